Source: an optimization exercise on an open RTL-to-GDS flow (aim: small area). Production flows keep margins and buffers that such runs may drop.
RTL that was checked went through simulation tests only; none was proved equivalent to the original.
Runs are listed by start time; runs that overlapped did not see each other's results, and the first one shown may already differ from the original design.
Some runs may be left out. An edit can pass the tests and still lose a function that they never use.
No functional check of the RTL was part of runs 1 and 2.

[run.sh]
#!/bin/bash
# synth_recipe.tcl (not shown) runs the flow's synth.tcl, then flattens the netlist and writes it again
# the make line also repeats each setting of config.mk as NAME=value (left out here)
make -C /OpenROAD-flow-scripts/flow DESIGN_CONFIG=/design/flow/config.mk WORK_HOME=/design/flow/orfs CLKGATE_MAP_FILE= SYNTH_SCRIPT=/design/flow/synth_recipe.tcl finish
[constraint.sdc]
create_clock -name core_clock -period 210.0 [get_ports {Clk}]
set_input_delay 42.0000 -clock core_clock [delete_from_list [all_inputs] [get_ports {Clk}]]
set_output_delay 42.0000 -clock core_clock [all_outputs]
set_load 0.01 [all_outputs]
[design.v]
module execute_unit (
    input  logic        Clk,
    input  logic        Reset,
    input  logic [4:0]  Opcode,
    input  logic        I,
    input  logic [31:0] Op1,
    input  logic [31:0] Op2,
    input  logic [31:0] Immx,
    input  logic [31:0] BranchTarget,
    output logic [31:0] AluResult,
    output logic [4:0]  AluSignal,
    output logic [1:0]  Flags,
    output logic        IsSt,
    output logic        IsLd,
    output logic        IsBeq,
    output logic        IsBgt,
    output logic        IsRet,
    output logic        IsImmediate,
    output logic        IsWb,
    output logic        IsUBranch,
    output logic        IsCall,
    output logic [31:0] BranchPC,
    output logic        IsBranchTaken
);
    localparam logic [4:0] OP_CMP = 5'd5;
    localparam logic [4:0] OP_NOP = 5'd13;
    logic        op_valid;
    logic [31:0] alu_a, alu_b;
    logic [31:0] div_q, mod_r;
    logic [1:0]  flags_q;
    logic        cmp_eq, cmp_gt;
    assign op_valid = (Opcode <= 5'd20);
    always_comb begin
        IsLd        = 1'b0;
        IsSt        = 1'b0;
        IsBeq       = 1'b0;
        IsBgt       = 1'b0;
        IsRet       = 1'b0;
        IsCall      = 1'b0;
        IsUBranch   = 1'b0;
        IsImmediate = 1'b0;
        IsWb        = 1'b0;
        AluSignal   = OP_NOP;
        if (op_valid) begin
            IsLd        = (Opcode == 5'd14);
            IsSt        = (Opcode == 5'd15);
            IsBeq       = (Opcode == 5'd16);
            IsBgt       = (Opcode == 5'd17);
            IsCall      = (Opcode == 5'd19);
            IsRet       = (Opcode == 5'd20);
            IsUBranch   = (Opcode == 5'd18) || (Opcode == 5'd19) || (Opcode == 5'd20);
            IsImmediate = I;
            IsWb        = (Opcode <= 5'd4) || ((Opcode >= 5'd6) && (Opcode <= 5'd12))
                          || (Opcode == 5'd14) || (Opcode == 5'd19);
            if (Opcode <= 5'd12)
                AluSignal = Opcode;
            else if (Opcode == 5'd14 || Opcode == 5'd15)
                AluSignal = 5'd0;
        end
    end
    assign alu_a = Op1;
    assign alu_b = IsImmediate ? Immx : Op2;
    always_comb begin
        div_q = 32'd0;
        mod_r = 32'd0;
        if (alu_b == 32'd0) begin
            div_q = 32'hFFFF_FFFF;
            mod_r = alu_a;
        end else if (alu_a == 32'h8000_0000 && alu_b == 32'hFFFF_FFFF) begin
            div_q = 32'h8000_0000;
            mod_r = 32'd0;
        end else begin
            div_q = $signed(alu_a) / $signed(alu_b);
            mod_r = $signed(alu_a) % $signed(alu_b);
        end
    end
    always_comb begin
        AluResult = 32'd0;
        case (AluSignal)
            5'd0:    AluResult = alu_a + alu_b;
            5'd1:    AluResult = alu_a - alu_b;
            5'd2:    AluResult = alu_a * alu_b;
            5'd3:    AluResult = div_q;
            5'd4:    AluResult = mod_r;
            5'd5:    AluResult = alu_a - alu_b;
            5'd6:    AluResult = alu_a & alu_b;
            5'd7:    AluResult = alu_a | alu_b;
            5'd8:    AluResult = ~alu_b;
            5'd9:    AluResult = alu_b;
            5'd10:   AluResult = alu_a << alu_b[4:0];
            5'd11:   AluResult = alu_a >> alu_b[4:0];
            5'd12:   AluResult = $signed(alu_a) >>> alu_b[4:0];
            default: AluResult = 32'd0;
        endcase
    end
    assign cmp_eq = (alu_a == alu_b);
    assign cmp_gt = ($signed(alu_a) > $signed(alu_b));
    always_ff @(posedge Clk or negedge Reset) begin
        if (!Reset)
            flags_q <= 2'b00;
        else if (Opcode == OP_CMP)
            flags_q <= {cmp_gt, cmp_eq};
    end
    assign Flags         = flags_q;
    assign BranchPC      = IsRet ? Op1 : BranchTarget;
    assign IsBranchTaken = IsUBranch | (IsBeq & flags_q[0]) | (IsBgt & flags_q[1]);
endmodule
[config.mk]
export PLATFORM = sky130hd
export DESIGN_NAME = execute_unit
export DESIGN_NICKNAME = execute_unit
export VERILOG_FILES = /design/flow/design.v
export SDC_FILE = /design/flow/constraint.sdc
export NUM_CORES = 4
export LEC_CHECK = 0
export CAP_MARGIN = 20
export CORE_MARGIN = 2
export CORE_UTILIZATION = 40
export SLEW_MARGIN = 20
==> flow_metrics.py, run 1 <==
metrics = {
    "synth": {
        "synth.distinct_cells": 124,
        "ys_async_sr_fraction_pct": 100,
        "ys_warn_count": 1,
        "ys_ff_latch": 2,
        "postSynthAreaPerCell_sq_um": 6.81,
        "syn_area_sq_mm": 0.0595,
        "syn_inst": 8744,
        "ys_seq_area_share_pct": 0.0841,
        "synth_edf_count": 0,
        "synth-main-ff-cell": "dfrtp_1",
        "syn_nets": 10000,
    },
    "critical_path": {
        "cp_data_arrival_time_ps": 149590,
        "crit_type": "in2out",
        "required_ps": 168000,
        "slowest_delay_ps": 1100,
        "crit_path_end_kind": "primary output",
        "cpMostUsedCell": "ha_1",
        "cp_slowest_cell": "clkdlybuf4s50_1",
        "crit_path_max_fanout": 60,
        "cp-start-kind": "input pin",
    },
    "route": {
        "vias_per_cell": 6.69,
        "totalWireLength_microns": 348000,
        "drtAntennaViolNets": 0,
        "drc": 0,
        "drtIter0Drc": 9592,
        "num_vias": 71500,
        "wl_per_cell_microns": 32.5,
        "dr.pass1.iters": 7,
    },
    "floorplan": {
        "chipHeight_microns": 390,
        "die-area_sq_mm": 0.152,
        "fp.dieW_microns": 390,
        "rows": 141,
        "initial_utilization_pct": 40.3,
        "ios": 217,
        "fp.coreArea_sq_mm": 0.148,
    },
    "timing": {
        "final.period_utilization_pct": 91.2,
        "finalSetupViolations": 0,
        "rsz0062_at_grt": "false",
        "setup-tns-final_ps": 0,
        "period_needed_ps": 191590,
        "finalHoldViolCount": 0,
        "finClkSkew_ps": 0,
        "relSlewSlack_pct": 11.9,
        "maxSlewViolCount": 0,
        "fmax_mhz": 5.22,
        "tightest_slew_ps": 1310,
    },
    "placement": {
        "dpl.hpwl_microns": 274000,
        "place.gp.congestion": 1.15,
        "port_buffers": 215,
    },
    "global_route": {
        "grt_max_degree": 64,
        "overflow": 0,
        "grt_pass1_wl_microns": 489000,
        "grt_pass1_vias": 67400,
        "antenna_found_initial": 18,
        "grt_usage_pct": 44.1,
    },
    "cts": {
        "clk_pin_slew_ps": 30,
        "postCtsHoldBufs": 0,
        "cts_tree": "done",
        "clockBufferDepth": 2,
        "ctsResizeCount": 0,
        "post_cts_buffers": 0,
        "cts.sinks": 2,
        "cts_buffers": 3,
        "root_buffer": "clkbuf_16",
        "htreeDepth": 1,
        "clock_latency_ps": 220,
    },
    "min_path": {
        "hp-class": "reg2reg",
    },
    "cells_and_area": {
        "seqCellArea_sq_um": 50.0,
        "drive_above_1_share_pct": 5.86,
        "largest_reg_flops": 2,
        "multi_input_area_sq_mm": 0.0553,
        "final_common_cell": "nand2_1",
        "fillers": 15500,
        "regMostFlops": "flags_q",
        "area_delta_synth_final_pct": 8.19,
        "final_util_pct": 43.6,
        "nNetsFinal": 10100,
        "final_cell_mix": "nand2_1, nor2_1, ha_1",
        "top_regs": "flags_q: 2 flops",
    },
    "run": {
        "drv_cap": 0,
    },
    "outcome": {
        "status": "finished clean",
    },
}
[routing by layer]
| metal | up-vias | share of wire, % | track usage [%] |
|---|---|---|---|
| met4 | 16 | 8.4 | 29.1 |
| met5 | - | 0.028 | 0 |
| met2 | 4826 | 40 | 63.6 |
| met1 | 34600 | 39 | 57.6 |
| met3 | 1252 | 13 | 11.5 |
| li1 | 30800 | - | - |
[cell usage after synthesis (32+ instances only)]
cell | n | area share (%)
nand2_1 | 1197 | 7.5
nor2_1 | 986 | 6.2
ha_1 | 752 | 16
inv_1 | 701 | 4.4
a21oi_1 | 687 | 5.8
fa_1 | 411 | 14
o21ai_0 | 410 | 3.4
xnor2_1 | 392 | 5.8
clkbuf_1 | 316 | 2.0
nor3_1 | 276 | 2.3
a21o_1 | 200 | 2.5
nand3_1 | 198 | 1.7
xor2_1 | 184 | 2.7
o21a_1 | 142 | 1.8
a31oi_1 | 122 | 1.3
nand4_1 | 94 | 0.99
nor2b_1 | 81 | 0.85
mux2i_1 | 76 | 1.3
or3_1 | 76 | 0.80
a211oi_1 | 75 | 0.95
nand2b_1 | 72 | 0.76
o211ai_1 | 72 | 0.91
buf_1 | 66 | 0.42
nor4_1 | 60 | 0.63
o21bai_1 | 60 | 0.76
and2_1 | 58 | 0.61
o221ai_1 | 58 | 0.85
o31ai_1 | 55 | 0.69
o22ai_1 | 54 | 0.57
or2_2 | 53 | 0.56
and3_1 | 52 | 0.55
mux2_2 | 49 | 0.93
and4_1 | 32 | 0.47
o31a_1 | 32 | 0.47
[worst max-delay path, delay by kind of cell]
kind | cells | cell delay (ps)
AOI/OAI and AO/OA | 182 | 52000
xor gates and xnor gates | 2 | 1100
adders and majority gates | 32 | 10910
buffers and inverters | 33 | 8830
muxes | 6 | 2330
and+or+nand+nor | 114 | 32110
[kinds of logic (layout without fill, tap and decap cells)]
family | count (synthesis) | in the layout | share of synthesized area [%]
and+or+nand+nor | 3341 | 3341 | 25.6
adders and majority gates | 1163 | 1163 | 29.6
other | 1 | 10 | 0.00630
AOI/OAI and AO/OA | 2375 | 2375 | 26.3
xor gates and xnor gates | 578 | 578 | 8.53
muxes | 131 | 131 | 2.34
DFF | 2 | 2 | 0.0841
buffers and inverters | 1153 | 1165 | 7.51
[stage by stage]
step,std cells,cell area (sq um),hold WS (ps),setup slack [ps]
5_1_grt,10700,64400,1060,12670
3_5_place_dp,10700,64300,1030,21620
6_report,10700,64400,1130,18410
3_3_place_gp,10700,64300,1030,23150
4_1_cts,10700,64400,1040,21290
2_1_floorplan,8744,59500,528,38920
[worst paths after layout]
kind | start | end | slack (ps) | cells past startpoint
worst max-delay path | Opcode[4] | AluResult[18] | 18410 | 369
worst min-delay path | flags_q[1]$_DFFE_PN0N_ | flags_q[1]$_DFFE_PN0N_ | 1130 | 2
worst max register to register | flags_q[0]$_DFFE_PN0N_ | flags_q[0]$_DFFE_PN0N_ | 208700 | 2
worst min register to register | flags_q[1]$_DFFE_PN0N_ | flags_q[1]$_DFFE_PN0N_ | 1130 | 2
max in group asynchronous | Reset | flags_q[0]$_DFFE_PN0N_ | 167940 | 1
min in group asynchronous | Reset | flags_q[1]$_DFFE_PN0N_ | 41940 | 1
[cell type report]
cell class | instances | area share (%)
multi-input combinational | 7589 | 85.9
timing repair buffer | 434 | 5.85
inverter | 728 | 4.25
tap | 1930 | 3.75
clock buffer | 3 | 0.117
sequential | 2 | 0.0777
antenna | 9 | 0.0350
Power of run 1 is not shown: the default activity estimate is doubtful for this run.
==> run 2, diff against run 1 <==
--- a/design.v
+++ b/design.v
@@ -25,10 +25,8 @@
     localparam logic [4:0] OP_CMP = 5'd5;
     localparam logic [4:0] OP_NOP = 5'd13;
     logic        op_valid;
-    logic [31:0] alu_a, alu_b;
-    logic [31:0] div_q, mod_r;
+    logic [31:0] a, b;
     logic [1:0]  flags_q;
-    logic        cmp_eq, cmp_gt;
     assign op_valid = (Opcode <= 5'd20);
     always_comb begin
         IsLd        = 1'b0;
@@ -58,43 +56,85 @@
                 AluSignal = 5'd0;
         end
     end
-    assign alu_a = Op1;
-    assign alu_b = IsImmediate ? Immx : Op2;
-    always_comb begin
-        div_q = 32'd0;
-        mod_r = 32'd0;
-        if (alu_b == 32'd0) begin
-            div_q = 32'hFFFF_FFFF;
-            mod_r = alu_a;
-        end else if (alu_a == 32'h8000_0000 && alu_b == 32'hFFFF_FFFF) begin
-            div_q = 32'h8000_0000;
-            mod_r = 32'd0;
-        end else begin
-            div_q = $signed(alu_a) / $signed(alu_b);
-            mod_r = $signed(alu_a) % $signed(alu_b);
+    assign a = Op1;
+    assign b = IsImmediate ? Immx : Op2;
+    logic m_add, m_sub, m_mul, m_div, m_rem, m_and, m_or, m_notb, m_movb;
+    logic m_shl, m_shr, m_sra;
+    assign m_add  = (AluSignal == 5'd0);
+    assign m_sub  = (AluSignal == 5'd1) || (AluSignal == 5'd5);
+    assign m_mul  = (AluSignal == 5'd2);
+    assign m_div  = (AluSignal == 5'd3);
+    assign m_rem  = (AluSignal == 5'd4);
+    assign m_and  = (AluSignal == 5'd6);
+    assign m_or   = (AluSignal == 5'd7);
+    assign m_notb = (AluSignal == 5'd8);
+    assign m_movb = (AluSignal == 5'd9);
+    assign m_shl  = (AluSignal == 5'd10);
+    assign m_shr  = (AluSignal == 5'd11);
+    assign m_sra  = (AluSignal == 5'd12);
+    logic dr, dlike, row0only, sa, sb;
+    assign dr       = m_div | m_rem;
+    assign dlike    = dr | m_shr | m_sra;           
+    assign row0only = m_add | m_sub | m_notb | m_movb;
+    assign sa       = a[31];
+    assign sb       = b[31];
+    logic [31:0] oh;
+    always_comb begin
+        oh = 32'd0;
+        oh[b[4:0]] = 1'b1;
+    end
+    logic        inv_a, inc_a, use_a;
+    logic [31:0] n_in;
+    assign inv_a = sa & (dr | m_sra);
+    assign inc_a = sa & dr;
+    assign use_a = dlike | m_add | m_sub;
+    assign n_in  = use_a ? ((a ^ {32{inv_a}}) + {31'd0, inc_a}) : 32'd0;
+    logic [31:0] yv, y;
+    logic        sv, yinv, cin, m_sh;
+    assign m_sh = m_shl | m_shr | m_sra;
+    assign yv   = m_sh ? oh : b;
+    assign sv   = dr & sb;
+    assign yinv = (dlike & ~sv) | m_sub | m_notb;
+    assign cin  = (dlike & ~sv) | m_sub;
+    assign y    = yv ^ {32{yinv}};
+    logic [31:0] hz;
+    assign hz[0] = 1'b1;
+    genvar g;
+    generate
+        for (g = 1; g < 32; g++) begin : g_hz
+            assign hz[g] = hz[g-1] & (yv[32-g] == sv);
         end
-    end
+    endgenerate
+    logic [31:0] en;
+    always_comb begin
+        en = a & {32{m_mul | m_shl}};
+        if (row0only) en[0] = 1'b1;
+    end
+    logic [31:0] sel, r0;
+    logic        co0;
+    alu_array u_arr (.n_in(n_in), .y(y), .cin(cin), .dlike(dlike), .en(en), .hz(hz),
+                     .sel(sel), .r0(r0), .co0(co0));
+    logic        qtype, bzero, neg, xinv;
+    logic [31:0] x, arr;
+    assign qtype = m_div | m_shr | m_sra;
+    assign bzero = (b == 32'd0);
+    assign neg   = (m_div & (sa ^ sb) & ~bzero) | (m_rem & sa);
+    assign xinv  = neg | (m_sra & sa);
+    assign x     = qtype ? sel : r0;
+    assign arr   = (x ^ {32{xinv}}) + {31'd0, neg};
     always_comb begin
         AluResult = 32'd0;
-        case (AluSignal)
-            5'd0:    AluResult = alu_a + alu_b;
-            5'd1:    AluResult = alu_a - alu_b;
-            5'd2:    AluResult = alu_a * alu_b;
-            5'd3:    AluResult = div_q;
-            5'd4:    AluResult = mod_r;
-            5'd5:    AluResult = alu_a - alu_b;
-            5'd6:    AluResult = alu_a & alu_b;
-            5'd7:    AluResult = alu_a | alu_b;
-            5'd8:    AluResult = ~alu_b;
-            5'd9:    AluResult = alu_b;
-            5'd10:   AluResult = alu_a << alu_b[4:0];
-            5'd11:   AluResult = alu_a >> alu_b[4:0];
-            5'd12:   AluResult = $signed(alu_a) >>> alu_b[4:0];
-            default: AluResult = 32'd0;
-        endcase
-    end
-    assign cmp_eq = (alu_a == alu_b);
-    assign cmp_gt = ($signed(alu_a) > $signed(alu_b));
+        if (m_and)
+            AluResult = a & b;
+        else if (m_or)
+            AluResult = a | b;
+        else if (row0only | m_mul | m_shl | dlike)
+            AluResult = arr;
+    end
+    logic cmp_eq, cmp_lt, cmp_gt;
+    assign cmp_eq = (r0 == 32'd0);
+    assign cmp_lt = (sa ^ sb) ? sa : ~co0;
+    assign cmp_gt = ~cmp_lt & ~cmp_eq;
     always_ff @(posedge Clk or negedge Reset) begin
         if (!Reset)
             flags_q <= 2'b00;
@@ -105,3 +145,59 @@
     assign BranchPC      = IsRet ? Op1 : BranchTarget;
     assign IsBranchTaken = IsUBranch | (IsBeq & flags_q[0]) | (IsBgt & flags_q[1]);
 endmodule
+module alu_array(input logic [31:0] n_in, input logic [31:0] y, input logic cin, input logic dlike,
+  input logic [31:0] en, input logic [31:0] hz, output logic [31:0] sel, output logic [31:0] r0, output logic co0);
+    localparam int B = 4;
+    logic [31:0] r   [0:32];
+    logic [31:0] co;
+    assign r[32] = 32'd0;
+    genvar g;
+    generate
+        for (g = 31; g >= 0; g--) begin : g_row
+            localparam int W = 32 - g;
+            localparam int NB = (W + B - 1) / B;
+            logic [W-1:0] t, s, p, k;
+            logic [W:0]   c;
+            logic [NB:0]  bc;
+            if (W == 1) begin : g_t1
+                assign t = n_in[g];
+            end else begin : g_tn
+                assign t = {r[g+1][W-2:0], n_in[g]};
+            end
+            assign p = t | y[W-1:0];
+            assign k = t & y[W-1:0];
+            assign bc[0] = cin;
+            for (genvar q = 0; q < NB; q++) begin : g_blk
+                localparam int LO = q * B;
+                localparam int HI = (LO + B < W) ? LO + B : W;
+                logic [HI-LO:0] gg, pp;
+                assign gg[0] = 1'b0;
+                assign pp[0] = 1'b1;
+                for (genvar i = LO; i < HI; i++) begin : g_gp
+                    assign gg[i-LO+1] = k[i] | (p[i] & gg[i-LO]);
+                    assign pp[i-LO+1] = p[i] & pp[i-LO];
+                end
+                assign bc[q+1] = gg[HI-LO] | (pp[HI-LO] & bc[q]);
+                assign c[LO] = bc[q];
+                for (genvar i = LO; i < HI - 1; i++) begin : g_rip
+                    assign c[i+1] = (t[i] & y[i]) | (t[i] & c[i]) | (y[i] & c[i]);
+                end
+            end
+            assign c[W] = bc[NB];
+            for (genvar i = 0; i < W; i++) begin : g_bit
+                assign s[i] = y[i] ^ c[i];
+            end
+            assign co[g]  = c[W];
+            assign sel[g] = dlike ? (c[W] & hz[g]) : en[g];
+            logic [W-1:0] rr;
+            assign rr = t ^ (s & {W{sel[g]}});
+            if (W == 32) begin : g_r32
+                assign r[g] = rr;
+            end else begin : g_rn
+                assign r[g] = {{(32-W){1'b0}}, rr};
+            end
+        end
+    endgenerate
+    assign r0 = r[0];
+    assign co0 = co[0];
+endmodule
==> flow/run.sh (new file) <==
#!/bin/bash
# Own layout flow: the standard layout (standard.sh) with two synthesis changes.
#  - Full adders are not extracted into fa cells: the divider's carry chains must be
#    fast, and fa_1's carry path is about four times slower than plain gates.
#  - ABC maps for area only (flow/abc_area_only.script: amap); the layout's repair steps
#    then size and buffer for timing as usual.
# Everything else (floorplan, power grid, placement, CTS, routing) is standard.sh.
set -euo pipefail
W=$(pwd)
{
  echo 'proc extract_fa {args} { puts "own flow: full-adder extraction skipped" }'
  echo "proc abc {args} {"
  echo "  set i [lsearch -exact \$args -script]"
  echo "  if {\$i >= 0} { lset args [expr {\$i + 1}] $W/flow/abc_area_only.script }"
  echo "  yosys abc {*}\$args"
  echo "}"
  cat "$W/synth_recipe.tcl"
} > "$W/own_synth.tcl"
sed "s#SYNTH_SCRIPT=[^ ]*#SYNTH_SCRIPT=$W/own_synth.tcl #" "$W/standard.sh" > "$W/own_standard.sh"
bash "$W/own_standard.sh" > "$W/own_flow.log" 2>&1
==> flow/abc_area_only.script (new file) <==
strash
dch
amap
topo
==> standard.sh (new file) <==
#!/bin/bash
# synth_recipe.tcl (not shown) runs the flow's synth.tcl, then flattens the netlist and writes it again
# the make line also repeats each setting of config.mk as NAME=value (left out here)
make -C /OpenROAD-flow-scripts/flow DESIGN_CONFIG=/design/flow/config.mk WORK_HOME=/design/flow/orfs CLKGATE_MAP_FILE= SYNTH_SCRIPT=/design/flow/synth_recipe.tcl "${@:-finish}"
removed: run.sh
==> flow_metrics.py, run 2 <==
metrics = {
    "outcome": {
        "status": "finished clean",
    },
    "cells_and_area": {
        "final_common_cell": "nor2_1",
        "top_regs": "flags_q: 2 flops",
        "antenna_cells": 0,
        "final_cell_mix": "nor2_1, clkinv_1, o21ai_0",
        "nNetsFinal": 5267,
        "regMostFlops": "flags_q",
        "fillers": 6521,
        "area_delta_synth_final_pct": 19.2,
        "largest_reg_flops": 2,
        "drive_above_1_share_pct": 4.15,
    },
    "synth": {
        "syn_inst": 4799,
        "synth_top_cell_by_area": "nor2_1",
        "ys_ff_latch": 2,
        "ys_seq_area_share_pct": 0.204,
        "synth_area_leaders": "nor2_1, o21ai_0, a21oi_1, clkinv_1, o221ai_1",
        "synthMostInstantiatedCell": "nor2_1",
        "synth-main-ff-cell": "dfrtp_1",
        "ys_async_sr_fraction_pct": 100,
        "syn_nets": 4935,
        "synthTopCellsByCount": "nor2_1, clkinv_1, o21ai_0",
        "postSynthAreaPerCell_sq_um": 5.12,
        "synth_edf_count": 0,
        "synth.distinct_cells": 51,
        "syn_area_sq_mm": 0.0246,
        "synth_top_area_share_pct": 17.7,
        "ys_warn_count": 3,
    },
    "min_path": {
        "hold_depth": 1,
        "hp-class": "reg2reg",
        "hold_start": "flags_q[0]$_DFFE_PN0N_",
        "whs_endpoint": "flags_q[0]$_DFFE_PN0N_",
    },
    "global_route": {
        "grt_max_degree": 69,
        "grt_pass1_vias": 31800,
        "grt_usage_pct": 34.7,
        "grt_pass1_wl_microns": 178000,
        "overflow": 0,
        "antenna_found_initial": 2,
    },
    "critical_path": {
        "worstSetupEndpoint": "AluResult[31]",
        "rrSetupSlack_ps": 209280,
        "crit_cells": 564,
        "rr_startpoint": "flags_q[1]$_DFFE_PN0N_",
        "crit_path_end_kind": "primary output",
        "startpoint": "Opcode[2]",
        "crit_path_max_fanout": 33,
        "critPathTopFamily": "compound AO/OA/AOI/OAI gates",
        "cp_data_arrival_time_ps": 156800,
        "crit_buf_inv": 122,
        "cp_slowest_cell": "or4_1",
        "cpMostUsedCell": "clkinv_1",
        "required_ps": 168000,
        "slowest_delay_ps": 650,
        "worstReg2RegEnd": "flags_q[1]$_DFFE_PN0N_",
        "reg2reg_depth": 1,
        "crit_type": "in2out",
        "cp-start-kind": "input pin",
    },
    "run": {
        "drv_cap": 0,
    },
    "route": {
        "vias_per_cell": 6.37,
        "totalWireLength_microns": 116000,
        "drtIter0Drc": 4182,
        "wl_per_cell_microns": 19.7,
        "drtAntennaViolNets": 0,
        "dr.pass1.iters": 11,
        "drc": 0,
        "num_vias": 37600,
    },
    "timing": {
        "final.period_utilization_pct": 94.7,
        "relSlewSlack_pct": 16.0,
        "finClkSkew_ps": 0,
        "finalSetupViolations": 0,
        "tightest_slew_ps": 1240,
        "finalHoldViolCount": 0,
        "fmax_mhz": 5.03,
        "period_needed_ps": 198800,
        "hold_slack_ps": 543,
        "maxSlewViolCount": 0,
    },
    "placement": {
        "dpl.hpwl_microns": 88200,
        "place.gp.congestion": 1.03,
        "port_buffers": 215,
    },
    "floorplan": {
        "fp.dieW_microns": 252,
        "fp.coreArea_sq_mm": 0.0606,
        "chipHeight_microns": 252,
        "initial_utilization_pct": 40.6,
        "die-area_sq_mm": 0.0635,
        "rows": 90,
        "ios": 217,
    },
    "cts": {
        "root_buffer": "clkbuf_16",
        "clockBufferDepth": 2,
        "clk_pin_slew_ps": 30,
        "clock_latency_ps": 220,
        "postCtsHoldBufs": 0,
        "cts_tree": "done",
        "htreeDepth": 1,
        "cts.sinks": 2,
        "cts_buffers": 3,
    },
}
run 2: timing repair:
| action | CTS | global route |
|---|---|---|
| resized for setup | 0 | 72 |
| setup buffers | 0 | 13 |
| endpoints found under the setup margin | 0 | 32 |
run 2: worst min path at each step:
stage,start,end,slack [ps],cells after the start
after detailed placement,flags_q[1]$_DFFE_PN0N_,flags_q[1]$_DFFE_PN0N_,540,1
after CTS,flags_q[0]$_DFFE_PN0N_,flags_q[0]$_DFFE_PN0N_,540,1
after floorplan,flags_q[1]$_DFFE_PN0N_,flags_q[1]$_DFFE_PN0N_,560,1
after global placement,flags_q[1]$_DFFE_PN0N_,flags_q[1]$_DFFE_PN0N_,540,1
run 2: through the flow:
stage | std cells | cell area, sq um | setup TNS (ps) | setup WS, ps | utilization [%]
2_1_floorplan | 4799 | 24600 | 0 | 14710 | -
5_1_grt | 5911 | 29300 | -210 | -122 | 48.4
6_report | 5911 | 29300 | 0 | 11200 | 48.4
3_3_place_gp | 5895 | 28700 | 0 | 6800 | 47.4
3_5_place_dp | 5895 | 28700 | 0 | 4290 | 47.4
4_1_cts | 5898 | 28800 | 0 | 3780 | 47.6
run 2: area by class of cell:
type	instances	area, sq um	area share (%)
clock buffers	3	75.1	0.256
inverters	651	2470	8.45
multi-input cells	4145	22700	77.5
flip-flops and latches	2	50.0	0.171
well taps	782	978	3.34
repair buffers	328	3000	10.2
run 2: routing by layer:
metal / GRT usage (%) / wire length [microns] / vias to the layer above / share of wire (%)
li1: - / - / 18800 / -
met3: 5.69 / 13700 / 320 / 12
met2: 55.5 / 49500 / 2043 / 43
met4: 12.9 / 4820 / 2 / 4.1
met5: 0 / 10 / - / 0.0086
met1: 46.7 / 48300 / 16500 / 41
run 2: logic make-up (layout without fill, tap and decap cells):
family / Yosys count / in the layout / share of synthesized area, %
AOI/OAI and AO/OA: 2204 / 2204 / 57.6
and+or+nand+nor: 1931 / 1931 / 31.9
buffers and inverters: 652 / 982 / 9.97
xor gates and xnor gates: 9 / 9 / 0.321
DFF: 2 / 2 / 0.204
other: 1 / 1 / 0.0153
Power of run 2 is not shown: the default activity estimate is doubtful for this run.
==> run 3, diff against run 2 <==
--- a/design.v
+++ b/design.v
@@ -112,7 +112,7 @@
     end
     logic [31:0] sel, r0;
     logic        co0;
-    alu_array u_arr (.n_in(n_in), .y(y), .cin(cin), .dlike(dlike), .en(en), .hz(hz),
+    alu_array u_arr (.n_n(~n_in), .yq(y ^ 32'h5555_5555), .cin(cin), .dlike(dlike), .en(en), .hz(hz),
                      .sel(sel), .r0(r0), .co0(co0));
     logic        qtype, bzero, neg, xinv;
     logic [31:0] x, arr;
@@ -145,59 +145,75 @@
     assign BranchPC      = IsRet ? Op1 : BranchTarget;
     assign IsBranchTaken = IsUBranch | (IsBeq & flags_q[0]) | (IsBgt & flags_q[1]);
 endmodule
-module alu_array(input logic [31:0] n_in, input logic [31:0] y, input logic cin, input logic dlike,
-  input logic [31:0] en, input logic [31:0] hz, output logic [31:0] sel, output logic [31:0] r0, output logic co0);
-    localparam int B = 4;
-    logic [31:0] r   [0:32];
+module cell_pg_e (input logic tn, input logic yn, output logic g, output logic p);
+    assign g = ~(tn | yn);
+    assign p = ~(tn & yn);
+endmodule
+module cell_pg_o (input logic t, input logic y, output logic gn, output logic pn);
+    assign gn = ~(t & y);
+    assign pn = ~(t | y);
+endmodule
+module cell_cy_e (input logic g, input logic p, input logic c, output logic cn);
+    assign cn = ~(g | (p & c));
+endmodule
+module cell_cy_o (input logic gn, input logic pn, input logic cn, output logic c);
+    assign c = ~(gn & (pn | cn));
+endmodule
+module cell_rz #(parameter bit TI = 1'b0, parameter bit YI = 1'b0, parameter bit CI = 1'b0,
+                 parameter bit OI = 1'b0)
+    (input logic t, input logic y, input logic c, input logic sel, output logic r);
+    assign r = OI ^ ((t ^ TI) ^ (sel & ((y ^ YI) ^ (c ^ CI))));
+endmodule
+module alu_array (
+    input  logic [31:0] n_n,
+    input  logic [31:0] yq,
+    input  logic        cin,
+    input  logic        dlike,
+    input  logic [31:0] en,
+    input  logic [31:0] hz,
+    output logic [31:0] sel,
+    output logic [31:0] r0,
+    output logic        co0
+);
+    logic [31:0] rq [0:32];
     logic [31:0] co;
-    assign r[32] = 32'd0;
+    assign rq[32] = 32'd0;
     genvar g;
     generate
         for (g = 31; g >= 0; g--) begin : g_row
             localparam int W = 32 - g;
-            localparam int NB = (W + B - 1) / B;
-            logic [W-1:0] t, s, p, k;
-            logic [W:0]   c;
-            logic [NB:0]  bc;
+            logic [W-1:0] tq;        
+            logic [W:0]   cq;        
+            logic         cout;
             if (W == 1) begin : g_t1
-                assign t = n_in[g];
+                assign tq = n_n[g];
             end else begin : g_tn
-                assign t = {r[g+1][W-2:0], n_in[g]};
+                assign tq = {rq[g+1][W-2:0], n_n[g]};
             end
-            assign p = t | y[W-1:0];
-            assign k = t & y[W-1:0];
-            assign bc[0] = cin;
-            for (genvar q = 0; q < NB; q++) begin : g_blk
-                localparam int LO = q * B;
-                localparam int HI = (LO + B < W) ? LO + B : W;
-                logic [HI-LO:0] gg, pp;
-                assign gg[0] = 1'b0;
-                assign pp[0] = 1'b1;
-                for (genvar i = LO; i < HI; i++) begin : g_gp
-                    assign gg[i-LO+1] = k[i] | (p[i] & gg[i-LO]);
-                    assign pp[i-LO+1] = p[i] & pp[i-LO];
-                end
-                assign bc[q+1] = gg[HI-LO] | (pp[HI-LO] & bc[q]);
-                assign c[LO] = bc[q];
-                for (genvar i = LO; i < HI - 1; i++) begin : g_rip
-                    assign c[i+1] = (t[i] & y[i]) | (t[i] & c[i]) | (y[i] & c[i]);
+            assign cq[0] = cin;
+            for (genvar i = 0; i < W; i++) begin : g_bit
+                if (i % 2 == 0) begin : g_e
+                    logic gg, pp;
+                    cell_pg_e u_pg (.tn(tq[i]), .yn(yq[i]), .g(gg), .p(pp));
+                    cell_cy_e u_cy (.g(gg), .p(pp), .c(cq[i]), .cn(cq[i+1]));
+                    cell_rz #(.TI(1'b1), .YI(1'b1), .CI(1'b0), .OI((g != 0) && (i % 2 == 1)))
+                        u_rz (.t(tq[i]), .y(yq[i]), .c(cq[i]), .sel(sel[g]), .r(rq[g][i]));
+                end else begin : g_o
+                    logic gg, pp;
+                    cell_pg_o u_pg (.t(tq[i]), .y(yq[i]), .gn(gg), .pn(pp));
+                    cell_cy_o u_cy (.gn(gg), .pn(pp), .cn(cq[i]), .c(cq[i+1]));
+                    cell_rz #(.TI(1'b0), .YI(1'b0), .CI(1'b1), .OI(g != 0))
+                        u_rz (.t(tq[i]), .y(yq[i]), .c(cq[i]), .sel(sel[g]), .r(rq[g][i]));
                 end
             end
-            assign c[W] = bc[NB];
-            for (genvar i = 0; i < W; i++) begin : g_bit
-                assign s[i] = y[i] ^ c[i];
+            if (W < 32) begin : g_pad
+                assign rq[g][31:W] = '0;
             end
-            assign co[g]  = c[W];
-            assign sel[g] = dlike ? (c[W] & hz[g]) : en[g];
-            logic [W-1:0] rr;
-            assign rr = t ^ (s & {W{sel[g]}});
-            if (W == 32) begin : g_r32
-                assign r[g] = rr;
-            end else begin : g_rn
-                assign r[g] = {{(32-W){1'b0}}, rr};
-            end
+            assign cout   = (W % 2 == 1) ? ~cq[W] : cq[W];
+            assign co[g]  = cout;
+            assign sel[g] = dlike ? (cout & hz[g]) : en[g];
         end
     endgenerate
-    assign r0 = r[0];
+    assign r0  = rq[0];
     assign co0 = co[0];
 endmodule
==> run.sh (new file) <==
#!/bin/bash
# synth_recipe.tcl (not shown) runs the flow's synth.tcl, then flattens the netlist and writes it again
# the make line also repeats each setting of config.mk as NAME=value (left out here)
make -C /OpenROAD-flow-scripts/flow DESIGN_CONFIG=/design/flow/config.mk WORK_HOME=/design/flow/orfs CLKGATE_MAP_FILE= SYNTH_SCRIPT=/design/flow/synth_recipe.tcl finish
--- a/config.mk
+++ b/config.mk
@@ -9,3 +9,4 @@
 export CORE_MARGIN = 2
 export CORE_UTILIZATION = 40
 export SLEW_MARGIN = 20
+export SYNTH_HIERARCHICAL = 1
removed: flow/run.sh
removed: flow/abc_area_only.script
removed: standard.sh
==> flow_metrics.py, run 3 <==
metrics = {
    "critical_path": {
        "reg2reg_depth": 2,
        "crit_buf_inv": 29,
        "critPathTopFamily": "compound AO/OA/AOI/OAI gates",
        "required_ps": 168000,
        "crit_path_max_fanout": 33,
        "crit_cells": 1065,
        "worstSetupEndpoint": "AluResult[21]",
        "cp_data_arrival_time_ps": 157580,
        "cpMostUsedCell": "a21oi_2",
        "slowest_delay_ps": 760,
        "crit_path_end_kind": "primary output",
        "rrSetupSlack_ps": 209310,
        "cp_slowest_cell": "a2111oi_4",
        "crit_type": "in2out",
        "rr_startpoint": "flags_q[1]$_DFFE_PN0N_",
        "startpoint": "Opcode[1]",
        "cp-start-kind": "input pin",
        "worstReg2RegEnd": "flags_q[1]$_DFFE_PN0N_",
    },
    "synth": {
        "synth.distinct_cells": 96,
        "synth-main-ff-cell": "dfrtp_1",
        "ys_warn_count": 10,
        "synth_mux_area_share_pct": 3.66,
        "synth_edf_count": 0,
        "ys_ff_latch": 2,
        "synth_top_area_share_pct": 20.0,
        "ys_async_sr_fraction_pct": 100,
        "synthTopCellsByCount": "nand2_1, xnor2_1, nor2_1",
        "synthXorXnorAreaFrac_pct": 37.3,
        "synth_area_leaders": "xnor2_1, nand2_1, xor2_1, a21oi_2, nor2_1",
        "syn_nets": 4687,
        "syn_inst": 4545,
        "syn_area_sq_mm": 0.0273,
        "synth_fa_ha_area_share_pct": 0.385,
        "postSynthAreaPerCell_sq_um": 6.01,
        "synth_top_cell_by_area": "xnor2_1",
        "synthMostInstantiatedCell": "nand2_1",
        "synth_comb_area_leader": "XOR/XNOR gates",
        "yosys.area_share.simple_pct": 33.5,
        "synth_compound_area_share_pct": 22.0,
        "ys_seq_area_share_pct": 0.183,
    },
    "floorplan": {
        "fp.dieW_microns": 265,
        "initial_utilization_pct": 40.5,
        "ios": 217,
        "fp.coreArea_sq_mm": 0.0674,
        "die-area_sq_mm": 0.0704,
        "rows": 95,
        "chipHeight_microns": 265,
    },
    "cells_and_area": {
        "final_common_cell": "nand2_1",
        "nNetsFinal": 4924,
        "final_util_pct": 48.1,
        "seqCellArea_sq_um": 50.0,
        "drive_above_1_share_pct": 13.1,
        "largest_reg_flops": 2,
        "top_regs": "flags_q: 2 flops",
        "regMostFlops": "flags_q",
        "area_delta_synth_final_pct": 18.7,
        "fillers": 7102,
        "multi_input_area_sq_mm": 0.0277,
        "final_cell_mix": "nand2_1, xnor2_1, nor2_1",
    },
    "cts": {
        "cts.sinks": 2,
        "clock_latency_ps": 220,
        "cts_buffers": 3,
        "postCtsHoldBufs": 0,
        "clockBufferDepth": 2,
        "cts_tree": "done",
        "htreeDepth": 1,
        "root_buffer": "clkbuf_16",
        "clk_pin_slew_ps": 30,
    },
    "global_route": {
        "overflow": 0,
        "use_met1_pct": 38.2,
        "busiest_layer": "met2",
        "grt_use_met2_pct": 46.8,
        "grt_usage_pct": 28.2,
        "grt_pass1_vias": 27100,
        "grt_max_degree": 79,
        "antenna_found_initial": 2,
        "grt_use_met3_pct": 3.18,
        "grt_pass1_wl_microns": 159000,
    },
    "route": {
        "wl_per_cell_microns": 18.3,
        "drtIter0Drc": 2672,
        "drc": 0,
        "vias_per_cell": 5.48,
        "dr.pass1.iters": 6,
        "totalWireLength_microns": 104000,
        "drtAntennaViolNets": 0,
        "num_vias": 31000,
    },
    "placement": {
        "place.gp.congestion": 1.04,
        "dpl.hpwl_microns": 82200,
        "port_buffers": 215,
    },
    "timing": {
        "finalSetupViolations": 0,
        "finClkSkew_ps": 0,
        "relSlewSlack_pct": 26.9,
        "maxSlewViolCount": 0,
        "finalHoldViolCount": 0,
        "tightest_slew_ps": 1100,
        "fmax_mhz": 5.01,
        "final.period_utilization_pct": 95.0,
        "period_needed_ps": 199580,
    },
    "outcome": {
        "status": "finished clean",
    },
    "min_path": {
        "hold_depth": 2,
        "whs_endpoint": "flags_q[0]$_DFFE_PN0N_",
        "hold_start": "flags_q[0]$_DFFE_PN0N_",
        "hp-class": "reg2reg",
    },
    "run": {
        "drv_cap": 0,
    },
}
run 3: changes by cell type in the layout (fill, tap and decap cells not counted), sizes merged, moves of 52 or more:
cell,change
a211oi,-269
a21oi,-145
clkinv,-632
mux2i,+73
nand2,+774
nor2,-550
nor2b,-75
o21ai,-180
o221ai,-261
o22ai,-283
o32ai,-52
xnor2,+622
xor2,+533
run 3: modules after synthesis, one instance, submodules excluded, excerpt:
module	copies in the design	flip-flops and latches	cells	cell area, sq um
alu_array	1	0	103	591
cell_cy_e	272	0	1	8.76
cell_cy_o	256	0	1	5.00
cell_pg_e	272	0	2	7.51
cell_pg_o	256	0	2	7.51
execute_unit	1	2	1274	7880
run 3: repair_timing:
action	in CTS	in global routing
endpoints found under the setup margin	0	32
setup buffers	0	33
resized for setup	0	172
run 3: stage by stage:
stage | instance area [sq um] | instances | TNS, ps | setup WS (ps) | hold WS [ps]
finish | 32400 | 5656 | 0 | 10420 | 531
global route | 32400 | 5653 | -677 | -138 | 571
CTS | 31300 | 5617 | 0 | 1610 | 533
detailed placement | 31200 | 5614 | 0 | 1780 | 524
global placement | 31200 | 5613 | 0 | 3920 | 513
floorplan | 27300 | 4545 | 0 | 1270 | 531
run 3: final cells by class:
class | instances | area share [%]
Antenna cell | 3 | 0.0231
Clock buffer | 3 | 0.231
Inverter | 60 | 0.710
Multi-Input combinational cell | 4371 | 85.3
Sequential cell | 2 | 0.154
Tap cell | 873 | 3.37
Timing Repair Buffer | 344 | 10.2
run 3: cells by family (layout without fill, tap and decap cells):
kind of cell / count (synthesis) / count (layout)
AOI/OAI and AO/OA: 880 / 883
xor gates and xnor gates: 1164 / 1164
adders and majority gates: 9 / 9
buffers and inverters: 175 / 407
DFF: 2 / 2
muxes: 97 / 97
other: 2 / 5
and+or+nand+nor: 2216 / 2216
run 3: layer usage:
layer	share of wire [%]	vias to the layer above
met4	2.9	2
met1	44	14400
met5	0.013	-
li1	-	15500
met3	7.0	159
met2	46	964
Power of run 3 is not shown: the default activity estimate is doubtful for this run.
==> run 4, diff against run 3 <==
--- a/design.v
+++ b/design.v
@@ -88,7 +88,16 @@
     assign inv_a = sa & (dr | m_sra);
     assign inc_a = sa & dr;
     assign use_a = dlike | m_add | m_sub;
-    assign n_in  = use_a ? ((a ^ {32{inv_a}}) + {31'd0, inc_a}) : 32'd0;
+    genvar g;
+    logic [31:0] ax, ac;
+    assign ax = a ^ {32{inv_a}};
+    assign ac[0] = inc_a;
+    generate
+        for (g = 1; g < 32; g++) begin : g_ainc
+            assign ac[g] = inc_a & (&ax[g-1:0]);
+        end
+    endgenerate
+    assign n_in  = use_a ? (ax ^ ac) : 32'd0;
     logic [31:0] yv, y;
     logic        sv, yinv, cin, m_sh;
     assign m_sh = m_shl | m_shr | m_sra;
@@ -99,10 +108,9 @@
     assign y    = yv ^ {32{yinv}};
     logic [31:0] hz;
     assign hz[0] = 1'b1;
-    genvar g;
     generate
         for (g = 1; g < 32; g++) begin : g_hz
-            assign hz[g] = hz[g-1] & (yv[32-g] == sv);
+            assign hz[g] = hz[g-1] & y[32-g];
         end
     endgenerate
     logic [31:0] en;
@@ -112,7 +120,7 @@
     end
     logic [31:0] sel, r0;
     logic        co0;
-    alu_array u_arr (.n_n(~n_in), .yq(y ^ 32'h5555_5555), .cin(cin), .dlike(dlike), .en(en), .hz(hz),
+    alu_array #(.SKIPMASK(8'b0001_0010)) u_arr (.n_n(~n_in), .yq(y ^ 32'h5555_5555), .cin(cin), .dlike(dlike), .en(en), .hz(hz),
                      .sel(sel), .r0(r0), .co0(co0));
     logic        qtype, bzero, neg, xinv;
     logic [31:0] x, arr;
@@ -121,7 +129,15 @@
     assign neg   = (m_div & (sa ^ sb) & ~bzero) | (m_rem & sa);
     assign xinv  = neg | (m_sra & sa);
     assign x     = qtype ? sel : r0;
-    assign arr   = (x ^ {32{xinv}}) + {31'd0, neg};
+    logic [31:0] xx, xc;
+    assign xx = x ^ {32{xinv}};
+    assign xc[0] = neg;
+    generate
+        for (g = 1; g < 32; g++) begin : g_xinc
+            assign xc[g] = neg & (&xx[g-1:0]);
+        end
+    endgenerate
+    assign arr   = xx ^ xc;
     always_comb begin
         AluResult = 32'd0;
         if (m_and)
@@ -159,12 +175,21 @@
 module cell_cy_o (input logic gn, input logic pn, input logic cn, output logic c);
     assign c = ~(gn & (pn | cn));
 endmodule
+module cell_gp4 (input logic g0, input logic p0, input logic gn1, input logic pn1,
+                 input logic g2, input logic p2, input logic gn3, input logic pn3,
+                 output logic gg, output logic pp);
+    assign gg = ~gn3 | (~pn3 & (g2 | (p2 & (~gn1 | (~pn1 & g0)))));
+    assign pp = p0 & ~pn1 & p2 & ~pn3;
+endmodule
+module cell_cy4 (input logic gg, input logic pp, input logic c, output logic co);
+    assign co = gg | (pp & c);
+endmodule
 module cell_rz #(parameter bit TI = 1'b0, parameter bit YI = 1'b0, parameter bit CI = 1'b0,
                  parameter bit OI = 1'b0)
     (input logic t, input logic y, input logic c, input logic sel, output logic r);
     assign r = OI ^ ((t ^ TI) ^ (sel & ((y ^ YI) ^ (c ^ CI))));
 endmodule
-module alu_array (
+module alu_array #(parameter logic [7:0] SKIPMASK = 8'b0000_0000) (
     input  logic [31:0] n_n,
     input  logic [31:0] yq,
     input  logic        cin,
@@ -191,17 +216,25 @@
                 assign tq = {rq[g+1][W-2:0], n_n[g]};
             end
             assign cq[0] = cin;
+            logic [W-1:0] gq, pq;      
             for (genvar i = 0; i < W; i++) begin : g_bit
+                localparam bit SKIP = ((i % 4) == 3) && (SKIPMASK[i / 4] == 1'b1);
                 if (i % 2 == 0) begin : g_e
-                    logic gg, pp;
-                    cell_pg_e u_pg (.tn(tq[i]), .yn(yq[i]), .g(gg), .p(pp));
-                    cell_cy_e u_cy (.g(gg), .p(pp), .c(cq[i]), .cn(cq[i+1]));
-                    cell_rz #(.TI(1'b1), .YI(1'b1), .CI(1'b0), .OI((g != 0) && (i % 2 == 1)))
+                    cell_pg_e u_pg (.tn(tq[i]), .yn(yq[i]), .g(gq[i]), .p(pq[i]));
+                    cell_cy_e u_cy (.g(gq[i]), .p(pq[i]), .c(cq[i]), .cn(cq[i+1]));
+                    cell_rz #(.TI(1'b1), .YI(1'b1), .CI(1'b0), .OI(1'b0))
                         u_rz (.t(tq[i]), .y(yq[i]), .c(cq[i]), .sel(sel[g]), .r(rq[g][i]));
                 end else begin : g_o
-                    logic gg, pp;
-                    cell_pg_o u_pg (.t(tq[i]), .y(yq[i]), .gn(gg), .pn(pp));
-                    cell_cy_o u_cy (.gn(gg), .pn(pp), .cn(cq[i]), .c(cq[i+1]));
+                    cell_pg_o u_pg (.t(tq[i]), .y(yq[i]), .gn(gq[i]), .pn(pq[i]));
+                    if (SKIP) begin : g_skip
+                        logic gg, pp;
+                        cell_gp4 u_gp (.g0(gq[i-3]), .p0(pq[i-3]), .gn1(gq[i-2]), .pn1(pq[i-2]),
+                                       .g2(gq[i-1]), .p2(pq[i-1]), .gn3(gq[i]), .pn3(pq[i]),
+                                       .gg(gg), .pp(pp));
+                        cell_cy4 u_cy (.gg(gg), .pp(pp), .c(cq[i-3]), .co(cq[i+1]));
+                    end else begin : g_rip
+                        cell_cy_o u_cy (.gn(gq[i]), .pn(pq[i]), .cn(cq[i]), .c(cq[i+1]));
+                    end
                     cell_rz #(.TI(1'b0), .YI(1'b0), .CI(1'b1), .OI(g != 0))
                         u_rz (.t(tq[i]), .y(yq[i]), .c(cq[i]), .sel(sel[g]), .r(rq[g][i]));
                 end
--- a/config.mk
+++ b/config.mk
@@ -7,6 +7,6 @@
 export LEC_CHECK = 0
 export CAP_MARGIN = 20
 export CORE_MARGIN = 2
-export CORE_UTILIZATION = 40
+export CORE_UTILIZATION = 50
 export SLEW_MARGIN = 20
 export SYNTH_HIERARCHICAL = 1
==> flow_metrics.py, run 4 <==
metrics = {
    "timing": {
        "hold_slack_ps": 540,
        "finalSetupViolations": 0,
        "finClkSkew_ps": 0,
        "rsz0062_at_grt": "false",
        "final.period_utilization_pct": 92.7,
        "period_needed_ps": 194570,
        "fmax_mhz": 5.14,
        "setup-tns-final_ps": 0,
        "maxSlewViolCount": 0,
        "tightest_slew_ps": 1210,
        "relSlewSlack_pct": 18.6,
        "finalHoldViolCount": 0,
    },
    "cells_and_area": {
        "largest_reg_flops": 2,
        "nNetsFinal": 4989,
        "multi_input_area_sq_mm": 0.0271,
        "seqCellArea_sq_um": 50.0,
        "area_delta_synth_final_pct": 13.1,
        "regMostFlops": "flags_q",
        "drive_above_1_share_pct": 10.7,
        "antenna_cells": 0,
        "fillers": 5679,
        "final_common_cell": "nand2_1",
        "final_cell_mix": "nand2_1, xnor2_1, nor2_1",
        "top_regs": "flags_q: 2 flops",
    },
    "critical_path": {
        "reg2reg_depth": 1,
        "crit_type": "in2out",
        "crit_path_max_fanout": 52,
        "slowest_delay_ps": 990,
        "required_ps": 168000,
        "crit_path_end_kind": "primary output",
        "startpoint": "Opcode[2]",
        "rrSetupSlack_ps": 209220,
        "crit_cells": 561,
        "cpMostUsedCell": "o21ai_1",
        "cp_data_arrival_time_ps": 152570,
        "worstReg2RegEnd": "flags_q[0]$_DFFE_PN0N_",
        "cp-start-kind": "input pin",
        "cp_slowest_cell": "clkdlybuf4s50_1",
        "critPathTopFamily": "compound AO/OA/AOI/OAI gates",
        "worstSetupEndpoint": "AluResult[26]",
        "crit_buf_inv": 18,
        "rr_startpoint": "flags_q[0]$_DFFE_PN0N_",
    },
    "synth": {
        "synth.distinct_cells": 94,
        "synth_mux_area_share_pct": 2.19,
        "synth-main-ff-cell": "dfrtp_1",
        "synthXorXnorAreaFrac_pct": 36.4,
        "ys_warn_count": 10,
        "syn_area_sq_mm": 0.0279,
        "ys_seq_area_share_pct": 0.179,
        "syn_nets": 4778,
        "synth_area_leaders": "xnor2_1, nand2_1, xor2_1, a21oi_2, nor2_1",
        "synth_comb_area_leader": "XOR/XNOR gates",
        "synth_edf_count": 0,
        "syn_inst": 4634,
        "synthMostInstantiatedCell": "nand2_1",
        "synth_compound_area_share_pct": 23.4,
        "postSynthAreaPerCell_sq_um": 6.03,
        "synth_top_area_share_pct": 19.8,
        "yosys.area_share.simple_pct": 33.0,
        "ys_ff_latch": 2,
        "synth_top_cell_by_area": "xnor2_1",
        "synthTopCellsByCount": "nand2_1, xnor2_1, nor2_1",
        "synth_fa_ha_area_share_pct": 0.716,
        "ys_async_sr_fraction_pct": 100,
    },
    "route": {
        "dr.pass1.iters": 6,
        "num_vias": 31000,
        "vias_per_cell": 5.55,
        "drtIter0Drc": 2308,
        "wl_per_cell_microns": 17.5,
        "drc": 0,
        "totalWireLength_microns": 98000,
        "drtAntennaViolNets": 0,
    },
    "floorplan": {
        "rows": 86,
        "ios": 217,
        "chipHeight_microns": 240,
        "fp.coreArea_sq_mm": 0.0552,
        "initial_utilization_pct": 50.6,
        "die-area_sq_mm": 0.0578,
        "fp.dieW_microns": 240,
    },
    "cts": {
        "cts_buffers": 3,
        "clock_latency_ps": 220,
        "post_cts_buffers": 0,
        "clk_pin_slew_ps": 30,
        "cts_tree": "done",
        "clockBufferDepth": 2,
        "cts.sinks": 2,
        "root_buffer": "clkbuf_16",
        "htreeDepth": 1,
        "postCtsHoldBufs": 0,
        "ctsResizeCount": 0,
    },
    "min_path": {
        "hold_start": "flags_q[1]$_DFFE_PN0N_",
        "hold_depth": 1,
        "hp-class": "reg2reg",
        "whs_endpoint": "flags_q[1]$_DFFE_PN0N_",
    },
    "global_route": {
        "grt_pass1_vias": 26700,
        "overflow": 0,
        "antenna_found_initial": 1,
        "grt_pass1_wl_microns": 151000,
        "grt_usage_pct": 32.6,
        "grt_max_degree": 64,
    },
    "run": {
        "drv_cap": 0,
    },
    "placement": {
        "dpl.hpwl_microns": 78100,
        "place.gp.congestion": 1.08,
        "port_buffers": 215,
    },
    "outcome": {
        "status": "finished clean",
    },
}
-- run 4: area by class of cell --
cell class	count	area share, %
Clock buffer	3	0.237
Timing Repair Buffer	306	8.95
Sequential cell	2	0.158
Multi-Input combinational cell	4361	85.7
Tap cell	748	2.96
Inverter	171	2.03
-- run 4: metrics by stage --
step           cell area, sq um  util [%]  cells  setup WS [ps]
4_1_cts                   31600      57.3   5591          16200
5_1_grt                   31600      57.3   5591           5840
2_1_floorplan             27900         -   4634          17710
6_report                  31600      57.3   5591          15430
3_5_place_dp              31500      57.1   5588          16480
3_3_place_gp              31500      57.1   5588          17780
-- run 4: cells by family after synthesis --
group | after synthesis
simple gates | 2181
xor+xnor | 1161
compound gates | 940
buf+inv | 271
mux | 59
fa+ha+maj | 18
other cells | 2
flops | 2
-- run 4: modules after synthesis (local to each module, per instance), a selection --
module        times used  area [sq um]  flops+latches
execute_unit           1          6790              2
cell_gp4              38          42.5              0
cell_cy_e            272          8.76              0
cell_cy4              38          7.51              0
cell_pg_e            272          7.51              0
cell_pg_o            256          7.51              0
cell_cy_o            218          5.00              0
-- run 4: layer usage --
layer	global-route usage [%]	part of all wire, %
met1	43.4	45
met2	55.3	45
met3	4.10	6.8
met4	8.13	2.8
met5	0	0
Power of run 4 is not shown: the default activity estimate is doubtful for this run.
==> run 5, diff against run 4 <==
--- a/design.v
+++ b/design.v
@@ -120,7 +120,7 @@
     end
     logic [31:0] sel, r0;
     logic        co0;
-    alu_array #(.SKIPMASK(8'b0001_0010)) u_arr (.n_n(~n_in), .yq(y ^ 32'h5555_5555), .cin(cin), .dlike(dlike), .en(en), .hz(hz),
+    alu_array #(.SKIPMASK(8'b0000_0000)) u_arr (.n_n(~n_in), .yq(y ^ 32'h5555_5555), .cin(cin), .dlike(dlike), .en(en), .hz(hz),
                      .sel(sel), .r0(r0), .co0(co0));
     logic        qtype, bzero, neg, xinv;
     logic [31:0] x, arr;
@@ -138,15 +138,14 @@
         end
     endgenerate
     assign arr   = xx ^ xc;
-    always_comb begin
-        AluResult = 32'd0;
-        if (m_and)
-            AluResult = a & b;
-        else if (m_or)
-            AluResult = a | b;
-        else if (row0only | m_mul | m_shl | dlike)
-            AluResult = arr;
-    end
+    logic m_arr;
+    assign m_arr = row0only | m_mul | m_shl | dlike;
+    generate
+        for (g = 0; g < 32; g++) begin : g_res
+            alu_res_bit u_res (.arr(arr[g]), .a(a[g]), .b(b[g]), .m_and(m_and), .m_or(m_or),
+                               .m_arr(m_arr), .res(AluResult[g]));
+        end
+    endgenerate
     logic cmp_eq, cmp_lt, cmp_gt;
     assign cmp_eq = (r0 == 32'd0);
     assign cmp_lt = (sa ^ sb) ? sa : ~co0;
@@ -188,6 +187,10 @@
                  parameter bit OI = 1'b0)
     (input logic t, input logic y, input logic c, input logic sel, output logic r);
     assign r = OI ^ ((t ^ TI) ^ (sel & ((y ^ YI) ^ (c ^ CI))));
+endmodule
+module alu_res_bit (input logic arr, input logic a, input logic b, input logic m_and,
+                    input logic m_or, input logic m_arr, output logic res);
+    assign res = (m_and & a & b) | (m_or & (a | b)) | (m_arr & arr);
 endmodule
 module alu_array #(parameter logic [7:0] SKIPMASK = 8'b0000_0000) (
     input  logic [31:0] n_n,
==> flow_metrics.py, run 5 <==
metrics = {
    "min_path": {
        "hp-class": "reg2reg",
        "hold_start": "flags_q[1]$_DFFE_PN0N_",
        "hold_depth": 2,
        "whs_endpoint": "flags_q[1]$_DFFE_PN0N_",
    },
    "global_route": {
        "antenna_found_initial": 1,
        "grt_pass1_vias": 24600,
        "grt_usage_pct": 31.3,
        "overflow": 0,
        "grt_max_degree": 65,
        "grt_pass1_wl_microns": 137000,
    },
    "synth": {
        "syn_nets": 4506,
        "syn_inst": 4364,
        "syn_area_sq_mm": 0.0261,
        "synth_top_area_share_pct": 21.0,
        "synth_top_cell_by_area": "xnor2_1",
        "ys_ff_latch": 2,
        "synthMostInstantiatedCell": "nand2_1",
        "synth.distinct_cells": 90,
        "synth_edf_count": 0,
        "synthTopCellsByCount": "nand2_1, xnor2_1, nor2_1",
        "synth_area_leaders": "xnor2_1, nand2_1, xor2_1, a21oi_2, nor2_1",
        "synth-main-ff-cell": "dfrtp_1",
        "ys_seq_area_share_pct": 0.192,
        "postSynthAreaPerCell_sq_um": 5.97,
        "ys_async_sr_fraction_pct": 100,
        "ys_warn_count": 10,
    },
    "cells_and_area": {
        "regMostFlops": "flags_q",
        "top_regs": "flags_q: 2 flops",
        "stdcell_area_sq_mm": 0.0308,
        "drive_above_1_share_pct": 12.7,
        "nNetsFinal": 4764,
        "fillers": 5229,
        "largest_reg_flops": 2,
        "final_common_cell": "nand2_1",
        "final_cell_mix": "nand2_1, xnor2_1, nor2_1",
        "layout.cells.non_filler": 5301,
        "area_delta_synth_final_pct": 18.1,
    },
    "timing": {
        "finalHoldViolCount": 0,
        "relSlewSlack_pct": 24.9,
        "tightest_slew_ps": 1130,
        "finClkSkew_ps": 0,
        "fin_ws_ps": 10310,
        "setup-tns-final_ps": 0,
        "period_needed_ps": 199690,
        "fmax_mhz": 5.01,
        "maxSlewViolCount": 0,
        "final.period_utilization_pct": 95.1,
        "finalSetupViolations": 0,
    },
    "critical_path": {
        "reg2reg_depth": 1,
        "crit_cells": 1062,
        "critPathTopFamily": "compound AO/OA/AOI/OAI gates",
        "crit_path_max_fanout": 33,
        "cpMostUsedCell": "a21oi_2",
        "rrSetupSlack_ps": 209230,
        "required_ps": 168000,
        "rr_startpoint": "flags_q[0]$_DFFE_PN0N_",
        "slowest_delay_ps": 610,
        "crit_type": "in2out",
        "worstSetupEndpoint": "AluResult[31]",
        "cp_slowest_cell": "or4_1",
        "worstReg2RegEnd": "flags_q[0]$_DFFE_PN0N_",
        "crit_path_end_kind": "primary output",
        "cp_data_arrival_time_ps": 157690,
        "cp-start-kind": "input pin",
        "startpoint": "Opcode[4]",
        "crit_buf_inv": 27,
    },
    "route": {
        "dr.pass1.iters": 6,
        "totalWireLength_microns": 89000,
        "wl_per_cell_microns": 16.8,
        "drtIter0Drc": 2478,
        "drtAntennaViolNets": 0,
        "vias_per_cell": 5.46,
        "drc": 0,
        "num_vias": 29000,
    },
    "floorplan": {
        "fp.coreArea_sq_mm": 0.0514,
        "chipHeight_microns": 232,
        "rows": 83,
        "die-area_sq_mm": 0.0540,
        "fp.dieW_microns": 232,
        "initial_utilization_pct": 50.7,
        "ios": 217,
    },
    "run": {
        "drv_cap": 0,
    },
    "cts": {
        "cts_buffers": 3,
        "cts_tree": "done",
        "htreeDepth": 1,
        "clk_pin_slew_ps": 30,
        "cts.sinks": 2,
        "clock_latency_ps": 220,
        "clockBufferDepth": 2,
        "root_buffer": "clkbuf_16",
    },
    "placement": {
        "place_inst": 5261,
        "port_buffers": 215,
        "dpl.hpwl_microns": 69200,
        "post-place-ws_ps": 1930,
        "place.gp.congestion": 0.964,
        "post_dp_cell_area_sq_mm": 0.0297,
    },
    "outcome": {
        "status": "finished clean",
    },
}
run 5: cell count changes after synthesis, moves of 31 or more:
cell / delta
inv_1: -75
o21ai_0: -65
a21o_1: -48
and4bb_2: -39
a22oi_1: +38
a31o_1: -38
o21ai_1: +31
run 5: routing by layer:
metal  global-route usage, %  part of all wire, %  up-vias
met3                    3.24                  5.9      138
met2                    52.0                   46      724
li1                        -                    -    14800
met5                       0                    0        -
met1                    42.7                   46    13300
met4                    8.05                  2.7        0
run 5: per-module statistics from Yosys (local to each module, per instance), excerpt:
module,cells inside,area [sq um],flops+latches
cell_cy_e,1,8.76,0
alu_res_bit,4,21.3,0
cell_cy_o,1,5.00,0
cell_pg_o,2,7.51,0
execute_unit,965,5930,2
cell_pg_e,2,7.51,0
run 5: final cells by class:
cell class / count / area, sq um / area share, %
clock buffer: 3 / 75.1 / 0.244
timing repair buffer: 320 / 3050 / 9.90
multi-input combinational: 4199 / 26400 / 85.7
sequential: 2 / 50.0 / 0.163
tap: 680 / 851 / 2.76
inverter: 96 / 368 / 1.20
antenna: 1 / 2.50 / 0.00813
run 5: cell families after synthesis:
kind of cell	after synthesis	synth area share, %
AO/OA/AOI/OAI	832	22.0
XOR/XNOR	1158	38.9
adder cells (fa/ha/maj)	6	0.288
buffers and inverters	171	2.81
flip-flops	2	0.192
multiplexers	63	2.49
other	2	0.0288
AND/OR/NAND/NOR	2130	33.2
run 5: timing repair:
item,CTS,global route
endpoints found under the setup margin,0,32
setup buffers,0,28
hold buffers,0,0
gates resized for setup,0,150
run 5: stage by stage:
stage	hold slack, ps	utilization [%]
CTS	550	57.8
floorplan	531	-
finish	542	59.9
global placement	526	57.7
global route	578	59.9
detailed placement	541	57.7
Power of run 5 is not shown: the default activity estimate is doubtful for this run.
==> run 6, diff against run 5 <==
--- a/design.v
+++ b/design.v
@@ -120,7 +120,7 @@
     end
     logic [31:0] sel, r0;
     logic        co0;
-    alu_array #(.SKIPMASK(8'b0000_0000)) u_arr (.n_n(~n_in), .yq(y ^ 32'h5555_5555), .cin(cin), .dlike(dlike), .en(en), .hz(hz),
+    alu_array #(.SKIPMASK(8'b0001_0010)) u_arr (.n_n(~n_in), .yq(y ^ 32'h5555_5555), .cin(cin), .dlike(dlike), .en(en), .hz(hz),
                      .sel(sel), .r0(r0), .co0(co0));
     logic        qtype, bzero, neg, xinv;
     logic [31:0] x, arr;
--- a/config.mk
+++ b/config.mk
@@ -7,6 +7,6 @@
 export LEC_CHECK = 0
 export CAP_MARGIN = 20
 export CORE_MARGIN = 2
-export CORE_UTILIZATION = 50
+export CORE_UTILIZATION = 65
 export SLEW_MARGIN = 20
 export SYNTH_HIERARCHICAL = 1
==> flow_metrics.py, run 6 <==
metrics = {
    "synth": {
        "synthTopCellsByCount": "nand2_1, xnor2_1, nor2_1",
        "syn_area_sq_mm": 0.0278,
        "syn_inst": 4630,
        "synth_area_leaders": "xnor2_1, nand2_1, xor2_1, a21oi_2, nor2_1",
        "synth_edf_count": 0,
        "postSynthAreaPerCell_sq_um": 6.00,
        "synth_top_area_share_pct": 19.7,
        "synthMostInstantiatedCell": "nand2_1",
        "ys_ff_latch": 2,
        "ys_warn_count": 10,
        "ys_async_sr_fraction_pct": 100,
        "synth-main-ff-cell": "dfrtp_1",
        "ys_seq_area_share_pct": 0.180,
        "syn_nets": 4772,
        "synth.distinct_cells": 92,
        "synth_top_cell_by_area": "xnor2_1",
    },
    "critical_path": {
        "worstReg2RegEnd": "flags_q[0]$_DFFE_PN0N_",
        "cp-start-kind": "input pin",
        "cp_slowest_cell": "clkdlybuf4s50_1",
        "crit_cells": 565,
        "rrSetupSlack_ps": 209230,
        "startpoint": "Opcode[4]",
        "critPathTopFamily": "compound AO/OA/AOI/OAI gates",
        "crit_buf_inv": 17,
        "crit_path_end_kind": "primary output",
        "cpMostUsedCell": "o21ai_1",
        "slowest_delay_ps": 850,
        "cp_data_arrival_time_ps": 149240,
        "worstSetupEndpoint": "AluResult[31]",
        "reg2reg_depth": 1,
        "crit_type": "in2out",
        "crit_path_max_fanout": 42,
        "rr_startpoint": "flags_q[0]$_DFFE_PN0N_",
        "required_ps": 168000,
    },
    "cts": {
        "post_cts_buffers": 0,
        "htreeDepth": 1,
        "root_buffer": "clkbuf_16",
        "clockBufferDepth": 2,
        "cts_tree": "done",
        "cts.sinks": 2,
        "cts_buffers": 3,
        "ctsResizeCount": 0,
        "clk_pin_slew_ps": 30,
        "clock_latency_ps": 220,
        "postCtsHoldBufs": 0,
    },
    "route": {
        "drc": 0,
        "drtAntennaViolNets": 0,
        "vias_per_cell": 5.90,
        "wl_per_cell_microns": 17.2,
        "num_vias": 31800,
        "drtIter0Drc": 3568,
        "dr.pass1.iters": 6,
        "totalWireLength_microns": 92900,
    },
    "global_route": {
        "grt_pass1_vias": 28000,
        "grt_pass1_wl_microns": 147000,
        "grt_usage_pct": 40.4,
        "overflow": 0,
        "antenna_found_initial": 3,
        "grt_max_degree": 70,
    },
    "run": {
        "drv_cap": 0,
    },
    "min_path": {
        "hold_start": "flags_q[1]$_DFFE_PN0N_",
        "whs_endpoint": "flags_q[1]$_DFFE_PN0N_",
        "hp-class": "reg2reg",
        "hold_depth": 2,
    },
    "timing": {
        "period_needed_ps": 191240,
        "tightest_slew_ps": 1100,
        "fmax_mhz": 5.23,
        "setup-tns-final_ps": 0,
        "finClkSkew_ps": 0,
        "rsz0062_at_grt": "false",
        "finalSetupViolations": 0,
        "finalHoldViolCount": 0,
        "maxSlewViolCount": 0,
        "relSlewSlack_pct": 26.6,
        "final.period_utilization_pct": 91.1,
    },
    "placement": {
        "port_buffers": 215,
        "place.gp.congestion": 1.07,
        "dpl.hpwl_microns": 72300,
    },
    "floorplan": {
        "rows": 75,
        "chipHeight_microns": 211,
        "initial_utilization_pct": 66.1,
        "die-area_sq_mm": 0.0444,
        "fp.dieW_microns": 211,
        "fp.coreArea_sq_mm": 0.0420,
        "ios": 217,
    },
    "cells_and_area": {
        "final_common_cell": "nand2_1",
        "largest_reg_flops": 2,
        "drive_above_1_share_pct": 10.1,
        "top_regs": "flags_q: 2 flops",
        "nNetsFinal": 4996,
        "regMostFlops": "flags_q",
        "final_cell_mix": "nand2_1, xnor2_1, nor2_1",
        "area_delta_synth_final_pct": 12.7,
        "antenna_cells": 0,
    },
    "outcome": {
        "status": "finished clean",
    },
}
[run 6: cell types whose count changed after synthesis]
cell,change
a21o_1,+38
o21ai_0,+38
inv_1,+114
and4bb_2,+38
a31o_1,+38
[run 6: per-stage QoR]
step	area, sq um	setup slack, ps	util [%]	hold slack, ps	std cells
finish	31300	18760	74.5	529	5391
global route	31300	8890	74.5	553	5391
detailed placement	31200	20780	74.2	506	5387
global placement	31200	23740	74.2	507	5387
CTS	31300	20520	74.4	523	5390
floorplan	27800	20700	-	531	4630
[run 6: metal layers]
layer  wire length, microns  up-vias  global-route usage (%)
met5                    111        -                    1.45
met4                   3880        6                    15.2
met3                   9750      271                    7.17
met2                  40600     1336                    65.9
met1                  38500    14500                    52.9
li1                       -    15700                       -
[run 6: kinds of logic (layout without fill, tap and decap cells)]
group	count (synthesis)	after routing	synth area share, %
AOI/OAI and AO/OA	946	946	23.6
xor gates and xnor gates	1158	1158	36.5
adders and majority gates	6	6	0.270
buffers and inverters	285	507	4.18
DFF	2	2	0.180
muxes	63	63	2.34
other	2	2	0.0270
and+or+nand+nor	2168	2168	32.9
[run 6: area by class of cell]
cell class	count	area (sq um)
Multi-Input combinational cell	4343	27000
Sequential cell	2	50.0
Clock buffer	3	75.1
Tap cell	539	674
Timing Repair Buffer	294	2770
Inverter	210	790
Fill cell	3723	10700
[run 6: per-module statistics from Yosys, one instance, submodules excluded, a selection]
module / copies in the design / cell area [sq um]
cell_pg_e: 272 / 7.51
cell_gp4: 38 / 42.5
cell_cy4: 38 / 7.51
alu_res_bit: 32 / 21.3
cell_pg_o: 256 / 7.51
cell_cy_o: 218 / 5.00
cell_cy_e: 272 / 8.76
execute_unit: 1 / 5930
Power of run 6 is not shown: the default activity estimate is doubtful for this run.
==> run 7, diff against run 6 <==
--- a/design.v
+++ b/design.v
@@ -120,7 +120,7 @@
     end
     logic [31:0] sel, r0;
     logic        co0;
-    alu_array #(.SKIPMASK(8'b0001_0010)) u_arr (.n_n(~n_in), .yq(y ^ 32'h5555_5555), .cin(cin), .dlike(dlike), .en(en), .hz(hz),
+    alu_array #(.SKIPMASK(8'b0000_0000)) u_arr (.n_n(~n_in), .yq(y ^ 32'h5555_5555), .cin(cin), .dlike(dlike), .en(en), .hz(hz),
                      .sel(sel), .r0(r0), .co0(co0));
     logic        qtype, bzero, neg, xinv;
     logic [31:0] x, arr;
==> flow_metrics.py, run 7 <==
metrics = {
    "critical_path": {
        "crit_path_end_kind": "primary output",
        "cp_slowest_cell": "or4b_1",
        "reg2reg_depth": 1,
        "slowest_delay_ps": 670,
        "cp_data_arrival_time_ps": 158840,
        "critPathTopFamily": "compound AO/OA/AOI/OAI gates",
        "cpMostUsedCell": "a21oi_2",
        "rrSetupSlack_ps": 209200,
        "cp-start-kind": "input pin",
        "crit_cells": 1063,
        "crit_buf_inv": 20,
        "startpoint": "I",
        "crit_path_max_fanout": 34,
        "worstSetupEndpoint": "AluResult[27]",
        "crit_type": "in2out",
        "worstReg2RegEnd": "flags_q[0]$_DFFE_PN0N_",
        "required_ps": 168000,
        "rr_startpoint": "flags_q[0]$_DFFE_PN0N_",
    },
    "synth": {
        "synth.distinct_cells": 90,
        "syn_area_sq_mm": 0.0261,
        "postSynthAreaPerCell_sq_um": 5.97,
        "synth_edf_count": 0,
        "ys_ff_latch": 2,
        "ys_warn_count": 10,
        "yosys.area_share.simple_pct": 33.2,
        "synth_fa_ha_area_share_pct": 0.288,
        "ys_seq_area_share_pct": 0.192,
        "synth_mux_area_share_pct": 2.49,
        "synthTopCellsByCount": "nand2_1, xnor2_1, nor2_1",
        "synth_top_area_share_pct": 21.0,
        "synthXorXnorAreaFrac_pct": 38.9,
        "synth_top_cell_by_area": "xnor2_1",
        "synth-main-ff-cell": "dfrtp_1",
        "syn_nets": 4506,
        "synth_area_leaders": "xnor2_1, nand2_1, xor2_1, a21oi_2, nor2_1",
        "synth_compound_area_share_pct": 22.0,
        "ys_async_sr_fraction_pct": 100,
        "synthMostInstantiatedCell": "nand2_1",
        "synth_comb_area_leader": "XOR/XNOR gates",
        "syn_inst": 4364,
    },
    "route": {
        "dr_wl_met2_microns": 38300,
        "wl_per_cell_microns": 16.5,
        "num_vias": 30200,
        "drc": 0,
        "drtAntennaViolNets": 0,
        "top_layer": "met5",
        "drt-met1-wl_microns": 35100,
        "totalWireLength_microns": 85000,
        "dr.pass1.iters": 8,
        "drtIter0Drc": 3054,
        "vias_per_cell": 5.87,
        "wl_met3_microns": 8370,
    },
    "cts": {
        "cts_buffers": 3,
        "cts.sinks": 2,
        "cts_tree": "done",
        "root_buffer": "clkbuf_16",
        "htreeDepth": 1,
        "postCtsHoldBufs": 0,
        "clk_pin_slew_ps": 30,
        "clockBufferDepth": 2,
        "clock_latency_ps": 220,
    },
    "global_route": {
        "grt_pass1_vias": 25600,
        "overflow": 0,
        "antenna_found_initial": 3,
        "grt_pass1_wl_microns": 131000,
        "grt_max_degree": 67,
        "grt_usage_pct": 38.2,
    },
    "cells_and_area": {
        "final_common_cell": "nand2_1",
        "largest_reg_flops": 2,
        "seqCellArea_sq_um": 50.0,
        "nNetsFinal": 4760,
        "multi_input_area_sq_mm": 0.0262,
        "top_regs": "flags_q: 2 flops",
        "regMostFlops": "flags_q",
        "fillers": 3359,
        "final_cell_mix": "nand2_1, xnor2_1, nor2_1",
        "drive_above_1_share_pct": 12.0,
        "area_delta_synth_final_pct": 16.6,
    },
    "floorplan": {
        "chipHeight_microns": 204,
        "ios": 217,
        "fp.coreArea_sq_mm": 0.0396,
        "initial_utilization_pct": 65.8,
        "die-area_sq_mm": 0.0417,
        "fp.dieW_microns": 204,
        "rows": 73,
    },
    "timing": {
        "final.period_utilization_pct": 95.6,
        "relSlewSlack_pct": 27.3,
        "fin_ws_ps": 9160,
        "period_needed_ps": 200840,
        "fmax_mhz": 4.98,
        "finalHoldViolCount": 0,
        "finClkSkew_ps": 0,
        "maxSlewViolCount": 0,
        "hold_slack_ps": 544,
        "tightest_slew_ps": 1090,
        "finalSetupViolations": 0,
    },
    "placement": {
        "port_buffers": 215,
        "dpl.hpwl_microns": 64600,
        "place.gp.congestion": 1.04,
        "post-place-ws_ps": 4140,
    },
    "min_path": {
        "hp-class": "reg2reg",
        "whs_endpoint": "flags_q[1]$_DFFE_PN0N_",
        "hold_start": "flags_q[1]$_DFFE_PN0N_",
        "hold_depth": 2,
    },
    "run": {
        "drv_cap": 0,
    },
    "outcome": {
        "status": "finished clean",
    },
}
[run 7: cell count changes in the layout (fill, tap and decap cells not counted), moves of 6 or more]
cell | previous run | this run
a31o_1 | 38 | 0
a21o_1 | 40 | 2
buf_6 | 0 | 10
o21ai_1 | 294 | 269
xor2_2 | 0 | 23
and4bb_2 | 38 | 0
xor2_1 | 526 | 503
o21ai_0 | 73 | 31
o22ai_4 | 0 | 6
inv_1 | 204 | 89
buf_4 | 78 | 87
o21ai_2 | 8 | 34
[run 7: logic make-up (layout without fill, tap and decap cells)]
family                     Yosys count  count (layout)
muxes                               63              63
AOI/OAI and AO/OA                  832             836
xor gates and xnor gates          1158            1158
adders and majority gates            6               6
and+or+nand+nor                   2130            2132
other                                2               3
buffers and inverters              171             417
DFF                                  2               2
[run 7: per-layer routing]
metal / up-vias / track usage [%]
li1: 14800 / -
met1: 13900 / 49.4
met2: 1237 / 64.1
met3: 249 / 5.92
met4: 2 / 13.1
met5: - / 0
[run 7: Yosys stat by module (local to each module, per instance), excerpt]
module | flops+latches | times used
execute_unit | 2 | 1
cell_cy_o | 0 | 256
cell_pg_e | 0 | 272
alu_res_bit | 0 | 32
cell_cy_e | 0 | 272
cell_pg_o | 0 | 256
[run 7: layout make-up]
| class | count | share of cell area, % |
|---|---|---|
| multi-input cells | 4197 | 86.3 |
| repair buffers | 318 | 9.91 |
| well taps | 525 | 2.16 |
| inverters | 96 | 1.21 |
| clock buffers | 3 | 0.247 |
| flip-flops and latches | 2 | 0.165 |
| diodes | 1 | 0.00823 |
[run 7: what timing repair did]
action / 4_1_cts / 5_1_grt
setup buffers: 0 / 33
setup endpoints to repair: 0 / 32
hold endpoints to repair: 0 / 0
resized for setup: 0 / 122
[run 7: stage by stage]
step	setup TNS [ps]	cell area [sq um]	util, %	cells
global route	-3020	30400	76.7	5141
CTS	0	29500	74.4	5102
detailed placement	0	29400	74.2	5099
finish	0	30400	76.7	5142
floorplan	0	26100	-	4364
global placement	0	29400	74.2	5099
Power of run 7 is not shown: the default activity estimate is doubtful for this run.
==> run 8, diff against run 7 <==
--- a/config.mk
+++ b/config.mk
@@ -7,6 +7,6 @@
 export LEC_CHECK = 0
 export CAP_MARGIN = 20
 export CORE_MARGIN = 2
-export CORE_UTILIZATION = 65
+export CORE_UTILIZATION = 75
 export SLEW_MARGIN = 20
 export SYNTH_HIERARCHICAL = 1
==> flow_metrics.py, run 8 <==
metrics = {
    "synth": {
        "ys_async_sr_fraction_pct": 100,
        "ys_seq_area_share_pct": 0.192,
        "syn_area_sq_mm": 0.0261,
        "synthMostInstantiatedCell": "nand2_1",
        "ys_ff_latch": 2,
        "syn_inst": 4364,
        "synthTopCellsByCount": "nand2_1, xnor2_1, nor2_1",
        "ys_warn_count": 10,
        "synth_edf_count": 0,
        "synth_area_leaders": "xnor2_1, nand2_1, xor2_1, a21oi_2, nor2_1",
        "synth_top_area_share_pct": 21.0,
        "synth.distinct_cells": 90,
        "synth_top_cell_by_area": "xnor2_1",
        "synth-main-ff-cell": "dfrtp_1",
        "syn_nets": 4506,
        "postSynthAreaPerCell_sq_um": 5.97,
    },
    "cells_and_area": {
        "multi_input_area_sq_mm": 0.0264,
        "final_cell_mix": "nand2_1, xnor2_1, nor2_1",
        "regMostFlops": "flags_q",
        "seqCellArea_sq_um": 50.0,
        "drive_above_1_share_pct": 12.7,
        "area_delta_synth_final_pct": 16.8,
        "largest_reg_flops": 2,
        "final_common_cell": "nand2_1",
        "top_regs": "flags_q: 2 flops",
        "nNetsFinal": 4755,
        "fillers": 1820,
        "layout.cells.non_filler": 5067,
    },
    "critical_path": {
        "cp_slowest_cell": "or4b_1",
        "worstReg2RegEnd": "flags_q[0]$_DFFE_PN0N_",
        "crit_cells": 1065,
        "reg2reg_depth": 1,
        "cp_data_arrival_time_ps": 162080,
        "rrSetupSlack_ps": 209210,
        "critPathTopFamily": "compound AO/OA/AOI/OAI gates",
        "startpoint": "I",
        "slowest_delay_ps": 680,
        "cp-start-kind": "input pin",
        "crit_path_end_kind": "primary output",
        "crit_path_max_fanout": 34,
        "worstSetupEndpoint": "AluResult[30]",
        "crit_type": "in2out",
        "crit_buf_inv": 32,
        "required_ps": 168000,
        "cpMostUsedCell": "a21oi_2",
        "rr_startpoint": "flags_q[0]$_DFFE_PN0N_",
    },
    "timing": {
        "final.period_utilization_pct": 97.2,
        "fin_ws_ps": 5920,
        "setup-tns-final_ps": 0,
        "hold_slack_ps": 573,
        "tightest_slew_ps": 1050,
        "period_needed_ps": 204080,
        "finalSetupViolations": 0,
        "finClkSkew_ps": 0,
        "fmax_mhz": 4.90,
        "finalHoldViolCount": 0,
        "relSlewSlack_pct": 29.7,
        "maxSlewViolCount": 0,
    },
    "route": {
        "num_vias": 32700,
        "wl_per_cell_microns": 18.5,
        "drtAntennaViolNets": 0,
        "drtIter0Drc": 4133,
        "dr.pass1.iters": 8,
        "drc": 0,
        "totalWireLength_microns": 93700,
        "vias_per_cell": 6.45,
    },
    "cts": {
        "cts_buffers": 3,
        "clockBufferDepth": 2,
        "cts.sinks": 2,
        "cts_tree": "done",
        "clk_pin_slew_ps": 30,
        "root_buffer": "clkbuf_16",
        "clock_latency_ps": 220,
        "htreeDepth": 1,
    },
    "global_route": {
        "grt_max_degree": 76,
        "grt_usage_pct": 44.3,
        "grt_pass1_wl_microns": 134000,
        "antenna_found_initial": 1,
        "grt_pass1_vias": 28000,
        "overflow": 0,
    },
    "floorplan": {
        "die-area_sq_mm": 0.0363,
        "chipHeight_microns": 190,
        "initial_utilization_pct": 75.8,
        "fp.dieW_microns": 190,
        "ios": 217,
        "rows": 68,
        "fp.coreArea_sq_mm": 0.0344,
    },
    "min_path": {
        "whs_endpoint": "flags_q[0]$_DFFE_PN0N_",
        "hold_start": "flags_q[0]$_DFFE_PN0N_",
        "hold_depth": 1,
        "hp-class": "reg2reg",
    },
    "placement": {
        "place.gp.congestion": 1.02,
        "post-place-ws_ps": 1920,
        "dpl.hpwl_microns": 65200,
        "port_buffers": 215,
        "place_inst": 5028,
    },
    "outcome": {
        "status": "finished clean",
    },
    "run": {
        "drv_cap": 0,
    },
}
==> run 8: cell types whose count changed in the layout (fill, tap and decap cells not counted), sizes merged <==
cell,delta
nand2,-1
o22ai,-1
clkdlybuf4s50,-1
clkbuf,+4
clkinv,+1
o21ai,+1
buf,-5
dlymetal6s2s,-2
inv,-1
==> run 8: cells by family after synthesis <==
kind of cell / synth area share, %
flops: 0.192
mux: 2.49
compound gates: 22.0
other cells: 0.0288
xor+xnor: 38.9
fa+ha+maj: 0.288
buf+inv: 2.81
simple gates: 33.2
==> run 8: timing repair <==
| item | CTS | global route |
|---|---|---|
| setup buffers | 0 | 29 |
| hold buffers | 0 | 0 |
| setup endpoints to repair | 0 | 32 |
| gates resized for setup | 0 | 162 |
==> run 8: metal layers <==
metal | up-vias | wire (microns) | GRT usage [%]
met5 | - | 13 | 0
met4 | 2 | 6180 | 24.4
met3 | 611 | 11800 | 9.00
met2 | 2303 | 41600 | 74.3
met1 | 15000 | 34100 | 52.8
li1 | 14800 | - | -
==> run 8: cell type report <==
| class | count | share of cell area (%) |
|---|---|---|
| Multi-Input combinational cell | 4196 | 86.6 |
| Sequential cell | 2 | 0.164 |
| Tap cell | 455 | 1.87 |
| Timing Repair Buffer | 314 | 9.86 |
| Inverter | 96 | 1.23 |
| Antenna cell | 1 | 0.00822 |
| Clock buffer | 3 | 0.247 |
==> run 8: modules after synthesis (local to each module, per instance), a selection <==
module	flip-flops and latches	area, sq um	cells	copies in the design
execute_unit	2	5930	965	1
cell_cy_e	0	8.76	1	272
alu_res_bit	0	21.3	4	32
cell_pg_e	0	7.51	2	272
cell_pg_o	0	7.51	2	256
cell_cy_o	0	5.00	1	256
==> run 8: metrics by stage <==
stage,area (sq um),utilization [%]
after floorplan,26100,-
after global placement,29300,85.2
after detailed placement,29300,85.3
after CTS,29400,85.5
after global routing,30400,88.6
final,30400,88.6
Power of run 8 is not shown: the default activity estimate is doubtful for this run.

[what the ideal ports hide]
In the flow no input, the clock included, has a driving cell. The finished layouts below were timed again as built, in two steps.
Step 1, drivers: a clkbuf_16 drives Clk and a buf_2 each remaining input, both assumed.
Step 2, shift: input delay + t, output delay - t, t = (earliest + latest rising clock arrival at the registers) / 2. This alone moves slack from input paths to output paths.
a / b / c = no drivers / after step 1 / after step 2; a / b = the first two.
| run | shift t [ns] | setup slack, ns | worst hold slack (ns) |
|---|---|---|---|
| run 1 | 0.240 | 18.411 / 18.357 / 18.357 | 1.132 / 1.132 / 1.132 |
| run 2 | 0.252 | 11.197 / 11.167 / 11.167 | 0.543 / 0.543 / 0.543 |
| run 3 | 0.245 | 10.422 / 10.400 / 10.400 | 0.531 / 0.531 / 0.531 |
| run 4 | 0.249 | 15.431 / 15.405 / 15.405 | 0.540 / 0.540 / 0.540 |
| run 5 | 0.242 | 10.311 / 10.285 / 10.285 | 0.542 / 0.542 / 0.542 |
| run 6 | 0.247 | 18.765 / 18.738 / 18.738 | 0.529 / 0.529 / 0.529 |
| run 7 | 0.248 | 9.159 / 9.127 / 9.127 | 0.544 / 0.544 / 0.544 |
| run 8 | 0.247 | 5.919 / 5.858 / 5.858 | 0.573 / 0.573 / 0.573 |
After both steps setup and hold are still met in every run listed. For run 8, which loses most, drivers alone change the setup slack by -0.061 ns; drivers and shift together by -0.061 ns.
